Background: an optimization exercise with open tools, aiming at a short achievable clock period and few clock cycles. Do not read the settings as production practice.
RTL that was checked went through simulation tests only; none was proved equivalent to the original.
Order is by start time. A run may have started before the one above it ended, and the first run may already hold edits.
Not every run is shown, and edits may drop behaviour that the tests do not exercise.
No functional check of the RTL was part of runs 1 to 3, 5 and 6.
No activity file was given, so power comes from the tool's default toggle rates.

File: design/flow/design.v
`default_nettype none
module pipeline_cpu (
    input  logic        clock,
    input  logic        arst_n,
    output logic [31:0] address_imem,
    input  logic [31:0] q_imem,
    output logic [31:0] address_dmem,
    output logic [31:0] data_dmem,
    output logic        wren,
    input  logic [31:0] q_dmem,
    output logic        ctrl_write_enable,
    output logic [4:0]  ctrl_write_reg,
    output logic [4:0]  ctrl_read_reg_a,
    output logic [4:0]  ctrl_read_reg_b,
    output logic [31:0] data_write_reg,
    input  logic [31:0] data_read_reg_a,
    input  logic [31:0] data_read_reg_b
);
    logic [31:0] pc;
    logic [31:0] pc_plus_one;
    assign pc_plus_one = pc + 32'd1;
    logic [31:0] insn;
    logic [4:0]  opcode;
    logic [4:0]  f_rd;
    logic [4:0]  f_rs;
    logic [4:0]  f_rt;
    logic [4:0]  shamt;
    logic [4:0]  func;
    logic [31:0] imm;
    assign insn   = q_imem;
    assign opcode = insn[31:27];
    assign f_rd   = insn[26:22];
    assign f_rs   = insn[21:17];
    assign f_rt   = insn[16:12];
    assign shamt  = insn[11:7];
    assign func   = insn[6:2];
    assign imm    = {{15{insn[16]}}, insn[16:0]};
    logic op_r, op_j, op_bne, op_jal, op_jr, op_addi, op_blt, op_sw, op_lw;
    assign op_r    = opcode == 5'd0;
    assign op_j    = opcode == 5'd1;
    assign op_bne  = opcode == 5'd2;
    assign op_jal  = opcode == 5'd3;
    assign op_jr   = opcode == 5'd4;
    assign op_addi = opcode == 5'd5;
    assign op_blt  = opcode == 5'd6;
    assign op_sw   = opcode == 5'd7;
    assign op_lw   = opcode == 5'd8;
    assign address_imem    = pc;
    assign ctrl_read_reg_a = f_rs;
    assign ctrl_read_reg_b = (insn[28] | insn[29]) ? f_rd : f_rt;
    logic [31:0] ra;    
    logic [31:0] rb;    
    assign ra = data_read_reg_a;
    assign rb = data_read_reg_b;
    logic [31:0] sum_rr, dif_rr, and_rr, or_rr, sll_r, sra_r, sum_ri;
    assign sum_rr = ra + rb;
    assign dif_rr = ra - rb;
    assign and_rr = ra & rb;
    assign or_rr  = ra | rb;
    assign sll_r  = ra << shamt;
    assign sra_r  = $unsigned($signed(ra) >>> shamt);
    assign sum_ri = ra + imm;
    logic [31:0] result;
    always_comb begin
        result = '0;
        if (op_r) begin
            case (func)
                5'd0: result = sum_rr;
                5'd1: result = dif_rr;
                5'd2: result = and_rr;
                5'd3: result = or_rr;
                5'd4: result = sll_r;
                5'd5: result = sra_r;
                default: result = '0;
            endcase
        end else if (op_jal) begin
            result = pc_plus_one;
        end else begin
            result = sum_ri;
        end
    end
    logic taken;
    assign taken = (op_bne & (rb != ra)) | (op_blt & ($signed(rb) < $signed(ra)));
    logic [31:0] br_target;
    assign br_target = pc_plus_one + imm;
    logic [31:0] pc_next;
    always_comb begin
        if (op_j | op_jal)   pc_next = {5'd0, insn[26:0]};
        else if (op_jr)      pc_next = rb;
        else if (taken)      pc_next = br_target;
        else                 pc_next = pc_plus_one;
    end
    logic        wb_en_d;
    logic [4:0]  wb_reg_d;
    assign wb_reg_d = op_jal ? 5'd31 : f_rd;
    assign wb_en_d  = (op_r | op_addi | op_lw | op_jal) & (wb_reg_d != 5'd0);
    logic        s2_load;
    logic [31:0] s2_result;
    logic [31:0] s2_store;
    logic        s2_wren;
    logic        s2_we;
    logic [4:0]  s2_reg;
    always_ff @(posedge clock or negedge arst_n) begin
        if (!arst_n) begin
            pc          <= '0;
            s2_load     <= 1'b0;
            s2_result   <= '0;
            s2_store    <= '0;
            s2_wren     <= 1'b0;
            s2_we       <= 1'b0;
            s2_reg      <= '0;
        end else begin
            pc          <= pc_next;
            s2_load     <= op_lw;
            s2_result   <= result;
            s2_store    <= rb;
            s2_wren     <= op_sw;
            s2_we       <= wb_en_d;
            s2_reg      <= wb_reg_d;
        end
    end
    assign address_dmem      = s2_result;
    assign data_dmem         = s2_store;
    assign wren              = s2_wren;
    assign ctrl_write_enable = s2_we;
    assign ctrl_write_reg    = s2_reg;
    assign data_write_reg    = s2_load ? q_dmem : s2_result;
endmodule
`default_nettype wire
File: design/flow/run.sh
#!/bin/bash
# synth_recipe.tcl (not shown) runs the flow's synth.tcl, then flattens the netlist and writes it again
# the make line also repeats each setting of config.mk as NAME=value (left out here)
make -C /OpenROAD-flow-scripts/flow DESIGN_CONFIG=/design/flow/config.mk WORK_HOME=/design/flow/orfs CLKGATE_MAP_FILE= SYNTH_SCRIPT=/design/flow/synth_recipe.tcl finish
File: design/flow/config.mk
export PLATFORM = sky130hd
export DESIGN_NAME = pipeline_cpu
export DESIGN_NICKNAME = pipeline_cpu
export VERILOG_FILES = /design/flow/design.v
export SDC_FILE = /design/flow/constraint.sdc
export NUM_CORES = 4
export LEC_CHECK = 0
export CAP_MARGIN = 20
export CORE_MARGIN = 2
export CORE_UTILIZATION = 40
export SLEW_MARGIN = 20
File: design/flow/constraint.sdc
create_clock -name core_clock -period 6.5 [get_ports {clock}]
set_input_delay 1.3000 -clock core_clock [delete_from_list [all_inputs] [get_ports {clock}]]
set_output_delay 1.3000 -clock core_clock [all_outputs]
set_load 0.01 [all_outputs]
==> impl_metrics.toml, run 1 <==
[clock_network]
cts_root_buf = "clkbuf_16"
postCtsSetupBuffers = 0
hold_buffers = 0
cts_buffers = 9
cts_buffer_depth = 2
clk_latency_ns = 0.42
cts_tree = "built"
clock-sinks = 104
cts.repair.resized = 0
h-tree-depth = 3
clkTransAtPathRegs_ns = 0.08

[routing]
drc = 0
via_per_inst = 6.249
drtIter0Drc = 1465
vias = 17570
firstDrtPassIters = 9
drt-total-wl_um = 73590
ant_nets = 0
wl_per_cell_um = 26.17

[global_routing]
antenna_found_initial = 5
first_global_vias = 16790
grt_max_degree = 70
grt_pass1_wl_um = 108700
grt_usage = 0.3347
overflow = 0

[synth]
synth_cells = 2011
synth_cell_types = 86
netlist_area_um2 = 16540
ys_ff_latch = 104
avgSynthCellArea_um2 = 8.227
synth_flop_cell = "dfrtp_1"
yosysSeqAreaShare = 0.1573
synth.yosys.warnings = 1
synth_edf_count = 0
ys_async_sr_fraction = 1.000

[pwr]
netSwitchingPower_w = 0.002011
power.density_nw_per_um2 = 215.7
cellLeakagePower_nw = 8.746
power_w = 0.004412
p_int_w = 0.002401
seq_power_share = 0.211
combPwrFrac = 0.635
max-vdd-ir-drop_uv = 145.6
pwr-share-clk = 0.155
switching_share = 0.4558

[place]
io_buffers = 274
post-place-ws_ns = 0.5554
gp_congestion = 1.006
dp_hpwl_um = 58110

[final_layout]
sequential_cell_area_um2 = 2603
area_growth_pct = 23.63
final_core_util = 0.5009
nets = 2598
top_regs = "pc (32), s2_result (32), s2_store (32)"
layout_commonest_cell = "clkdlybuf4s50_1"
multi_input_area_um2 = 12970
drive_gt1_frac = 0.1123
fillers = 3945
mostFrequentLayoutCells = "268 x clkdlybuf4s50_1, 191 x ha_1, 188 x nor2_1"

[setup_path]
crit_slowest_cell = "a2111oi_1"
rr_startpoint = "pc[0]"
critPathLaunchType = "input port"
endpoint_kind = "register"
crit_end = "s2_result[16]"
critical_path.cell_chain = "clkdlybuf4s50_1, nor4_2, buf_4, nand2_1, nand2_1, o21ai_0, fa_1, nand2b_1, a21oi_1, o22ai_1, a21oi_1, a21o_1, a21o_1, a211oi_1, a2111oi_1, buf_4, a211o_1"
r2r_cells = 15
crit_type = "in2reg"
reg2reg_to = "pc[28]"
worstPathRequired_ns = 6.84
path_max_fanout = 14
critPathLaunch = "q_imem[6]"
r2r_slack_ns = 1.68
worstPathArrival_ns = 6.03
slowest_delay_ns = 0.86

[sta]
final.setup_skew_ns = 0.01948
rsz0062_at_grt = "false"
fin_crit_sh = 0.8766
drv_slew = 0
slew_headroom = 0.2243
setup_viol = 0
worst_pin_slew_ns = 1.134
tns_ns = 0
finalCriticalPeriod_ns = 5.698
setup_slack_ns = 0.8022
hold_viol = 0
max_freq_ghz = 0.1755

[die]
die_w_um = 207.4
die_h_um = 207.4
die_area_um2 = 43000
core_um2 = 40830
fp-row-count = 74
start_util = 0.4052
ios = 275

[hold_path]
hold_depth = 1
hold_path_class = "reg2reg"

[run_status]
status = "no timing/DRC/antenna violations"

[run]
drv_cap = 0
==> power groups by stage <==
stage | Sequential, W | Combinational (W) | Clock [W]
6_report | 0.000929 | 0.00280 | 0.000682
5_1_grt | 0.000950 | 0.00304 | 0.000708
4_1_cts | 0.000930 | 0.00276 | 0.000695
3_5_place_dp | 0.000943 | 0.00274 | 0
3_3_place_gp | 0.000937 | 0.00272 | 0
2_1_floorplan | 0.000973 | 0.00163 | 0
==> cell usage after synthesis (25+ instances only) <==
library cell / n / area share
ha_1: 191 / 0.14
nor2_1: 189 / 0.043
a21oi_1: 156 / 0.047
o21ai_0: 145 / 0.044
inv_1: 135 / 0.031
nand2_1: 122 / 0.028
dfrtp_1: 104 / 0.16
xnor2_1: 81 / 0.043
mux4_2: 67 / 0.091
clkbuf_1: 64 / 0.015
mux2i_1: 58 / 0.035
a21o_1: 57 / 0.026
xor2_1: 49 / 0.026
mux2_2: 47 / 0.032
nand3_1: 42 / 0.013
a211oi_1: 39 / 0.018
nor3_1: 37 / 0.011
o22ai_1: 29 / 0.011
nand2b_1: 25 / 0.0095
==> area by class of cell <==
cell class / instances / share of cell area
well taps: 532 / 0.03254
clock buffers: 9 / 0.01101
inverters: 137 / 0.02514
flip-flops and latches: 104 / 0.1272
repair buffers: 356 / 0.1642
clock inverters: 7 / 0.005567
diodes: 1 / 0.0001223
multi-input cells: 1666 / 0.6342
==> worst max-delay path: cells and delay by family <==
family          cells  cell delay, ns
compound gates      9            2.28
buf+inv             3            1.08
simple gates        4            0.95
fa+ha+maj           1            0.42
==> cells by family after synthesis <==
kind of cell / Yosys count / synth area share
DFF: 104 / 0.1573
adders and majority gates: 194 / 0.1481
AOI/OAI and AO/OA: 622 / 0.2429
xor gates and xnor gates: 130 / 0.06882
muxes: 176 / 0.1646
and+or+nand+nor: 544 / 0.1582
buffers and inverters: 241 / 0.06005
==> per-layer routing <==
metal / global-route usage / vias up / share of wire
met3: 0.07080 / 137 / 0.10
met1: 0.4645 / 8500 / 0.43
met5: 0 / - / 0.00016
met4: 0.1286 / 2 / 0.037
met2: 0.5087 / 918 / 0.43
li1: - / 8015 / -
==> per-stage QoR <==
stage                     hold slack (ns)  std cells  area [µm²]
after floorplan                    0.6574       2011       16540
after global placement             0.7139       2795       20110
after detailed placement           0.7092       2795       20110
after CTS                          0.7203       2811       20450
after global routing               0.7745       2811       20450
final                              0.7170       2812       20450
==> worst min-delay path by stage <==
stage	slack (ns)	endpoint	from
final	0.72	s2_result[0]	pc[0]
after global routing	0.77	s2_result[0]	pc[0]
after CTS	0.72	s2_result[0]	pc[0]
after detailed placement	0.71	s2_result[0]	pc[0]
after global placement	0.71	s2_result[0]	pc[0]
after floorplan	0.66	s2_result[0]	pc[0]
==> run 2: changes to the inputs <==
--- a/design/flow/config.mk
+++ b/design/flow/config.mk
@@ -5,7 +5,9 @@
 export SDC_FILE = /design/flow/constraint.sdc
 export NUM_CORES = 4
 export LEC_CHECK = 0
+export ABC_CLOCK_PERIOD_IN_PS = 3000
 export CAP_MARGIN = 20
 export CORE_MARGIN = 2
 export CORE_UTILIZATION = 40
+export SETUP_SLACK_MARGIN = 3.0
 export SLEW_MARGIN = 20
==> run 2 against run 1 <==
Register-to-register slack better by 0.88 ns; largest cell class unchanged; routed wire length grew 9.1%; core utilization rose by 10 points; still clean.
==> impl_metrics.toml, run 2 <==
[setup_path]
worstPathArrival_ns = 4.67
path_max_fanout = 5
rr_startpoint = "pc[7]"
worstPathRequired_ns = 6.79
endpoint_kind = "register"
r2r_cells = 17
r2r_slack_ns = 2.56
critPathLaunchType = "input port"
crit_type = "in2reg"
crit_end = "s2_result[28]"
critPathLaunch = "q_imem[3]"
reg2reg_to = "pc[28]"

[place]
dp_hpwl_um = 57510
post-place-ws_ns = 0.5275
post_dp_cell_area_um2 = 20220
gp_congestion = 1.039
dp.cells = 2776
io_buffers = 274

[final_layout]
sequential_cell_area_um2 = 2609
fillers = 3527
top_regs = "pc (32), s2_result (32), s2_store (32)"
mostFrequentLayoutCells = "214 x buf_4, 167 x nor2_1, 148 x clkdlybuf4s50_1"
multi_input_area_um2 = 15460
area_growth_pct = 48.86
layout_commonest_cell = "buf_4"
drive_gt1_frac = 0.3590
final_cells = 3005
final_area_um2 = 24630
nets = 2790

[synth]
synth.yosys.warnings = 1
ys_top_cells_by_count = "191 x ha_1, 189 x nor2_1, 156 x a21oi_1"
ys_async_sr_fraction = 1.000
synth.most_common_cell = "ha_1"
synth_area_leaders = "dfrtp_1 16%, ha_1 14%, mux4_2 9.1%"
yosysSeqAreaShare = 0.1573
synth_cell_types = 86
avgSynthCellArea_um2 = 8.227
synth_top_cell_by_area = "dfrtp_1"
synth_cells = 2011
netlist_area_um2 = 16540
synth_flop_cell = "dfrtp_1"
synth_edf_count = 0
ys_ff_latch = 104
synth.top_cell.area_share = 0.1573

[sta]
drv_slew = 0
slew_headroom = 0.3690
finalCriticalPeriod_ns = 4.373
rsz0062_at_grt = "true"
tns_ns = 0
hold_viol = 0
setup_slack_ns = 2.127
fin_crit_sh = 0.6727
final.setup_skew_ns = 0.01148
worst_pin_slew_ns = 0.9366
hold_slack_ns = 0.8108
max_freq_ghz = 0.2287
setup_viol = 0

[global_routing]
grt_pass1_wl_um = 116700
first_global_vias = 18370
antenna_found_initial = 3
grt_usage = 0.3577
overflow = 0
grt_max_degree = 57

[clock_network]
clk_latency_ns = 0.41
cts_buffer_depth = 2
cts_root_buf = "clkbuf_16"
hold_buffers = 0
clkTransAtPathRegs_ns = 0.09
h-tree-depth = 3
cts_tree = "built"
cts_buffers = 9
clock-sinks = 104

[hold_path]
hold_path_class = "reg2reg"

[routing]
ant_nets = 0
drc = 0
wl_per_cell_um = 26.71
drtIter0Drc = 1922
vias = 18990
via_per_inst = 6.318
firstDrtPassIters = 6
drt-total-wl_um = 80280

[die]
core_um2 = 40830
die_area_um2 = 43000
fp-row-count = 74
start_util = 0.4052
die_h_um = 207.4
die_w_um = 207.4
ios = 275

[run_status]
status = "no timing/DRC/antenna violations"

[run]
drv_cap = 0

[pwr]
cellLeakagePower_nw = 10.37
max-vdd-ir-drop_uv = 156.4
power.density_nw_per_um2 = 209.4
-- run 2: changes by cell type in the layout (fill, tap and decap cells not counted), moves of 43 or more --
cell	previous run	this run
ha_1	191	138
inv_1	135	92
buf_4	82	214
o21ai_0	145	101
buf_6	0	65
clkdlybuf4s50_1	268	148
a21oi_1	156	110
-- run 2: per-stage QoR --
stage                 util  power (W)
floorplan                -   0.002679
CTS                 0.5807   0.004835
global route        0.6031   0.005439
global placement    0.4953   0.003714
finish              0.6032   0.005158
detailed placement  0.4953   0.003737
-- run 2: cell families after synthesis --
kind of cell | synth area share
muxes | 0.1646
buffers and inverters | 0.06005
DFF | 0.1573
and+or+nand+nor | 0.1582
adders and majority gates | 0.1481
AOI/OAI and AO/OA | 0.2429
xor gates and xnor gates | 0.06882
-- run 2: final cells by class --
class,instances,share of cell area
multi-input combinational,1667,0.6279
clock buffer,10,0.009703
tap,532,0.02703
clock inverter,6,0.002337
sequential,104,0.1059
inverter,137,0.02312
antenna,2,0.0002032
timing repair buffer,547,0.2038
-- run 2: where the power goes --
part           switching, W  internal, W
Combinational       0.00190      0.00172
Sequential         0.000152     0.000785
Clock              0.000321     0.000280
-- run 2: worst min-delay path by stage --
| stage | slack [ns] | to | cells after the start | from |
|---|---|---|---|---|
| after floorplan | 0.60 | s2_result[0] | 1 | pc[0] |
| after global placement | 0.66 | s2_result[0] | 1 | pc[0] |
| after detailed placement | 0.67 | s2_result[0] | 1 | pc[0] |
| after CTS | 0.75 | s2_result[0] | 2 | pc[0] |
| after global routing | 0.83 | s2_result[0] | 2 | pc[0] |
| final | 0.81 | s2_result[0] | 2 | pc[0] |
-- run 2: what timing repair did --
action                                  4_1_cts  5_1_grt
resized for setup                           777      179
setup buffers                               153       50
pin swaps                                   171      127
endpoints found under the setup margin      106       93
cloned                                        7        1
-- run 2: worst max-delay path, cell delays in order --
cell and delay [ns]:
buf_12 0.10, nor4_4 0.33, and2_4 0.26, a21oi_2 0.05
xnor2_1 0.15, ha_2 0.31, a21o_1 0.19, a2111o_1 0.35
o22ai_4 0.19, a21oi_4 0.11, a21boi_4 0.25, o21ai_4 0.10
a311oi_2 0.32, mux2_4 0.34, or3_1 0.32
-- run 2: layer usage --
metal | routed length, µm | track usage | vias up | share of wire
met2 | 36050 | 0.5628 | 1125 | 0.45
met1 | 32890 | 0.4796 | 9297 | 0.41
met3 | 8128 | 0.08245 | 185 | 0.10
met4 | 3208 | 0.1303 | 0 | 0.040
met5 | 0 | 0 | - | 0
li1 | - | - | 8378 | -
==> run 3: changes to the inputs <==
--- a/design/flow/config.mk
+++ b/design/flow/config.mk
@@ -9,5 +9,5 @@
 export CAP_MARGIN = 20
 export CORE_MARGIN = 2
 export CORE_UTILIZATION = 40
-export SETUP_SLACK_MARGIN = 3.0
+export SETUP_SLACK_MARGIN = 3.6
 export SLEW_MARGIN = 20
==> run 3 against run 2 <==
Register-to-register slack lost 0.02 ns; die area is the same; synthesized area is the same; synthesized cell count is the same; maximum frequency shrank 3.7%; sequential share of layout area shrank 0.51 points; core utilization grew 3.1 points; count of clock-buffer cells in the layout grew 1; hold slack lost 0.0016 ns; largest power group unchanged.
==> impl_metrics.toml, run 3 <==
[setup_path]
rr_startpoint = "pc[4]"
reg2reg_to = "pc[29]"
critPathLaunchType = "input port"
crit_type = "in2reg"
worstPathRequired_ns = 6.77
path_max_fanout = 4
r2r_cells = 16
r2r_slack_ns = 2.54
worstPathArrival_ns = 4.81
endpoint_kind = "register"

[pwr]
power.density_nw_per_um2 = 204.6
seq_power_share = 0.178
cellLeakagePower_nw = 11.08
switching_share = 0.4521
pwr-share-clk = 0.110
combPwrFrac = 0.712
p_int_w = 0.002903
netSwitchingPower_w = 0.002396
max-vdd-ir-drop_uv = 167.4

[final_layout]
top_regs = "pc (32), s2_result (32), s2_store (32)"
area_growth_pct = 56.58
final_area_um2 = 25910
layout_commonest_cell = "buf_4"
mostFrequentLayoutCells = "250 x buf_4, 173 x buf_6, 165 x nor2_1"
drive_gt1_frac = 0.4088
nets = 2876

[place]
post_dp_cell_area_um2 = 20330
dp_hpwl_um = 57890
gp_congestion = 1.047
io_buffers = 274

[routing]
wl_met1_um = 33260
firstDrtPassIters = 8
vias = 19730
drc = 0
wl_per_cell_um = 26.66
via_per_inst = 6.387
drt-total-wl_um = 82350
dr_wl_met2_um = 35880
routed.top_layer = "met4"
ant_nets = 0
met3WireLength_um = 9562
drtIter0Drc = 2301

[clock_network]
cts_root_buf = "clkbuf_16"
clkTransAtPathRegs_ns = 0.08
h-tree-depth = 3
cts_buffer_depth = 2
hold_buffers = 0
cts_buffers = 9
clock-sinks = 104
cts_tree = "built"
clk_latency_ns = 0.38

[hold_path]
hold_depth = 3
min-delay-start = "pc[0]"
min_to = "s2_result[1]"
hold_path_class = "reg2reg"

[global_routing]
antenna_found_initial = 1
grt_pass1_wl_um = 119300
first_global_vias = 18520
grt_usage = 0.3623
grt_max_degree = 70
overflow = 0

[run]
drv_cap = 0

[sta]
tns_ns = 0
finalCriticalPeriod_ns = 4.540
fin_crit_sh = 0.6985
final.setup_skew_ns = 0.01609
hold_slack_ns = 0.8091
slew_headroom = 0.2915
rsz0062_at_grt = "true"
hold_viol = 0
setup_viol = 0
max_freq_ghz = 0.2203
drv_slew = 0
worst_pin_slew_ns = 1.063

[synth]
synth_cells = 2011
avgSynthCellArea_um2 = 8.227
synth_edf_count = 0
netlist_area_um2 = 16540
synth_cell_types = 86
synth.most_common_cell = "ha_1"
synth_flop_cell = "dfrtp_1"
ys_ff_latch = 104
ys_async_sr_fraction = 1.000
synth_top_cell_by_area = "dfrtp_1"
synth_area_leaders = "dfrtp_1 16%, ha_1 14%, mux4_2 9.1%"
yosysSeqAreaShare = 0.1573
ys_top_cells_by_count = "191 x ha_1, 189 x nor2_1, 156 x a21oi_1"
synth.yosys.warnings = 1
synth.top_cell.area_share = 0.1573

[die]
die_h_um = 207.4
ios = 275
die_w_um = 207.4
die_area_um2 = 43000
start_util = 0.4052
core_um2 = 40830
fp-row-count = 74

[run_status]
status = "no timing/DRC/antenna violations"
==> run 3: worst max-delay path: stages <==
cell and delay (ns):
buf_4 0.15, nor4_4 0.36, nand4_1 0.28, nor2_4 0.26, nand2_4 0.10, or3_4 0.42
o21ai_2 0.13, xnor2_1 0.13, ha_1 0.29, inv_2 0.10, nor3_2 0.04, a21oi_2 0.13
o22ai_1 0.12, a221o_1 0.34, a21oi_2 0.14, o221ai_1 0.13, or3_1 0.38
==> run 3: cell families after synthesis <==
logic type      count (synthesis)  share of synthesized area
xor+xnor                      130                    0.06882
buf+inv                       241                    0.06005
simple gates                  544                     0.1582
fa+ha+maj                     194                     0.1481
compound gates                622                     0.2429
mux                           176                     0.1646
flops                         104                     0.1573
==> run 3: area by class of cell <==
cell class | count | area (µm²)
clock buffers | 11 | 242.7
inverters | 137 | 578.1
repair buffers | 633 | 6142
fillers | 3288 | 14930
multi-input cells | 1667 | 15610
clock inverters | 4 | 52.55
well taps | 532 | 665.6
flip-flops and latches | 104 | 2613
diodes | 1 | 2.502
==> run 3: power groups by stage <==
stage / Clock [W] / Sequential [W] / Combinational (W)
2_1_floorplan: 0 / 0.000979 / 0.00172
3_3_place_gp: 0 / 0.000950 / 0.00279
3_5_place_dp: 0 / 0.000955 / 0.00281
4_1_cts: 0.000593 / 0.000937 / 0.00341
5_1_grt: 0.000617 / 0.000962 / 0.00398
6_report: 0.000583 / 0.000944 / 0.00377
==> run 3: worst max path at each step <==
stage                              startpoint       endpoint  cells past startpoint
final                     data_read_reg_b[13]  s2_result[28]                     17
after detailed placement   data_read_reg_b[6]  s2_result[29]                     16
after global routing      data_read_reg_b[10]  s2_result[28]                     17
after floorplan                     q_imem[4]  s2_result[28]                     15
after CTS                  data_read_reg_b[3]  s2_result[28]                     15
after global placement    data_read_reg_b[10]  s2_result[29]                     16
==> run 3: routing by layer <==
| metal | GRT usage | vias to the layer above |
|---|---|---|
| met2 | 0.5595 | 1331 |
| met3 | 0.06884 | 234 |
| met4 | 0.1229 | 0 |
| met5 | 0 | - |
| li1 | - | 8550 |
| met1 | 0.5069 | 9615 |
==> run 3: stage by stage <==
stage                     power, W    util  std cells  setup slack, ns
after floorplan           0.002696       -       2011            1.966
after global placement    0.003741  0.4979       2783           0.8166
after detailed placement  0.003763  0.4979       2783           0.7958
after CTS                 0.004937  0.6043       3023            2.189
after global routing      0.005557  0.6345       3089            1.866
final                     0.005299  0.6345       3089            1.960
==> run 3: what timing repair did <==
| item | 4_1_cts | 5_1_grt |
|---|---|---|
| setup endpoints to repair | 106 | 105 |
| setup buffers | 219 | 64 |
| resized for setup | 1108 | 193 |
| pin swaps | 196 | 135 |
| gates cloned | 6 | 1 |
==> run 4: changes to the inputs <==
--- a/design/flow/design.v
+++ b/design/flow/design.v
@@ -58,7 +58,7 @@
     assign and_rr = ra & rb;
     assign or_rr  = ra | rb;
     assign sll_r  = ra << shamt;
-    assign sra_r  = $unsigned($signed(ra) >>> shamt);
+    assign sra_r  = $signed(ra) >>> shamt;
     assign sum_ri = ra + imm;
     logic [31:0] result;
     always_comb begin
--- a/design/flow/config.mk
+++ b/design/flow/config.mk
@@ -9,5 +9,5 @@
 export CAP_MARGIN = 20
 export CORE_MARGIN = 2
 export CORE_UTILIZATION = 40
-export SETUP_SLACK_MARGIN = 3.6
+export SETUP_SLACK_MARGIN = 3.0
 export SLEW_MARGIN = 20
==> run 4 against run 3 <==
Flip-flop and latch count unchanged; sequential share of layout area is 0.51 points higher; largest cell class unchanged; maximum frequency increased by 3.8%; largest power group unchanged; count of clock-buffer cells in the layout is 1 lower; worst setup slack better by 0.17 ns; power shrank 2.7%; clock power increased by 3%; combinational power down 4%; highest routed layer unchanged; synthesized area unchanged; register-to-register slack improved by 0.02 ns; cell count down 2.7%; first-iteration DRC count shrank 16%.
==> impl_metrics.toml, run 4 <==
[global_routing]
grt_pass1_wl_um = 116700
overflow = 0
grt.busiest_layer = "met2"
antenna_found_initial = 3
first_global_vias = 18370
use_met3 = 0.08245
grt_usage = 0.3577
met1_usage = 0.4796
grt_max_degree = 57
grt_use_met2 = 0.5628

[routing]
drt-total-wl_um = 80280
wl_per_cell_um = 26.71
firstDrtPassIters = 6
via_per_inst = 6.318
vias = 18990
drtIter0Drc = 1922
ant_nets = 0
drc = 0

[synth]
avgSynthCellArea_um2 = 8.227
synth_cell_types = 86
synth-xor-area-share = 0.06882
yosysSeqAreaShare = 0.1573
synthMuxAreaShare = 0.1646
synth_fa_ha_area_frac = 0.1481
synth.top_cell.area_share = 0.1573
synth_comb_area_leader = "compound AO/OA/AOI/OAI gates"
synth_cells = 2011
synth_flop_cell = "dfrtp_1"
synth_area_leaders = "dfrtp_1 16%, ha_1 14%, mux4_2 9.1%"
netlist_area_um2 = 16540
ys_top_cells_by_count = "191 x ha_1, 189 x nor2_1, 156 x a21oi_1"
ys_ff_latch = 104
synth.yosys.warnings = 1
synth-compound-area-share = 0.2429
synth_simple_gate_area_frac = 0.1582
synth_top_cell_by_area = "dfrtp_1"
ys_async_sr_fraction = 1.000
synth_edf_count = 0
synth.most_common_cell = "ha_1"

[final_layout]
nets = 2790
final_core_util = 0.6032
fillers = 3527
drive_gt1_frac = 0.3590
layout_commonest_cell = "buf_4"
mostFrequentLayoutCells = "214 x buf_4, 167 x nor2_1, 148 x clkdlybuf4s50_1"
final_area_um2 = 24630
area_growth_pct = 48.86
top_regs = "pc (32), s2_result (32), s2_store (32)"

[die]
core_um2 = 40830
die_h_um = 207.4
ios = 275
start_util = 0.4052
die_area_um2 = 43000
fp-row-count = 74
die_w_um = 207.4

[sta]
hold_slack_ns = 0.8108
tns_ns = 0
drv_slew = 0
setup_slack_ns = 2.127
hold_viol = 0
final.setup_skew_ns = 0.01148
slew_headroom = 0.3690
finalCriticalPeriod_ns = 4.373
max_freq_ghz = 0.2287
worst_pin_slew_ns = 0.9366
setup_viol = 0
rsz0062_at_grt = "true"
fin_crit_sh = 0.6727

[setup_path]
path_max_fanout = 5
rr_startpoint = "pc[7]"
endpoint_kind = "register"
critPathLaunchType = "input port"
reg2reg_to = "pc[28]"
r2r_slack_ns = 2.56
r2r_cells = 17
worstPathRequired_ns = 6.79
worstPathArrival_ns = 4.67
crit_type = "in2reg"

[pwr]
max-vdd-ir-drop_uv = 156.4
combPwrFrac = 0.702
seq_power_share = 0.182
switching_share = 0.4605
netSwitchingPower_w = 0.002375
pwr-share-clk = 0.117
cellLeakagePower_nw = 10.37
p_int_w = 0.002783
power.density_nw_per_um2 = 209.4

[clock_network]
cts_tree = "built"
h-tree-depth = 3
clock-sinks = 104
clk_latency_ns = 0.41
cts_root_buf = "clkbuf_16"
clkTransAtPathRegs_ns = 0.09
cts_buffers = 9
cts_buffer_depth = 2

[hold_path]
min-delay-start = "pc[0]"
hold_path_class = "reg2reg"
min_to = "s2_result[0]"
hold_depth = 2

[place]
post-place-ws_ns = 0.5275
io_buffers = 274
post_dp_cell_area_um2 = 20220
dp_hpwl_um = 57510
gp_congestion = 1.039

[run]
drv_cap = 0

[run_status]
status = "no timing/DRC/antenna violations"
-- run 4: cell counts after synthesis --
No cell type changed its count.
-- run 4: kinds of logic (layout without fill, tap and decap cells) --
family                     count (synthesis)  count (layout)
and+or+nand+nor                          544             545
adders and majority gates                194             194
DFF                                      104             104
muxes                                    176             176
AOI/OAI and AO/OA                        622             622
buffers and inverters                    241             700
xor gates and xnor gates                 130             130
other                                      0               2
-- run 4: worst max path at each step --
stage          startpoint            end  slack [ns]  depth (start not counted)
5_1_grt         q_imem[3]  s2_result[28]        2.08                         15
6_report        q_imem[3]  s2_result[28]        2.13                         15
3_5_place_dp    q_imem[4]  s2_result[16]        0.53                         17
3_3_place_gp    q_imem[4]  s2_result[16]        0.64                         17
2_1_floorplan   q_imem[4]  s2_result[28]        1.97                         15
4_1_cts         q_imem[6]  s2_result[28]        2.13                         15
-- run 4: stage by stage --
stage | instances | power (W)
6_report | 3005 | 0.005158
3_5_place_dp | 2776 | 0.003737
4_1_cts | 2952 | 0.004835
3_3_place_gp | 2776 | 0.003714
5_1_grt | 3003 | 0.005439
2_1_floorplan | 2011 | 0.002679
-- run 4: what timing repair did --
item / 4_1_cts / 5_1_grt
gates cloned: 7 / 1
hold buffers: 0 / 0
gates resized for setup: 777 / 179
setup buffers: 153 / 50
endpoints found under the setup margin: 106 / 93
pin swaps: 171 / 127
-- run 4: worst max-delay path, cell delays in order --
cell and delay, ns:
buf_12 0.10, nor4_4 0.33, and2_4 0.26, a21oi_2 0.05, xnor2_1 0.15, ha_2 0.31
a21o_1 0.19, a2111o_1 0.35, o22ai_4 0.19, a21oi_4 0.11, a21boi_4 0.25, o21ai_4 0.10
a311oi_2 0.32, mux2_4 0.34, or3_1 0.32
-- run 4: layout make-up --
type	instances	area (µm²)	area share
multi-input combinational	1667	15460	0.6279
timing repair buffer	547	5019	0.2038
sequential	104	2609	0.1059
tap	532	665.6	0.02703
inverter	137	569.3	0.02312
clock buffer	10	239.0	0.009703
clock inverter	6	57.56	0.002337
antenna	2	5.005	0.0002032
-- run 4: power groups by stage --
stage	Clock, W	Sequential, W	Combinational, W
2_1_floorplan	0	0.000979	0.00170
3_3_place_gp	0	0.000939	0.00278
3_5_place_dp	0	0.000945	0.00279
4_1_cts	0.000611	0.000925	0.00330
5_1_grt	0.000628	0.000955	0.00386
6_report	0.000602	0.000937	0.00362
-- run 4: per-layer routing --
| layer | part of all wire | wire length [µm] |
|---|---|---|
| met2 | 0.45 | 36050 |
| met1 | 0.41 | 32890 |
| met4 | 0.040 | 3208 |
| met3 | 0.10 | 8128 |
| met5 | 0 | 0 |
Testbench counts for the RTL of run 4, summed over its fixed seeds: cycles 584,710.
==> run 5: changes to the inputs <==
==> design/flow/design.v (replaced) <==
`default_nettype none
module c_inv   (input logic a, output logic y); assign y = ~a; endmodule
module c_nand2 (input logic a, input logic b, output logic y); assign y = ~(a & b); endmodule
module c_nor2  (input logic a, input logic b, output logic y); assign y = ~(a | b); endmodule
module c_xor2  (input logic a, input logic b, output logic y); assign y = a ^ b; endmodule
module c_xnor2 (input logic a, input logic b, output logic y); assign y = ~(a ^ b); endmodule
module c_nand2b (input logic a, input logic bn, output logic y); assign y = ~(a & ~bn); endmodule
module c_nor2b  (input logic a, input logic bn, output logic y); assign y = ~(a | ~bn); endmodule
module c_o21ai (input logic pn, input logic gn_lo, input logic gn, output logic g);
    assign g = ~((pn | gn_lo) & gn);
endmodule
module c_a21oi (input logic p, input logic g_lo, input logic g, output logic gn);
    assign gn = ~((p & g_lo) | g);
endmodule
module ks_tree #(parameter int W = 32, parameter int LV = 5) (
    input  logic [W-1:0] gn0,
    input  logic [W-1:0] pn0,
    output logic [W-1:0] go
);
    logic [W-1:0] g [0:LV];
    logic [W-1:0] p [0:LV];
    assign g[0] = gn0;
    assign p[0] = pn0;
    genvar k, i;
    generate
        for (k = 1; k <= LV; k++) begin : lvl
            localparam int D = 1 << (k - 1);
            for (i = 0; i < W; i++) begin : bit_
                if (i >= D) begin : comb
                    if (k % 2 == 1) begin : odd    
                        c_o21ai ug (.pn(p[k-1][i]), .gn_lo(g[k-1][i-D]), .gn(g[k-1][i]), .g(g[k][i]));
                        c_nor2  up (.a(p[k-1][i]), .b(p[k-1][i-D]), .y(p[k][i]));
                    end else begin : even          
                        c_a21oi ug (.p(p[k-1][i]), .g_lo(g[k-1][i-D]), .g(g[k-1][i]), .gn(g[k][i]));
                        c_nand2 up (.a(p[k-1][i]), .b(p[k-1][i-D]), .y(p[k][i]));
                    end
                end else begin : pass
                    c_inv ug (.a(g[k-1][i]), .y(g[k][i]));
                    assign p[k][i] = 1'b0;    
                end
            end
        end
    endgenerate
    assign go = g[LV];
endmodule
module fast_add #(parameter int W = 32, parameter int LV = 5, parameter bit SUB = 0) (
    input  logic [W-1:0] a,
    input  logic [W-1:0] b,
    output logic [W-1:0] sum,
    output logic         cout
);
    logic [W-1:0] gn0, pn0, x, c;
    genvar i;
    generate
        for (i = 0; i < W; i++) begin : l0
            if (!SUB) begin : add
                c_nand2 ug (.a(a[i]), .b(b[i]), .y(gn0[i]));
                c_nor2  up (.a(a[i]), .b(b[i]), .y(pn0[i]));
                c_xor2  ux (.a(a[i]), .b(b[i]), .y(x[i]));
            end else if (i == 0) begin : sub0
                c_nor2b ug (.a(a[i]), .bn(b[i]), .y(gn0[i]));
                assign pn0[i] = 1'b1;
                c_xnor2 ux (.a(a[i]), .b(b[i]), .y(x[i]));
            end else begin : sub
                c_nand2b ug (.a(a[i]), .bn(b[i]), .y(gn0[i]));
                c_nor2b  up (.a(a[i]), .bn(b[i]), .y(pn0[i]));
                c_xnor2  ux (.a(a[i]), .b(b[i]), .y(x[i]));
            end
        end
    endgenerate
    ks_tree #(.W(W), .LV(LV)) u_t (.gn0(gn0), .pn0(pn0), .go(c));
    generate
        if (!SUB) begin : s0a
            assign sum[0] = x[0];
        end else begin : s0s
            c_inv us (.a(x[0]), .y(sum[0]));
        end
        for (i = 1; i < W; i++) begin : s
            c_xor2 us (.a(x[i]), .b(c[i-1]), .y(sum[i]));
        end
    endgenerate
    assign cout = c[W-1];
endmodule
`default_nettype wire
`default_nettype none
module ks_and #(parameter int W = 32, parameter int LV = 5, parameter bit INV_IN = 0) (
    input  logic [W-1:0] x,
    output logic [W-1:0] o,
    output logic         out_true
);
    logic [W-1:0] t [0:LV];
    assign t[0] = x;
    genvar k, i;
    generate
        for (k = 1; k <= LV; k++) begin : lvl
            localparam int D = 1 << (k - 1);
            localparam bit TRUE_IN = (((k - 1) + INV_IN) % 2) == 0;
            for (i = 0; i < W; i++) begin : bit_
                if (i >= D) begin : comb
                    if (TRUE_IN) begin : n
                        c_nand2 u (.a(t[k-1][i]), .b(t[k-1][i-D]), .y(t[k][i]));
                    end else begin : r
                        c_nor2 u (.a(t[k-1][i]), .b(t[k-1][i-D]), .y(t[k][i]));
                    end
                end else begin : pass
                    c_inv u (.a(t[k-1][i]), .y(t[k][i]));
                end
            end
        end
    endgenerate
    assign o = t[LV];
    assign out_true = ((LV + INV_IN) % 2) == 0;
endmodule
module fast_incdec #(parameter int W = 32, parameter int LV = 5, parameter bit DEC = 0) (
    input  logic [W-1:0] x,
    output logic [W-1:0] y
);
    logic [W-1:0] o;
    logic         ot;
    ks_and #(.W(W), .LV(LV), .INV_IN(DEC)) u_t (.x(x), .o(o), .out_true(ot));
    localparam bit OT = ((LV + DEC) % 2) == 0;
    genvar i;
    generate
        c_inv u0 (.a(x[0]), .y(y[0]));
        for (i = 1; i < W; i++) begin : b
            if (OT) begin : t
                c_xor2 u (.a(x[i]), .b(o[i-1]), .y(y[i]));
            end else begin : n
                c_xnor2 u (.a(x[i]), .b(o[i-1]), .y(y[i]));
            end
        end
    endgenerate
endmodule
module fast_eq32 (
    input  logic [31:0] a,
    input  logic [31:0] b,
    output logic        eq
);
    logic [31:0] d;
    logic [15:0] l1;
    logic [7:0]  l2;
    logic [3:0]  l3;
    logic [1:0]  l4;
    genvar i;
    generate
        for (i = 0; i < 32; i++) begin : x
            c_xor2 u (.a(a[i]), .b(b[i]), .y(d[i]));
        end
        for (i = 0; i < 16; i++) begin : g1
            c_nor2 u (.a(d[2*i]), .b(d[2*i+1]), .y(l1[i]));       
        end
        for (i = 0; i < 8; i++) begin : g2
            c_nand2 u (.a(l1[2*i]), .b(l1[2*i+1]), .y(l2[i]));    
        end
        for (i = 0; i < 4; i++) begin : g3
            c_nor2 u (.a(l2[2*i]), .b(l2[2*i+1]), .y(l3[i]));     
        end
        for (i = 0; i < 2; i++) begin : g4
            c_nand2 u (.a(l3[2*i]), .b(l3[2*i+1]), .y(l4[i]));    
        end
    endgenerate
    c_nor2 u5 (.a(l4[0]), .b(l4[1]), .y(eq));
endmodule
`default_nettype wire
`default_nettype none
module fwd7 (
    input  logic [6:0]  sel,
    input  logic [31:0] r,
    input  logic [31:0] q,
    input  logic [31:0] m_add,
    input  logic [31:0] m_sub,
    input  logic [31:0] m_addi,
    input  logic [31:0] m_shift,
    input  logic [31:0] m_logic,
    output logic [31:0] y
);
    genvar i;
    generate
        for (i = 0; i < 32; i++) begin : b
            oh7 u (.d({m_logic[i], m_shift[i], m_addi[i], m_sub[i], m_add[i], q[i], r[i]}),
                   .s(sel), .y(y[i]));
        end
    endgenerate
endmodule
module oh4 (input logic [3:0] d, input logic [3:0] s, output logic y);
    assign y = |(d & s);
endmodule
module oh16 (input logic [15:0] d, input logic [15:0] s, output logic y);
    assign y = |(d & s);
endmodule
module oh7 (input logic [6:0] d, input logic [6:0] s, output logic y);
    assign y = |(d & s);
endmodule
module shifter (
    input  logic [31:0] a,
    input  logic [3:0]  lo,
    input  logic [7:0]  hl,
    input  logic [7:0]  hr,
    output logic [31:0] y
);
    logic [31:0] l1, r1;
    genvar i, k;
    generate
        for (i = 0; i < 32; i++) begin : s1
            logic [3:0] dl, dr;
            for (k = 0; k < 4; k++) begin : t
                assign dl[k] = (i - k >= 0) ? a[(i - k >= 0) ? i - k : 0] : 1'b0;
                assign dr[k] = a[(i + k > 31) ? 31 : i + k];
            end
            oh4 ul (.d(dl), .s(lo), .y(l1[i]));
            oh4 ur (.d(dr), .s(lo), .y(r1[i]));
        end
        for (i = 0; i < 32; i++) begin : s2
            logic [15:0] d, sel;
            for (k = 0; k < 8; k++) begin : t
                assign d[k]     = (i - 4 * k >= 0) ? l1[(i - 4 * k >= 0) ? i - 4 * k : 0] : 1'b0;
                assign d[k + 8] = (i + 4 * k > 31) ? a[31] : r1[(i + 4 * k > 31) ? 31 : i + 4 * k];
            end
            assign sel = {hr, hl};
            oh16 u (.d(d), .s(sel), .y(y[i]));
        end
    endgenerate
endmodule
module pipeline_cpu (
    input  logic        clock,
    input  logic        arst_n,
    output logic [31:0] address_imem,
    input  logic [31:0] q_imem,
    output logic [31:0] address_dmem,
    output logic [31:0] data_dmem,
    output logic        wren,
    input  logic [31:0] q_dmem,
    output logic        ctrl_write_enable,
    output logic [4:0]  ctrl_write_reg,
    output logic [4:0]  ctrl_read_reg_a,
    output logic [4:0]  ctrl_read_reg_b,
    output logic [31:0] data_write_reg,
    input  logic [31:0] data_read_reg_a,
    input  logic [31:0] data_read_reg_b
);
    logic [31:0] pc;
    logic [31:0] ras;          
    logic        x_valid;
    logic        x_jr, x_bne, x_blt, x_sw, x_lw;
    logic [7:0]  x_sel;        
    logic [3:0]  x_sh_lo;      
    logic [7:0]  x_sh_hl;      
    logic [7:0]  x_sh_hr;      
    logic [31:0] x_imm;
    logic [31:0] x_pc1;        
    logic [31:0] x_ptgt;       
    logic        x_pred;       
    logic        x_we;         
    logic [4:0]  x_dest;
    logic [4:0]  x_ra, x_rb;   
    logic [6:0]  x_fa, x_fb;   
    logic        m_we, m_ld, m_wren;
    logic [4:0]  m_dest;
    logic [2:0]  m_sel;        
    logic [31:0] m_add, m_sub, m_addi, m_shift, m_logic;
    logic [31:0] m_store;
    logic        m_bne, m_blt, m_jr, m_pred, m_eq, m_lt, m_jreq;
    logic [31:0] m_redirect;
    logic        w_we;
    logic [4:0]  w_dest;
    logic [31:0] w_data;
    logic        mispredict;   
    logic [31:0] ctr_hi, ctr_lo;   
    logic [4:0]  x_bidx, m_bidx;
    logic        x_static, m_static;
    logic [31:0] insn;
    logic [4:0]  opcode;
    logic [4:0]  f_rd, f_rs, f_rt, f_func;
    logic [31:0] f_imm;
    logic [31:0] pc1;
    logic        f_r, f_j, f_bne, f_jal, f_jr, f_addi, f_blt, f_sw, f_lw;
    assign address_imem = pc;
    assign insn   = q_imem;
    assign opcode = insn[31:27];
    assign f_rd   = insn[26:22];
    assign f_rs   = insn[21:17];
    assign f_rt   = insn[16:12];
    assign f_func = insn[6:2];
    assign f_imm  = {{15{insn[16]}}, insn[16:0]};
    assign f_r    = opcode == 5'd0;
    assign f_j    = opcode == 5'd1;
    assign f_bne  = opcode == 5'd2;
    assign f_jal  = opcode == 5'd3;
    assign f_jr   = opcode == 5'd4;
    assign f_addi = opcode == 5'd5;
    assign f_blt  = opcode == 5'd6;
    assign f_sw   = opcode == 5'd7;
    assign f_lw   = opcode == 5'd8;
    fast_incdec #(.W(32), .LV(5), .DEC(0)) u_pc1 (.x(pc), .y(pc1));
    logic        f_near;
    logic [7:0]  lo_sum;
    logic        lo_c;
    logic [23:0] hi_inc, hi_dec, hi_sel;
    logic [31:0] near_tgt;
    assign f_near = (insn[16:8] == 9'h000) | (insn[16:8] == 9'h1FF);
    fast_add #(.W(8), .LV(3), .SUB(1)) u_lo (.a(pc[7:0]), .b(~insn[7:0]), .sum(lo_sum), .cout(lo_c));
    fast_incdec #(.W(24), .LV(5), .DEC(0)) u_hinc (.x(pc[31:8]), .y(hi_inc));
    fast_incdec #(.W(24), .LV(5), .DEC(1)) u_hdec (.x(pc[31:8]), .y(hi_dec));
    always_comb begin
        case ({insn[16], lo_c})
            2'b01:   hi_sel = hi_inc;     
            2'b10:   hi_sel = hi_dec;     
            default: hi_sel = pc[31:8];
        endcase
    end
    assign near_tgt = {hi_sel, lo_sum};
    logic f_static, f_dir, f_pred;
    assign f_static = f_bne | (f_blt & insn[16]);
    assign f_dir    = ctr_hi[pc[4:0]] ? f_static : ~f_static;
    assign f_pred   = f_near & (f_bne | f_blt) & f_dir;
    logic [31:0] other_pc, pc_next;
    always_comb begin
        if (mispredict)        other_pc = m_redirect;
        else if (f_j | f_jal)  other_pc = {5'd0, insn[26:0]};
        else if (f_jr)         other_pc = ras;
        else                   other_pc = pc1;
    end
    assign pc_next = (f_pred & ~mispredict) ? near_tgt : other_pc;
    logic [4:0] f_ra, f_rb;
    assign f_ra = f_rs;
    assign f_rb = (insn[28] | insn[29]) ? f_rd : f_rt;
    logic [4:0] f_dest;
    logic       f_we;
    assign f_dest = f_jal ? 5'd31 : f_rd;
    assign f_we   = (f_r | f_addi | f_lw | f_jal) & (f_dest != 5'd0);
    logic fwd_ok, fa_hit, fb_hit, x_logic_sel, x_shift_sel;
    assign x_logic_sel = x_sel[2] | x_sel[3] | x_sel[7];
    assign x_shift_sel = x_sel[4] | x_sel[5];
    assign fwd_ok = x_live & x_we;
    assign fa_hit = fwd_ok & (x_dest == f_ra);
    assign fb_hit = fwd_ok & (x_dest == f_rb);
    logic [31:0] m_result;
    logic [31:0] a, b, aa, ab, ca, cb;
    fwd7 u_fa (.sel(x_fa), .r(data_read_reg_a), .q(q_dmem), .m_add(m_add), .m_sub(m_sub), .m_addi(m_addi), .m_shift(m_shift), .m_logic(m_logic), .y(a));
    fwd7 u_fb (.sel(x_fb), .r(data_read_reg_b), .q(q_dmem), .m_add(m_add), .m_sub(m_sub), .m_addi(m_addi), .m_shift(m_shift), .m_logic(m_logic), .y(b));
    fwd7 u_faa (.sel(x_fa), .r(data_read_reg_a), .q(q_dmem), .m_add(m_add), .m_sub(m_sub), .m_addi(m_addi), .m_shift(m_shift), .m_logic(m_logic), .y(aa));
    fwd7 u_fab (.sel(x_fb), .r(data_read_reg_b), .q(q_dmem), .m_add(m_add), .m_sub(m_sub), .m_addi(m_addi), .m_shift(m_shift), .m_logic(m_logic), .y(ab));
    fwd7 u_fca (.sel(x_fa), .r(data_read_reg_a), .q(q_dmem), .m_add(m_add), .m_sub(m_sub), .m_addi(m_addi), .m_shift(m_shift), .m_logic(m_logic), .y(ca));
    fwd7 u_fcb (.sel(x_fb), .r(data_read_reg_b), .q(q_dmem), .m_add(m_add), .m_sub(m_sub), .m_addi(m_addi), .m_shift(m_shift), .m_logic(m_logic), .y(cb));
    assign ctrl_read_reg_a = x_ra;
    assign ctrl_read_reg_b = x_rb;
    logic [31:0] add_rr, sub_rr, add_ri;
    logic co_add, co_sub, co_adi, co_brt;
    fast_add #(.W(32), .LV(5), .SUB(0)) u_add (.a(aa), .b(ab),    .sum(add_rr), .cout(co_add));
    fast_add #(.W(32), .LV(5), .SUB(1)) u_sub (.a(aa), .b(ab),    .sum(sub_rr), .cout(co_sub));
    fast_add #(.W(32), .LV(5), .SUB(0)) u_adi (.a(aa), .b(x_imm), .sum(add_ri), .cout(co_adi));
    logic [31:0] shift_r;
    shifter u_sh (.a(a), .lo(x_sh_lo), .hl(x_sh_hl), .hr(x_sh_hr), .y(shift_r));
    logic eq, ge_c, lt;
    logic [31:0] cmp_unused;
    fast_eq32 u_eq (.a(ca), .b(cb), .eq(eq));
    fast_add #(.W(32), .LV(5), .SUB(1)) u_cmp (.a({~cb[31], cb[30:0]}), .b({~ca[31], ca[30:0]}), .sum(cmp_unused), .cout(ge_c));
    assign lt = ~ge_c;
    logic jreq;
    fast_eq32 u_jreq (.a(b), .b(x_ptgt), .eq(jreq));
    logic [31:0] x_brt, redirect_pc;
    fast_add #(.W(32), .LV(5), .SUB(0)) u_brt (.a(x_pc1), .b(x_imm), .sum(x_brt), .cout(co_brt));
    assign redirect_pc = x_jr ? b : (x_pred ? x_pc1 : x_brt);
    logic [31:0] logic_r;
    assign logic_r = ({32{x_sel[2]}} & (a & b)) | ({32{x_sel[3]}} & (a | b))
                   | ({32{x_sel[7]}} & x_pc1);
    logic x_live;
    assign x_live = x_valid & ~mispredict;
    assign mispredict = (m_bne & (m_eq == m_pred)) | (m_blt & (m_lt ^ m_pred)) | (m_jr & ~m_jreq);
    assign m_result = ({32{m_sel[0]}} & m_add) | ({32{m_sel[1]}} & m_sub)
                    | ({32{m_sel[2]}} & m_addi) | m_shift | m_logic;
    assign address_dmem = m_addi;
    assign data_dmem    = m_store;
    assign wren         = m_wren;
    assign ctrl_write_enable = w_we;
    assign ctrl_write_reg    = w_dest;
    assign data_write_reg    = w_data;
    always_ff @(posedge clock or negedge arst_n) begin
        if (!arst_n) begin
            pc      <= '0;
            x_valid <= 1'b0;
            m_we    <= 1'b0;
            m_ld    <= 1'b0;
            m_wren  <= 1'b0;
            m_bne   <= 1'b0;
            m_blt   <= 1'b0;
            m_jr    <= 1'b0;
            w_we    <= 1'b0;
        end else begin
            pc      <= pc_next;
            x_valid <= ~mispredict;
            m_we    <= x_live & x_we;
            m_ld    <= x_live & x_lw;
            m_wren  <= x_live & x_sw;
            m_bne   <= x_live & x_bne;
            m_blt   <= x_live & x_blt;
            m_jr    <= x_live & x_jr;
            w_we    <= m_we;
        end
    end
    logic m_taken, m_agree;
    assign m_taken = m_bne ? ~m_eq : m_lt;
    assign m_agree = m_taken == m_static;
    always_ff @(posedge clock or negedge arst_n) begin
        if (!arst_n) begin
            ctr_hi <= '1;
            ctr_lo <= '0;
        end else begin
            for (int e = 0; e < 32; e++) begin
                if ((m_bne | m_blt) && m_bidx == e) begin
                    if (m_agree) begin
                        ctr_hi[e] <= ctr_hi[e] | ctr_lo[e];
                        ctr_lo[e] <= ~ctr_lo[e] | ctr_hi[e];
                    end else begin
                        ctr_hi[e] <= ctr_hi[e] & ctr_lo[e];
                        ctr_lo[e] <= ctr_hi[e] & ~ctr_lo[e];
                    end
                end
            end
        end
    end
    always_ff @(posedge clock) begin
        if (f_jal) ras <= pc1;
        x_bidx     <= pc[4:0];
        m_bidx     <= x_bidx;
        x_static   <= f_static;
        m_static   <= x_static;
        x_jr       <= f_jr;
        x_bne      <= f_bne;
        x_blt      <= f_blt;
        x_sw       <= f_sw;
        x_lw       <= f_lw;
        x_sel[0]   <= f_r & (f_func == 5'd0);
        x_sel[1]   <= f_r & (f_func == 5'd1);
        x_sel[2]   <= f_r & (f_func == 5'd2);
        x_sel[3]   <= f_r & (f_func == 5'd3);
        x_sel[4]   <= f_r & (f_func == 5'd4);
        x_sel[5]   <= f_r & (f_func == 5'd5);
        x_sel[6]   <= f_addi | f_lw | f_sw;
        x_sel[7]   <= f_jal;
        for (int k = 0; k < 4; k++) x_sh_lo[k] <= insn[8:7] == k;
        for (int k = 0; k < 8; k++) x_sh_hl[k] <= (insn[11:9] == k) & f_r & (f_func == 5'd4);
        for (int k = 0; k < 8; k++) x_sh_hr[k] <= (insn[11:9] == k) & f_r & (f_func == 5'd5);
        x_imm      <= f_imm;
        x_pc1      <= pc1;
        x_ptgt     <= ras;
        x_pred     <= f_pred;
        x_we       <= f_we;
        x_dest     <= f_dest;
        x_ra       <= f_ra;
        x_rb       <= f_rb;
        x_fa       <= {fa_hit & x_logic_sel, fa_hit & x_shift_sel, fa_hit & x_sel[6] & ~x_lw, fa_hit & x_sel[1], fa_hit & x_sel[0], fa_hit & x_lw, ~fa_hit};
        x_fb       <= {fb_hit & x_logic_sel, fb_hit & x_shift_sel, fb_hit & x_sel[6] & ~x_lw, fb_hit & x_sel[1], fb_hit & x_sel[0], fb_hit & x_lw, ~fb_hit};
        m_dest     <= x_dest;
        m_sel      <= {x_sel[6], x_sel[1], x_sel[0]};
        m_add      <= add_rr;
        m_sub      <= sub_rr;
        m_addi     <= add_ri;
        m_shift    <= shift_r;
        m_logic    <= logic_r;
        m_store    <= b;
        m_pred     <= x_pred;
        m_eq       <= eq;
        m_lt       <= lt;
        m_jreq     <= jreq;
        m_redirect <= redirect_pc;
        w_dest     <= m_dest;
        w_data     <= m_ld ? q_dmem : m_result;
    end
endmodule
`default_nettype wire
==> design/flow/config.mk (replaced) <==
export PLATFORM = sky130hd
export DESIGN_NAME = pipeline_cpu
export DESIGN_NICKNAME = pipeline_cpu
export VERILOG_FILES = /design/flow/design.v
export SDC_FILE = /design/flow/constraint.sdc
export NUM_CORES = 4
export LEC_CHECK = 0
export CAP_MARGIN = 20
export CORE_MARGIN = 2
export CORE_UTILIZATION = 60
export SETUP_SLACK_MARGIN = 4.0
export SLEW_MARGIN = 20
export SYNTH_HIERARCHICAL = 1
export TNS_END_PERCENT = 100
==> run 5 against run 4 <==
The run now fails in 5_1_grt; synthesized area increased to 2.6 times the previous value; synthesized cell count rose to 2.6 times the previous value.
==> impl_metrics.toml, run 5 <==
[die]
fp-row-count = 97
die_w_um = 270.2
die_h_um = 270.2
ios = 275
start_util = 0.6061

[global_routing]
overflow = 29
grt_usage = 0.7017
first_global_vias = 57470
grt_max_degree = 97
grt_pass1_wl_um = 388000

[place]
gp_congestion = 1.083
post-place-ws_ns = 1.879
dp_hpwl_um = 130200
io_buffers = 274

[clock_network]
cts_buffers = 61
cts_root_buf = "clkbuf_16"
cts_buffer_depth = 3
hold_buffers = 0
h-tree-depth = 2

[run_status]
error = "[ERROR GRT-0116] Global routing finished with congestion. Check the congestion regions in the DRC Viewer."
lastStage = "5_1_grt"
status = "stopped before the end"

[synth]
netlist_area_um2 = 42520
synth_cells = 5273
avgSynthCellArea_um2 = 8.063
synth.yosys.warnings = 23
-- run 5: power groups by stage --
stage	clock network, W	registers (W)	logic, W
after CTS	0.00355	0.00498	0.00641
after detailed placement	0	0.00535	0.00490
after global placement	0	0.00535	0.00483
after floorplan	0	0.00489	0.00336
-- run 5: how the worst max path moves through the flow --
stage	start	endpoint	slack, ns
2_1_floorplan	data_read_reg_a[31]	m_shift[18]	2.56
3_3_place_gp	q_imem[7]	pc[15]	2.00
3_5_place_dp	q_imem[7]	pc[23]	1.88
4_1_cts	q_imem[14]	pc[28]	3.49
-- run 5: repair_timing --
item	4_1_cts
pin swaps	667
setup buffers	513
setup endpoints to repair	413
hold endpoints to repair	0
resized for setup	1951
gates cloned	26
-- run 5: through the flow --
step	cells	instance area, µm²
4_1_cts	7205	58790
3_5_place_dp	6553	47970
3_3_place_gp	6553	47970
2_1_floorplan	5390	44080
-- run 5: layer usage --
layer  overflow  global-route usage
met2         13              0.8879
met4         15              0.6445
met5          0              0.2164
met1          0              0.7226
met3          1              0.5245
==> run 6: changes to the inputs <==
--- a/design/flow/design.v
+++ b/design/flow/design.v
@@ -260,14 +260,21 @@
     logic [31:0] m_add, m_sub, m_addi, m_shift, m_logic;
     logic [31:0] m_store;
     logic        m_bne, m_blt, m_jr, m_pred, m_eq, m_lt, m_jreq;
-    logic [31:0] m_redirect;
+    logic [31:0] m_redirect, m_jrt, m_brt, m_pc1r;
+    logic        x_cross, m_cross;
     logic        w_we;
     logic [4:0]  w_dest;
     logic [31:0] w_data;
     logic        mispredict;   
+    logic        m_taken;
+    assign m_taken = m_bne ? ~m_eq : m_lt;
     logic [31:0] ctr_hi, ctr_lo;   
     logic [4:0]  x_bidx, m_bidx;
     logic        x_static, m_static;
+    logic [4:0]  lp_cur [0:15];
+    logic [4:0]  lp_trip [0:15];
+    logic [15:0] lp_seen, lp_conf, lp_exit;
+    logic        m_back;
     logic [31:0] insn;
     logic [4:0]  opcode;
     logic [4:0]  f_rd, f_rs, f_rt, f_func;
@@ -292,26 +299,17 @@
     assign f_sw   = opcode == 5'd7;
     assign f_lw   = opcode == 5'd8;
     fast_incdec #(.W(32), .LV(5), .DEC(0)) u_pc1 (.x(pc), .y(pc1));
-    logic        f_near;
+    logic        f_near, f_cross;
     logic [7:0]  lo_sum;
     logic        lo_c;
-    logic [23:0] hi_inc, hi_dec, hi_sel;
     logic [31:0] near_tgt;
     assign f_near = (insn[16:8] == 9'h000) | (insn[16:8] == 9'h1FF);
     fast_add #(.W(8), .LV(3), .SUB(1)) u_lo (.a(pc[7:0]), .b(~insn[7:0]), .sum(lo_sum), .cout(lo_c));
-    fast_incdec #(.W(24), .LV(5), .DEC(0)) u_hinc (.x(pc[31:8]), .y(hi_inc));
-    fast_incdec #(.W(24), .LV(5), .DEC(1)) u_hdec (.x(pc[31:8]), .y(hi_dec));
-    always_comb begin
-        case ({insn[16], lo_c})
-            2'b01:   hi_sel = hi_inc;     
-            2'b10:   hi_sel = hi_dec;     
-            default: hi_sel = pc[31:8];
-        endcase
-    end
-    assign near_tgt = {hi_sel, lo_sum};
+    assign f_cross  = lo_c ^ insn[16];
+    assign near_tgt = {pc[31:8], lo_sum};
     logic f_static, f_dir, f_pred;
     assign f_static = f_bne | (f_blt & insn[16]);
-    assign f_dir    = ctr_hi[pc[4:0]] ? f_static : ~f_static;
+    assign f_dir    = (insn[16] & lp_exit[pc[3:0]]) ? 1'b0 : (ctr_hi[pc[4:0]] ? f_static : ~f_static);
     assign f_pred   = f_near & (f_bne | f_blt) & f_dir;
     logic [31:0] other_pc, pc_next;
     always_comb begin
@@ -358,15 +356,15 @@
     assign lt = ~ge_c;
     logic jreq;
     fast_eq32 u_jreq (.a(b), .b(x_ptgt), .eq(jreq));
-    logic [31:0] x_brt, redirect_pc;
+    logic [31:0] x_brt;
     fast_add #(.W(32), .LV(5), .SUB(0)) u_brt (.a(x_pc1), .b(x_imm), .sum(x_brt), .cout(co_brt));
-    assign redirect_pc = x_jr ? b : (x_pred ? x_pc1 : x_brt);
     logic [31:0] logic_r;
     assign logic_r = ({32{x_sel[2]}} & (a & b)) | ({32{x_sel[3]}} & (a | b))
                    | ({32{x_sel[7]}} & x_pc1);
     logic x_live;
     assign x_live = x_valid & ~mispredict;
-    assign mispredict = (m_bne & (m_eq == m_pred)) | (m_blt & (m_lt ^ m_pred)) | (m_jr & ~m_jreq);
+    assign mispredict = ((m_bne | m_blt) & ((m_taken ^ m_pred) | (m_pred & m_cross))) | (m_jr & ~m_jreq);
+    assign m_redirect = m_jr ? m_jrt : (m_taken ? m_brt : m_pc1r);
     assign m_result = ({32{m_sel[0]}} & m_add) | ({32{m_sel[1]}} & m_sub)
                     | ({32{m_sel[2]}} & m_addi) | m_shift | m_logic;
     assign address_dmem = m_addi;
@@ -398,8 +396,7 @@
             w_we    <= m_we;
         end
     end
-    logic m_taken, m_agree;
-    assign m_taken = m_bne ? ~m_eq : m_lt;
+    logic m_agree;
     assign m_agree = m_taken == m_static;
     always_ff @(posedge clock or negedge arst_n) begin
         if (!arst_n) begin
@@ -419,8 +416,36 @@
             end
         end
     end
+    always_ff @(posedge clock or negedge arst_n) begin
+        if (!arst_n) begin
+            for (int e = 0; e < 16; e++) lp_cur[e] <= '0;
+            lp_seen <= '0;
+            lp_conf <= '0;
+            lp_exit <= '0;
+        end else begin
+            for (int e = 0; e < 16; e++) begin
+                if ((m_bne | m_blt) && m_back && m_bidx[3:0] == e) begin
+                    if (m_taken) begin
+                        if (lp_cur[e] != 5'd31) lp_cur[e] <= lp_cur[e] + 5'd1;
+                        lp_exit[e] <= lp_conf[e] & (lp_cur[e] + 5'd2 == lp_trip[e]);
+                    end else begin
+                        lp_cur[e]  <= '0;
+                        lp_seen[e] <= 1'b1;
+                        lp_conf[e] <= lp_seen[e] & (lp_trip[e] == lp_cur[e] + 5'd1);
+                        lp_exit[e] <= lp_seen[e] & (lp_trip[e] == lp_cur[e] + 5'd1) & (lp_cur[e] == 5'd0);
+                    end
+                end
+            end
+        end
+    end
+    always_ff @(posedge clock) begin
+        for (int e = 0; e < 16; e++) begin
+            if ((m_bne | m_blt) && m_back && m_bidx[3:0] == e && !m_taken) lp_trip[e] <= lp_cur[e] + 5'd1;
+        end
+    end
     always_ff @(posedge clock) begin
         if (f_jal) ras <= pc1;
+        m_back     <= x_imm[31];
         x_bidx     <= pc[4:0];
         m_bidx     <= x_bidx;
         x_static   <= f_static;
@@ -445,6 +470,7 @@
         x_pc1      <= pc1;
         x_ptgt     <= ras;
         x_pred     <= f_pred;
+        x_cross    <= f_cross;
         x_we       <= f_we;
         x_dest     <= f_dest;
         x_ra       <= f_ra;
@@ -463,7 +489,10 @@
         m_eq       <= eq;
         m_lt       <= lt;
         m_jreq     <= jreq;
-        m_redirect <= redirect_pc;
+        m_jrt      <= b;
+        m_brt      <= x_brt;
+        m_pc1r     <= x_pc1;
+        m_cross    <= x_cross;
         w_dest     <= m_dest;
         w_data     <= m_ld ? q_dmem : m_result;
     end
==> design/flow/flow/run.sh (new file) <==
#!/bin/bash
# Standard layout, with one extra step after placement: the port buffers
# that placement inserted are set to sky130 buf_8 (they stay buffers, one
# per port), and the resizer repairs setup once without the footprint
# restriction. Then the standard flow runs on to the end.
set -e
cp standard.sh standard_sh.log
cp config.mk config_mk.log
bash standard.sh place > std_place.log 2>&1
R=orfs/results/sky130hd/pipeline_cpu/base
ls -la $R > results_ls.log
openroad -exit -no_init flow/fix_io.tcl > fix_io.log 2>&1
bash standard.sh finish > std_finish.log 2>&1
==> design/flow/flow/fix_io.tcl (new file) <==
# Port buffers to buf_8, then one setup repair on the placed design
set R orfs/results/sky130hd/pipeline_cpu/base
set P $::env(FLOW_HOME)/platforms/sky130hd
read_db $R/3_place.odb
read_liberty $P/lib/sky130_fd_sc_hd__tt_025C_1v80.lib
read_sdc $R/3_place.sdc
source $P/setRC.tcl
set db [ord::get_db]
set block [ord::get_db_block]
set buf8 [$db findMaster sky130_fd_sc_hd__buf_8]
set n 0
foreach bt [$block getBTerms] {
  set net [$bt getNet]
  if { $net == "NULL" } { continue }
  if { [$bt getSigType] != "SIGNAL" } { continue }
  if { [$net getName] == "clock" } { continue }
  foreach it [$net getITerms] {
    set inst [$it getInst]
    set m [[$inst getMaster] getName]
    if { [string match "sky130_fd_sc_hd__buf*" $m] || [string match "sky130_fd_sc_hd__clkbuf*" $m] || [string match "sky130_fd_sc_hd__clkdlybuf*" $m] || [string match "sky130_fd_sc_hd__dlygate*" $m] } {
      puts "port [$bt getName]: [$inst getName] $m -> buf_8"
      $inst swapMaster $buf8
      incr n
    }
  }
}
puts "swapped $n port buffers"
estimate_parasitics -placement
report_worst_slack -max
repair_timing -setup_margin 4.0 -repair_tns 100 -verbose
report_worst_slack -max
detailed_placement
check_placement -verbose
write_db $R/3_place.odb
==> design/flow/standard.sh (new file) <==
#!/bin/bash
# synth_recipe.tcl (not shown) runs the flow's synth.tcl, then flattens the netlist and writes it again
# the make line also repeats each setting of config.mk as NAME=value (left out here)
make -C /OpenROAD-flow-scripts/flow DESIGN_CONFIG=/design/flow/config.mk WORK_HOME=/design/flow/orfs CLKGATE_MAP_FILE= SYNTH_SCRIPT=/design/flow/synth_recipe.tcl "${@:-finish}"
removed: design/flow/run.sh
==> run 6 against run 5 <==
The run again fails in 5_1_grt; synthesized area grew 23%; synthesized cell count grew 13%.
==> impl_metrics.toml, run 6 <==
[run_status]
status = "stopped before the end"
lastStage = "5_1_grt"
error = "[ERROR GRT-0232] Routing congestion too high. Check the congestion heatmap in the GUI."

[die]
fp-row-count = 108
start_util = 0.6050
die_w_um = 299.8
ios = 275
die_h_um = 299.8

[clock_network]
cts_root_buf = "clkbuf_16"
hold_buffers = 0
cts_buffer_depth = 3
h-tree-depth = 3
cts_buffers = 89

[place]
io_buffers = 274
post-place-ws_ns = 1.829
dp.cells = 7472
gp_congestion = 1.062
post_dp_cell_area_um2 = 58120
dp_hpwl_um = 154400

[sta]
grt-worst-endpoint = "m_sub[18]$_DFF_P_/D"
endpoint_type = "sequential cell input"

[synth]
synth_cells = 5982
synth.yosys.warnings = 21
avgSynthCellArea_um2 = 8.774
netlist_area_um2 = 52490

[global_routing]
grt_max_degree = 109
overflow = 7
grt_usage = 0.6792
run 6: how the worst max path moves through the flow:
stage	slack [ns]	from	endpoint
3_3_place_gp	1.90	data_read_reg_a[31]	m_shift[24]
3_5_place_dp	1.83	q_imem[31]	pc[28]
4_1_cts	3.71	pc[1]	address_imem[1]
2_1_floorplan	2.56	data_read_reg_a[31]	m_shift[18]
run 6: metal layers:
layer / overflow / track usage
met5: 0 / 0.2687
met4: 3 / 0.5925
met3: 0 / 0.5093
met2: 3 / 0.8563
met1: 1 / 0.7088
run 6: timing repair:
item	4_1_cts
setup endpoints to repair	279
pin swaps	276
setup buffers	217
cloned	11
resized for setup	397
run 6: stage by stage:
| stage | util | total power [W] |
|---|---|---|
| 2_1_floorplan | - | 0.009196 |
| 3_3_place_gp | 0.6699 | 0.01102 |
| 3_5_place_dp | 0.6699 | 0.01108 |
| 4_1_cts | 0.8313 | 0.01790 |
run 6: power by group through the flow:
stage                     sequential (W)  clock, W  combinational [W]
after detailed placement         0.00681         0            0.00428
after CTS                        0.00661   0.00549            0.00580
after global placement           0.00680         0            0.00422
after floorplan                  0.00645         0            0.00275
==> run 7: changes to the inputs <==
--- a/design/flow/design.v
+++ b/design/flow/design.v
@@ -163,6 +163,37 @@
 endmodule
 `default_nettype wire
 `default_nettype none
+module c_a22oi (input logic a1, input logic a2, input logic b1, input logic b2, output logic y);
+    assign y = ~((a1 & a2) | (b1 & b2));
+endmodule
+module c_nand4 (input logic a, input logic b, input logic c, input logic d, output logic y);
+    assign y = ~(a & b & c & d);
+endmodule
+`default_nettype wire
+`default_nettype none
+module pc_sel (
+    input  logic        s,
+    input  logic [31:0] a,
+    input  logic [31:0] b,
+    output logic [31:0] y
+);
+    assign y = s ? a : b;
+endmodule
+module fsel (
+    input  logic       hit,
+    input  logic       x_lw,
+    input  logic [7:0] x_sel,
+    output logic [6:0] y
+);
+    assign y = {hit & (x_sel[2] | x_sel[3] | x_sel[7]), hit & (x_sel[4] | x_sel[5]),
+                hit & x_sel[6] & ~x_lw, hit & x_sel[1], hit & x_sel[0], hit & x_lw, ~hit};
+endmodule
+module rd32 (input logic [4:0] idx, input logic [31:0] v, output logic y);
+    assign y = v[idx];
+endmodule
+module rd16 (input logic [3:0] idx, input logic [15:0] v, output logic y);
+    assign y = v[idx];
+endmodule
 module fwd7 (
     input  logic [6:0]  sel,
     input  logic [31:0] r,
@@ -174,11 +205,15 @@
     input  logic [31:0] m_logic,
     output logic [31:0] y
 );
+    logic [31:0] t0, t1, t2, t3;
     genvar i;
     generate
         for (i = 0; i < 32; i++) begin : b
-            oh7 u (.d({m_logic[i], m_shift[i], m_addi[i], m_sub[i], m_add[i], q[i], r[i]}),
-                   .s(sel), .y(y[i]));
+            c_a22oi u0 (.a1(sel[0]), .a2(r[i]),      .b1(sel[1]), .b2(q[i]),       .y(t0[i]));
+            c_a22oi u1 (.a1(sel[2]), .a2(m_add[i]),  .b1(sel[3]), .b2(m_sub[i]),   .y(t1[i]));
+            c_a22oi u2 (.a1(sel[4]), .a2(m_addi[i]), .b1(sel[5]), .b2(m_shift[i]), .y(t2[i]));
+            c_nand2 u3 (.a(sel[6]), .b(m_logic[i]), .y(t3[i]));
+            c_nand4 u4 (.a(t0[i]), .b(t1[i]), .c(t2[i]), .d(t3[i]), .y(y[i]));
         end
     endgenerate
 endmodule
@@ -239,6 +274,9 @@
     input  logic [31:0] data_read_reg_b
 );
     logic [31:0] pc;
+    logic [31:0] pc_o;         
+    logic [4:0]  pcx;          
+    logic [31:0] m_addr_o;     
     logic [31:0] ras;          
     logic        x_valid;
     logic        x_jr, x_bne, x_blt, x_sw, x_lw;
@@ -253,7 +291,7 @@
     logic        x_we;         
     logic [4:0]  x_dest;
     logic [4:0]  x_ra, x_rb;   
-    logic [6:0]  x_fa, x_fb;   
+    logic [6:0]  x_fa, x_fb, x_faa, x_fab, x_fca, x_fcb;
     logic        m_we, m_ld, m_wren;
     logic [4:0]  m_dest;
     logic [2:0]  m_sel;        
@@ -281,7 +319,7 @@
     logic [31:0] f_imm;
     logic [31:0] pc1;
     logic        f_r, f_j, f_bne, f_jal, f_jr, f_addi, f_blt, f_sw, f_lw;
-    assign address_imem = pc;
+    assign address_imem = pc_o;
     assign insn   = q_imem;
     assign opcode = insn[31:27];
     assign f_rd   = insn[26:22];
@@ -309,7 +347,10 @@
     assign near_tgt = {pc[31:8], lo_sum};
     logic f_static, f_dir, f_pred;
     assign f_static = f_bne | (f_blt & insn[16]);
-    assign f_dir    = (insn[16] & lp_exit[pc[3:0]]) ? 1'b0 : (ctr_hi[pc[4:0]] ? f_static : ~f_static);
+    logic bht_agree, lp_exit_rd;
+    rd32 u_bht (.idx(pcx), .v(ctr_hi), .y(bht_agree));
+    rd16 u_lpx (.idx(pcx[3:0]), .v(lp_exit), .y(lp_exit_rd));
+    assign f_dir    = (insn[16] & lp_exit_rd) ? 1'b0 : (bht_agree ? f_static : ~f_static);
     assign f_pred   = f_near & (f_bne | f_blt) & f_dir;
     logic [31:0] other_pc, pc_next;
     always_comb begin
@@ -318,7 +359,13 @@
         else if (f_jr)         other_pc = ras;
         else                   other_pc = pc1;
     end
-    assign pc_next = (f_pred & ~mispredict) ? near_tgt : other_pc;
+    logic        sel_near;
+    logic [31:0] pc_next_o;
+    assign sel_near = f_pred & ~mispredict;
+    pc_sel u_pcn  (.s(sel_near), .a(near_tgt), .b(other_pc), .y(pc_next));
+    pc_sel u_pcno (.s(sel_near), .a(near_tgt), .b(other_pc), .y(pc_next_o));
+    logic [31:0] pc_next_x;
+    pc_sel u_pcnx (.s(sel_near), .a(near_tgt), .b(other_pc), .y(pc_next_x));
     logic [4:0] f_ra, f_rb;
     assign f_ra = f_rs;
     assign f_rb = (insn[28] | insn[29]) ? f_rd : f_rt;
@@ -327,6 +374,13 @@
     assign f_dest = f_jal ? 5'd31 : f_rd;
     assign f_we   = (f_r | f_addi | f_lw | f_jal) & (f_dest != 5'd0);
     logic fwd_ok, fa_hit, fb_hit, x_logic_sel, x_shift_sel;
+    logic [6:0] n_fa, n_fb, n_faa, n_fab, n_fca, n_fcb;
+    fsel u_sfa  (.hit(fa_hit), .x_lw(x_lw), .x_sel(x_sel), .y(n_fa));
+    fsel u_sfb  (.hit(fb_hit), .x_lw(x_lw), .x_sel(x_sel), .y(n_fb));
+    fsel u_sfaa (.hit(fa_hit), .x_lw(x_lw), .x_sel(x_sel), .y(n_faa));
+    fsel u_sfab (.hit(fb_hit), .x_lw(x_lw), .x_sel(x_sel), .y(n_fab));
+    fsel u_sfca (.hit(fa_hit), .x_lw(x_lw), .x_sel(x_sel), .y(n_fca));
+    fsel u_sfcb (.hit(fb_hit), .x_lw(x_lw), .x_sel(x_sel), .y(n_fcb));
     assign x_logic_sel = x_sel[2] | x_sel[3] | x_sel[7];
     assign x_shift_sel = x_sel[4] | x_sel[5];
     assign fwd_ok = x_live & x_we;
@@ -336,10 +390,10 @@
     logic [31:0] a, b, aa, ab, ca, cb;
     fwd7 u_fa (.sel(x_fa), .r(data_read_reg_a), .q(q_dmem), .m_add(m_add), .m_sub(m_sub), .m_addi(m_addi), .m_shift(m_shift), .m_logic(m_logic), .y(a));
     fwd7 u_fb (.sel(x_fb), .r(data_read_reg_b), .q(q_dmem), .m_add(m_add), .m_sub(m_sub), .m_addi(m_addi), .m_shift(m_shift), .m_logic(m_logic), .y(b));
-    fwd7 u_faa (.sel(x_fa), .r(data_read_reg_a), .q(q_dmem), .m_add(m_add), .m_sub(m_sub), .m_addi(m_addi), .m_shift(m_shift), .m_logic(m_logic), .y(aa));
-    fwd7 u_fab (.sel(x_fb), .r(data_read_reg_b), .q(q_dmem), .m_add(m_add), .m_sub(m_sub), .m_addi(m_addi), .m_shift(m_shift), .m_logic(m_logic), .y(ab));
-    fwd7 u_fca (.sel(x_fa), .r(data_read_reg_a), .q(q_dmem), .m_add(m_add), .m_sub(m_sub), .m_addi(m_addi), .m_shift(m_shift), .m_logic(m_logic), .y(ca));
-    fwd7 u_fcb (.sel(x_fb), .r(data_read_reg_b), .q(q_dmem), .m_add(m_add), .m_sub(m_sub), .m_addi(m_addi), .m_shift(m_shift), .m_logic(m_logic), .y(cb));
+    fwd7 u_faa (.sel(x_faa), .r(data_read_reg_a), .q(q_dmem), .m_add(m_add), .m_sub(m_sub), .m_addi(m_addi), .m_shift(m_shift), .m_logic(m_logic), .y(aa));
+    fwd7 u_fab (.sel(x_fab), .r(data_read_reg_b), .q(q_dmem), .m_add(m_add), .m_sub(m_sub), .m_addi(m_addi), .m_shift(m_shift), .m_logic(m_logic), .y(ab));
+    fwd7 u_fca (.sel(x_fca), .r(data_read_reg_a), .q(q_dmem), .m_add(m_add), .m_sub(m_sub), .m_addi(m_addi), .m_shift(m_shift), .m_logic(m_logic), .y(ca));
+    fwd7 u_fcb (.sel(x_fcb), .r(data_read_reg_b), .q(q_dmem), .m_add(m_add), .m_sub(m_sub), .m_addi(m_addi), .m_shift(m_shift), .m_logic(m_logic), .y(cb));
     assign ctrl_read_reg_a = x_ra;
     assign ctrl_read_reg_b = x_rb;
     logic [31:0] add_rr, sub_rr, add_ri;
@@ -347,6 +401,9 @@
     fast_add #(.W(32), .LV(5), .SUB(0)) u_add (.a(aa), .b(ab),    .sum(add_rr), .cout(co_add));
     fast_add #(.W(32), .LV(5), .SUB(1)) u_sub (.a(aa), .b(ab),    .sum(sub_rr), .cout(co_sub));
     fast_add #(.W(32), .LV(5), .SUB(0)) u_adi (.a(aa), .b(x_imm), .sum(add_ri), .cout(co_adi));
+    logic [31:0] addr_o;
+    logic        co_ado;
+    fast_add #(.W(32), .LV(5), .SUB(0)) u_ado (.a(ca), .b(x_imm), .sum(addr_o), .cout(co_ado));
     logic [31:0] shift_r;
     shifter u_sh (.a(a), .lo(x_sh_lo), .hl(x_sh_hl), .hr(x_sh_hr), .y(shift_r));
     logic eq, ge_c, lt;
@@ -367,7 +424,7 @@
     assign m_redirect = m_jr ? m_jrt : (m_taken ? m_brt : m_pc1r);
     assign m_result = ({32{m_sel[0]}} & m_add) | ({32{m_sel[1]}} & m_sub)
                     | ({32{m_sel[2]}} & m_addi) | m_shift | m_logic;
-    assign address_dmem = m_addi;
+    assign address_dmem = m_addr_o;
     assign data_dmem    = m_store;
     assign wren         = m_wren;
     assign ctrl_write_enable = w_we;
@@ -376,6 +433,8 @@
     always_ff @(posedge clock or negedge arst_n) begin
         if (!arst_n) begin
             pc      <= '0;
+            pc_o    <= '0;
+            pcx     <= '0;
             x_valid <= 1'b0;
             m_we    <= 1'b0;
             m_ld    <= 1'b0;
@@ -386,6 +445,8 @@
             w_we    <= 1'b0;
         end else begin
             pc      <= pc_next;
+            pc_o    <= pc_next_o;
+            pcx     <= pc_next_x[4:0];
             x_valid <= ~mispredict;
             m_we    <= x_live & x_we;
             m_ld    <= x_live & x_lw;
@@ -475,13 +536,18 @@
         x_dest     <= f_dest;
         x_ra       <= f_ra;
         x_rb       <= f_rb;
-        x_fa       <= {fa_hit & x_logic_sel, fa_hit & x_shift_sel, fa_hit & x_sel[6] & ~x_lw, fa_hit & x_sel[1], fa_hit & x_sel[0], fa_hit & x_lw, ~fa_hit};
-        x_fb       <= {fb_hit & x_logic_sel, fb_hit & x_shift_sel, fb_hit & x_sel[6] & ~x_lw, fb_hit & x_sel[1], fb_hit & x_sel[0], fb_hit & x_lw, ~fb_hit};
+        x_fa       <= n_fa;
+        x_fb       <= n_fb;
+        x_faa      <= n_faa;
+        x_fab      <= n_fab;
+        x_fca      <= n_fca;
+        x_fcb      <= n_fcb;
         m_dest     <= x_dest;
         m_sel      <= {x_sel[6], x_sel[1], x_sel[0]};
         m_add      <= add_rr;
         m_sub      <= sub_rr;
         m_addi     <= add_ri;
+        m_addr_o   <= addr_o;
         m_shift    <= shift_r;
         m_logic    <= logic_r;
         m_store    <= b;
==> design/flow/flow/run.sh (replaced) <==
#!/bin/bash
# The standard layout, with the resizer free to change a cell's footprint
# (so the port buffers and other cells can take any buffer or gate size).
set -e
bash standard.sh MATCH_CELL_FOOTPRINT=0 finish > std_finish.log 2>&1
--- a/design/flow/config.mk
+++ b/design/flow/config.mk
@@ -7,7 +7,7 @@
 export LEC_CHECK = 0
 export CAP_MARGIN = 20
 export CORE_MARGIN = 2
-export CORE_UTILIZATION = 60
+export CORE_UTILIZATION = 50
 export SETUP_SLACK_MARGIN = 4.0
 export SLEW_MARGIN = 20
 export SYNTH_HIERARCHICAL = 1
removed: design/flow/flow/fix_io.tcl
==> run 7 against run 6 <==
The run now finishes clean; synthesized cell count rose by 9.9%; synthesized area up 17%.
==> impl_metrics.toml, run 7 <==
[final_layout]
fillers = 10110
area_growth_pct = 29.65
final_cells = 9342
drive_gt1_frac = 0.4078
final_area_um2 = 79440
layout_commonest_cell = "nand2_1"
nets = 7812
mostFrequentLayoutCells = "903 x nand2_1, 628 x a22oi_2, 449 x buf_4"
top_regs = "lp_cur (80), lp_trip (80)"

[routing]
ant_nets = 0
wl_per_cell_um = 31.72
drt-total-wl_um = 296300
drc = 0
vias = 62600
drtIter0Drc = 8924
firstDrtPassIters = 9
via_per_inst = 6.701

[pwr]
power.density_nw_per_um2 = 242.4
power_w = 0.01926
cellLeakagePower_nw = 31.78
max-vdd-ir-drop_uv = 236.5

[global_routing]
first_global_vias = 57470
grt_pass1_wl_um = 407600
grt_usage = 0.4412
antenna_found_initial = 10
grt_max_degree = 129
overflow = 0

[setup_path]
crit_type = "reg2reg"
worstPathArrival_ns = 3.84
critPathLaunchType = "register"
crit_slowest_cell = "mux4_2"
worstPathRequired_ns = 7.11
path_max_fanout = 8
critical_path.cell_chain = "buf_12, mux4_2, mux2i_4, mux2i_4, nand4b_1, nor3_2, a21oi_2, nor4_4, buf_8, clkbuf_16, mux2_4"
slowest_delay_ns = 0.64
critical_path_buf_inv_count = 3
crit_top_cell = "mux2i_4"
endpoint_kind = "register"
critPathTopFamily = "multiplexers"

[sta]
fin_crit_sh = 0.4956
rsz0062_at_grt = "true"
setup_viol = 0
drv_slew = 0
setup_slack_ns = 3.278
hold_slack_ns = 0.3037
slew_headroom = 0.1383
finalCriticalPeriod_ns = 3.222
max_freq_ghz = 0.3104
hold_viol = 0
final.setup_skew_ns = 0.06427
worst_pin_slew_ns = 1.293

[clock_network]
clock-sinks = 906
cts_root_buf = "clkbuf_16"
clkTransAtPathRegs_ns = 0.06
h-tree-depth = 3
cts_buffers = 102
cts_tree = "built"
cts_buffer_depth = 3
clk_latency_ns = 0.75

[synth]
synth.yosys.warnings = 21
avgSynthCellArea_um2 = 9.316
synth_cells = 6577
netlist_area_um2 = 61270

[place]
gp_congestion = 1.079
post_dp_cell_area_um2 = 67550
post-place-ws_ns = 1.892
dp_hpwl_um = 196800
dp.cells = 8604
io_buffers = 274

[die]
start_util = 0.5034
ios = 275
fp-row-count = 128
die_w_um = 354.1
core_um2 = 121700
die_h_um = 354.1
die_area_um2 = 125400

[run_status]
status = "no timing/DRC/antenna violations"

[hold_path]
hold_path_class = "reg2reg"

[run]
drv_cap = 0
run 7: final timing paths:
path | from | to | slack, ns | cells after the start
max in group asynchronous | arst_n | pc[18] | 4.57 | 2
setup reg to reg | pcx[0] | pc[17] | 3.28 | 11
hold / removal | m_dest[4] | w_dest[4] | 0.30 | 0
hold reg to reg | m_dest[4] | w_dest[4] | 0.30 | 0
min in group asynchronous | arst_n | lp_cur[6][1] | 0.57 | 1
setup / recovery | pcx[0] | pc[17] | 3.28 | 11
run 7: per-stage QoR:
| step | util | setup TNS [ns] |
|---|---|---|
| after detailed placement | 0.5550 | 0 |
| after global routing | 0.6525 | 0 |
| final | 0.6527 | 0 |
| after floorplan | - | -0.5838 |
| after global placement | 0.5549 | 0 |
| after CTS | 0.6221 | 0 |
run 7: cell type report:
class | count | area [µm²] | share of cell area
inverters | 271 | 1055 | 0.01328
well taps | 1625 | 2033 | 0.02559
repair inverters | 1 | 7.507 | 0.00009450
diodes | 10 | 25.02 | 0.0003150
multi-input cells | 5408 | 42750 | 0.5382
clock buffers | 147 | 2988 | 0.03761
clock inverters | 46 | 425.4 | 0.005355
flip-flops and latches | 906 | 20930 | 0.2635
repair buffers | 928 | 9219 | 0.1160
run 7: timing repair:
item | in CTS | in global routing
setup buffers | 360 | 141
gates cloned | 19 | 15
hold buffers | 0 | 0
endpoints found under the setup margin | 705 | 483
pin swaps | 216 | 330
gates resized for setup | 1142 | 724
run 7: per-layer routing:
metal / track usage / share of wire
met1: 0.5734 / 0.38
met2: 0.6176 / 0.40
met3: 0.1643 / 0.14
met4: 0.2696 / 0.080
met5: 0 / 0.00078
run 7: worst reg2reg max path: stages, from the launching register on:
cell and delay (ns):
dfrtp_2 0.37, buf_12 0.15, mux4_2 0.64, mux2i_4 0.21
mux2i_4 0.13, nand4b_1 0.24, nor3_2 0.18, a21oi_2 0.10
nor4_4 0.29, buf_8 0.25, clkbuf_16 0.23, mux2_4 0.30
run 7: where the power goes:
group	internal, W	switching, W	total, W
clock network	0.00331	0.00264	0.00594
logic	0.00219	0.00338	0.00557
registers	0.00645	0.00130	0.00775
total	0.0119	0.00732	0.0193
Testbench counts for the RTL of run 7, summed over its fixed seeds: cycles 591,592.
==> run 8: changes to the inputs <==
==> design/flow/run.sh (new file) <==
#!/bin/bash
# synth_recipe.tcl (not shown) runs the flow's synth.tcl, then flattens the netlist and writes it again
# the make line also repeats each setting of config.mk as NAME=value (left out here)
make -C /OpenROAD-flow-scripts/flow DESIGN_CONFIG=/design/flow/config.mk WORK_HOME=/design/flow/orfs CLKGATE_MAP_FILE= SYNTH_SCRIPT=/design/flow/synth_recipe.tcl finish
--- a/design/flow/config.mk
+++ b/design/flow/config.mk
@@ -7,7 +7,7 @@
 export LEC_CHECK = 0
 export CAP_MARGIN = 20
 export CORE_MARGIN = 2
-export CORE_UTILIZATION = 50
+export CORE_UTILIZATION = 45
 export SETUP_SLACK_MARGIN = 4.0
 export SLEW_MARGIN = 20
 export SYNTH_HIERARCHICAL = 1
removed: design/flow/flow/run.sh
removed: design/flow/standard.sh
==> run 8 against run 7 <==
Core utilization is 6.1 points lower; critical path depth is 1 higher; critical path type unchanged; count of clock-buffer cells in the layout is 8 lower; cell count is 1.8% higher; register-to-register slack worse by 0.11 ns; synthesized cell count stayed put; worst setup slack worse by 0.11 ns; flip-flop and latch count stayed put; clock power is 3.9% higher; maximum frequency is 3.2% lower; routed wire length is 0.81% lower; first-iteration DRC count is 7.9% lower.
==> impl_metrics.toml, run 8 <==
[run_status]
status = "no timing/DRC/antenna violations"

[final_layout]
mostFrequentLayoutCells = "889 x nand2_1, 617 x a22oi_2, 472 x buf_4"
area_growth_pct = 30.72
drive_gt1_frac = 0.4239
final_area_um2 = 80100
final_core_util = 0.5920
layout_commonest_cell = "nand2_1"
nets = 7834
top_regs = "lp_cur (80), lp_trip (80)"

[routing]
ant_nets = 0
drc = 0
firstDrtPassIters = 7
via_per_inst = 6.491
drtIter0Drc = 8222
vias = 61750
wl_per_cell_um = 30.90
drt-total-wl_um = 293900

[sta]
hold_viol = 0
fin_crit_sh = 0.5119
rsz0062_at_grt = "true"
drv_slew = 0
slew_headroom = 0.2403
max_freq_ghz = 0.3006
final.setup_skew_ns = 0.05025
finalCriticalPeriod_ns = 3.327
setup_viol = 0
worst_pin_slew_ns = 1.139

[setup_path]
crit_slowest_cell = "mux4_2"
slowest_delay_ns = 0.59
crit_top_cell = "buf_12"
endpoint_kind = "register"
r2r_slack_ns = 3.17
critical_path.cell_chain = "buf_12, mux4_2, mux2i_2, mux2i_4, nand4b_1, nor3_2, a21oi_4, nor4_4, buf_6, buf_12, clkbuf_16, mux2_4"
path_max_fanout = 7
worstPathRequired_ns = 7.11
worstPathArrival_ns = 3.93
crit_type = "reg2reg"
critPathTopFamily = "multiplexers"
critPathLaunchType = "register"
critical_path_buf_inv_count = 4

[pwr]
max-vdd-ir-drop_uv = 211.2
power.density_nw_per_um2 = 244.3
power_w = 0.01957
cellLeakagePower_nw = 31.78

[synth]
synth.yosys.warnings = 21
avgSynthCellArea_um2 = 9.316
synth_cells = 6577
netlist_area_um2 = 61270

[global_routing]
grt_max_degree = 126
grt_pass1_wl_um = 406900
grt_usage = 0.3964
first_global_vias = 57060
antenna_found_initial = 7
overflow = 0

[place]
io_buffers = 274
dp_hpwl_um = 204100
gp_congestion = 1.074
post_dp_cell_area_um2 = 67990

[hold_path]
hold_path_class = "reg2reg"

[run]
drv_cap = 0

[die]
die_area_um2 = 139100
ios = 275
fp-row-count = 135
die_h_um = 373.0
die_w_um = 373.0
start_util = 0.4529
core_um2 = 135300

[clock_network]
cts_buffer_depth = 3
clkTransAtPathRegs_ns = 0.06
cts_root_buf = "clkbuf_16"
clock-sinks = 906
cts_tree = "built"
clk_latency_ns = 0.75
h-tree-depth = 3
hold_buffers = 0
cts_buffers = 103
-- run 8: path summary, 6_finish.rpt --
path / from / endpoint / cells after the start
max: pcx[0] / pc_o[30] / 12
max reg2reg: pcx[0] / pc_o[30] / 12
min in group asynchronous: arst_n / lp_cur[6][3] / 1
min reg2reg: m_dest[1] / w_dest[1] / 0
max in group asynchronous: arst_n / pc_o[14] / 2
min: m_dest[1] / w_dest[1] / 0
-- run 8: where the power goes --
part | internal [W] | leakage, nW | switching, W
logic | 0.00223 | 21.0 | 0.00344
clock network | 0.00350 | 1.74 | 0.00267
registers | 0.00645 | 9.05 | 0.00129
-- run 8: worst register-to-register path, cell delays in order (launching register included) --
cell and delay, ns:
dfrtp_2 0.37, buf_12 0.14, mux4_2 0.60, mux2i_2 0.24, mux2i_4 0.18, nand4b_1 0.24, nor3_2 0.25, a21oi_4 0.11
nor4_4 0.25, buf_6 0.21, buf_12 0.14, clkbuf_16 0.17, mux2_4 0.31
-- run 8: layout make-up --
cell class              count  area (µm²)
fillers                 11820       55200
multi-input cells        5406       43130
flip-flops and latches    906       20970
repair buffers            951        9175
clock buffers             139        2992
well taps                1781        2228
inverters                 271        1036
clock inverters            56       563.0
repair inverters            1       7.507
diodes                      2       5.005
-- run 8: what timing repair did --
item	in CTS	in global routing
gates cloned	9	11
pin swaps	217	336
endpoints found under the setup margin	653	483
setup buffers	361	144
resized for setup	1663	750
-- run 8: per-layer routing --
metal  wire length, µm  vias to the layer above  GRT usage
met5                65                        -          0
met4             20710                       10     0.2268
met3             36090                     1114     0.1293
met2            120400                     4150     0.5706
met1            116600                    30040     0.5180
li1                  -                    26440          -
-- run 8: metrics by stage --
step | hold slack (ns) | instances | TNS [ns] | setup slack [ns]
after floorplan | 0.3096 | 6694 | -0.5838 | -0.06991
after global placement | 0.3099 | 8788 | 0 | 1.695
after detailed placement | 0.3135 | 8791 | 0 | 1.791
after CTS | 0.3174 | 9356 | 0 | 3.201
after global routing | 0.3221 | 9511 | 0 | 3.149
final | 0.3209 | 9513 | 0 | 3.173
==> run 9: changes to the inputs <==
--- a/design/flow/design.v
+++ b/design/flow/design.v
@@ -194,6 +194,18 @@
 module rd16 (input logic [3:0] idx, input logic [15:0] v, output logic y);
     assign y = v[idx];
 endmodule
+module pc_sel2 (
+    input  logic        s,
+    input  logic        r1,
+    input  logic        r0,
+    input  logic [31:0] a,
+    input  logic [31:0] b,
+    output logic [31:0] y
+);
+    logic r;
+    assign r = s ? r1 : r0;
+    assign y = r ? a : b;
+endmodule
 module fwd7 (
     input  logic [6:0]  sel,
     input  logic [31:0] r,
@@ -359,13 +371,26 @@
         else if (f_jr)         other_pc = ras;
         else                   other_pc = pc1;
     end
-    logic        sel_near;
-    logic [31:0] pc_next_o;
-    assign sel_near = f_pred & ~mispredict;
-    pc_sel u_pcn  (.s(sel_near), .a(near_tgt), .b(other_pc), .y(pc_next));
-    pc_sel u_pcno (.s(sel_near), .a(near_tgt), .b(other_pc), .y(pc_next_o));
-    logic [31:0] pc_next_x;
-    pc_sel u_pcnx (.s(sel_near), .a(near_tgt), .b(other_pc), .y(pc_next_x));
+    logic        br_ok, fwd_blt, d1, d0;
+    logic [31:0] pc_if1, pc_if0, pc_next_o, pc_next_x;
+    logic [31:0] tb_back;
+    assign tb_back = ctr_hi & ~{lp_exit, lp_exit};
+    assign br_ok   = f_near & (f_bne | f_blt) & ~mispredict;
+    assign fwd_blt = f_blt & ~insn[16];
+    assign d1      = br_ok & ~fwd_blt;
+    assign d0      = br_ok & fwd_blt;
+    pc_sel u_pt1 (.s(d1), .a(near_tgt), .b(other_pc), .y(pc_if1));
+    pc_sel u_pt0 (.s(d0), .a(near_tgt), .b(other_pc), .y(pc_if0));
+    logic ra_n, rb_n, ra_o, rb_o, ra_x, rb_x;
+    rd32 u_ran (.idx(pcx), .v(ctr_hi),  .y(ra_n));
+    rd32 u_rbn (.idx(pcx), .v(tb_back), .y(rb_n));
+    rd32 u_rao (.idx(pcx), .v(ctr_hi),  .y(ra_o));
+    rd32 u_rbo (.idx(pcx), .v(tb_back), .y(rb_o));
+    rd32 u_rax (.idx(pcx), .v(ctr_hi),  .y(ra_x));
+    rd32 u_rbx (.idx(pcx), .v(tb_back), .y(rb_x));
+    pc_sel2 u_pcn  (.s(insn[16]), .r1(rb_n), .r0(ra_n), .a(pc_if1), .b(pc_if0), .y(pc_next));
+    pc_sel2 u_pcno (.s(insn[16]), .r1(rb_o), .r0(ra_o), .a(pc_if1), .b(pc_if0), .y(pc_next_o));
+    pc_sel2 u_pcnx (.s(insn[16]), .r1(rb_x), .r0(ra_x), .a(pc_if1), .b(pc_if0), .y(pc_next_x));
     logic [4:0] f_ra, f_rb;
     assign f_ra = f_rs;
     assign f_rb = (insn[28] | insn[29]) ? f_rd : f_rt;
==> design/flow/flow/run.sh (new file) <==
#!/bin/bash
# The standard layout, with the resizer free to change a cell's footprint
# (so the port buffers and other cells can take any buffer or gate size).
set -e
bash standard.sh MATCH_CELL_FOOTPRINT=0 finish > std_finish.log 2>&1
==> design/flow/standard.sh (new file) <==
#!/bin/bash
# synth_recipe.tcl (not shown) runs the flow's synth.tcl, then flattens the netlist and writes it again
# the make line also repeats each setting of config.mk as NAME=value (left out here)
make -C /OpenROAD-flow-scripts/flow DESIGN_CONFIG=/design/flow/config.mk WORK_HOME=/design/flow/orfs CLKGATE_MAP_FILE= SYNTH_SCRIPT=/design/flow/synth_recipe.tcl "${@:-finish}"
--- a/design/flow/config.mk
+++ b/design/flow/config.mk
@@ -7,7 +7,7 @@
 export LEC_CHECK = 0
 export CAP_MARGIN = 20
 export CORE_MARGIN = 2
-export CORE_UTILIZATION = 45
+export CORE_UTILIZATION = 50
 export SETUP_SLACK_MARGIN = 4.0
 export SLEW_MARGIN = 20
 export SYNTH_HIERARCHICAL = 1
removed: design/flow/run.sh
==> run 9 against run 8 <==
Still clean; synthesized area is 5.7% higher; power rose by 22%; critical path depth shrank 4; register-to-register slack better by 0.60 ns; maximum frequency up 20%.
==> impl_metrics.toml, run 9 <==
[clock_network]
clock-sinks = 906
clk_latency_ns = 0.78
h-tree-depth = 3
cts_root_buf = "clkbuf_16"
clkTransAtPathRegs_ns = 0.06
cts_buffer_depth = 3
hold_buffers = 0
cts_buffers = 102
cts_tree = "built"

[global_routing]
overflow = 0
antenna_found_initial = 31
grt_usage = 0.4619
grt_pass1_wl_um = 444000
grt_max_degree = 108
first_global_vias = 62650

[die]
start_util = 0.5022
die_h_um = 363.9
die_w_um = 363.9
ios = 275
fp-row-count = 132
core_um2 = 129000
die_area_um2 = 132400

[routing]
wl_per_cell_um = 33.31
drtIter0Drc = 9590
firstDrtPassIters = 13
ant_nets = 0
drt-total-wl_um = 328600
via_per_inst = 6.826
drc = 0
vias = 67340

[final_layout]
mostFrequentLayoutCells = "813 x nand2_1, 623 x a22oi_2, 480 x buf_4"
layout_commonest_cell = "nand2_1"
nets = 8214
final_area_um2 = 85110
drive_gt1_frac = 0.4329
top_regs = "lp_cur (80), lp_trip (80)"
area_growth_pct = 31.39

[synth]
synth.yosys.warnings = 21
netlist_area_um2 = 64780
synth_cells = 6914
avgSynthCellArea_um2 = 9.369

[sta]
drv_slew = 0
finalCriticalPeriod_ns = 2.779
rsz0062_at_grt = "true"
slew_headroom = 0.1709
setup_slack_ns = 3.721
max_freq_ghz = 0.3598
fin_crit_sh = 0.4276
worst_pin_slew_ns = 1.244
final.setup_skew_ns = 0.07823
hold_viol = 0
setup_viol = 0

[pwr]
max-vdd-ir-drop_uv = 278.5
p_int_w = 0.01431
cellLeakagePower_nw = 34.09
switching_share = 0.4015
seq_power_share = 0.336
netSwitchingPower_w = 0.009598
combPwrFrac = 0.405
pwr-share-clk = 0.259
power.density_nw_per_um2 = 280.9

[run]
drv_cap = 0

[place]
post-place-ws_ns = 1.356
io_buffers = 274
post_dp_cell_area_um2 = 71030
dp_hpwl_um = 207900
gp_congestion = 1.029

[setup_path]
crit_slowest_cell = "or3b_4"
critical_path_buf_inv_count = 3
slowest_delay_ns = 0.42
critical_path.cell_chain = "buf_12, or3b_4, buf_8, nor3_4, and2_4, buf_8, mux2_4, mux2_4"
critPathLaunchType = "input port"
worstPathRequired_ns = 7.11
crit_type = "in2reg"
path_max_fanout = 6
critPathLaunch = "q_imem[31]"
worst-path-stages = 8
r2r_cells = 10
endpoint_kind = "register"
critPathTopFamily = "simple AND/OR/NAND/NOR gates"
worstPathArrival_ns = 3.39
rr_startpoint = "pcx[1]"

[run_status]
status = "no timing/DRC/antenna violations"

[hold_path]
hold_depth = 0
min-delay-start = "x_bidx[2]"
hold_path_class = "reg2reg"
run 9: metal layers:
metal	vias up	share of wire	track usage
li1	28010	-	-
met1	32550	0.36	0.5557
met2	5115	0.40	0.6629
met3	1638	0.14	0.1954
met4	34	0.092	0.3200
met5	-	0.0017	0.01198
run 9: what timing repair did:
action / 4_1_cts / 5_1_grt
setup buffers: 392 / 180
gates resized for setup: 1249 / 871
endpoints found under the setup margin: 674 / 443
cloned: 18 / 28
pin swaps: 206 / 367
hold endpoints to repair: 0 / 0
run 9: power by group through the flow:
stage	Clock, W	Sequential [W]	Combinational, W
after detailed placement	0	0.00812	0.00785
final	0.00619	0.00804	0.00968
after global routing	0.00643	0.00808	0.0101
after floorplan	0	0.00764	0.00559
after CTS	0.00619	0.00793	0.00854
after global placement	0	0.00810	0.00781
run 9: path summary, 6_finish.rpt:
kind | to | slack, ns
setup / recovery | pcx[4] | 3.72
max in group asynchronous | pcx[2] | 4.81
hold reg to reg | m_bidx[2] | 0.33
hold / removal | m_bidx[2] | 0.33
setup reg to reg | pc_o[2] | 3.77
min in group asynchronous | lp_cur[10][1] | 0.50
run 9: cell type report:
cell class                 instances  area (µm²)
multi-input combinational       5744       47120
fill                           10590       43880
sequential                       906       21030
timing repair buffer            1005       10220
clock buffer                     141        2935
tap                             1742        2180
inverter                         261       987.2
clock inverter                    52       608.1
antenna                           14       35.03
run 9: per-stage QoR:
stage,hold slack [ns],util,cells,power (W),setup TNS (ns)
floorplan,0.3096,-,7031,0.01323,-0.5838
global placement,0.3127,0.5507,9039,0.01591,0
detailed placement,0.3121,0.5507,9039,0.01597,0
CTS,0.3255,0.6205,9642,0.02267,0
global route,0.3290,0.6596,9854,0.02459,0
finish,0.3257,0.6598,9865,0.02391,0
Testbench counts for the RTL of run 9, summed over its fixed seeds: cycles 591,592.
==> run 10: changes to the inputs <==
--- a/design/flow/config.mk
+++ b/design/flow/config.mk
@@ -7,7 +7,7 @@
 export LEC_CHECK = 0
 export CAP_MARGIN = 20
 export CORE_MARGIN = 2
-export CORE_UTILIZATION = 50
+export CORE_UTILIZATION = 45
 export SETUP_SLACK_MARGIN = 4.0
 export SLEW_MARGIN = 20
 export SYNTH_HIERARCHICAL = 1
==> run 10 against run 9 <==
Still clean; hold slack improved by 0.0012 ns; die area rose by 11%; register-to-register slack got worse by 0.02 ns; sequential share of layout area fell by 0.31 points; largest cell class unchanged; highest routed layer unchanged.
==> impl_metrics.toml, run 10 <==
[sta]
rsz0062_at_grt = "true"
fin_crit_sh = 0.4284
drv_slew = 0
max_freq_ghz = 0.3591
finalCriticalPeriod_ns = 2.785
hold_viol = 0
setup_viol = 0
hold_slack_ns = 0.3269
slew_headroom = 0.1535
final.setup_skew_ns = 0.04483
worst_pin_slew_ns = 1.270

[routing]
firstDrtPassIters = 8
wl_per_cell_um = 32.80
routed.top_layer = "met5"
drtIter0Drc = 9403
drc = 0
met3WireLength_um = 42110
ant_nets = 0
drt-total-wl_um = 330400
dr_wl_met2_um = 133800
wl_met1_um = 124800
vias = 66780
via_per_inst = 6.629

[hold_path]
hold_path_class = "reg2reg"
min-delay-start = "m_dest[4]"
hold_depth = 0
min_to = "w_dest[4]"

[setup_path]
critPathTopFamily = "compound AO/OA/AOI/OAI gates"
crit_type = "in2reg"
reg2reg_to = "pc[4]"
r2r_cells = 11
crit_slowest_cell = "nand4_1"
critPathLaunchType = "input port"
slowest_delay_ns = 0.34
critical_path_buf_inv_count = 4
critical_path.cell_chain = "buf_8, a22oi_2, nand4_1, buf_6, a22oi_2, nand2_4, buf_4, buf_6, a22o_1, a221oi_2, nand4_1"
worstPathRequired_ns = 7.00
r2r_slack_ns = 3.75
path_max_fanout = 4
worstPathArrival_ns = 3.28
rr_startpoint = "pcx[2]"
endpoint_kind = "register"

[final_layout]
mostFrequentLayoutCells = "824 x nand2_1, 608 x a22oi_2, 519 x buf_4"
top_regs = "lp_cur (80), lp_trip (80)"
multi_input_area_um2 = 47170
nets = 8257
area_growth_pct = 33.18
sequential_cell_area_um2 = 21040
final_cells = 10070
drive_gt1_frac = 0.4358
fillers = 12370
layout_commonest_cell = "nand2_1"

[clock_network]
clkTransAtPathRegs_ns = 0.06
h-tree-depth = 3
cts_buffers = 105
cts_tree = "built"
cts_root_buf = "clkbuf_16"
clk_latency_ns = 0.76
clock-sinks = 906
cts_buffer_depth = 3
hold_buffers = 0

[global_routing]
overflow = 0
grt_usage = 0.4244
grt_max_degree = 101
first_global_vias = 62770
grt_pass1_wl_um = 454600
antenna_found_initial = 23

[place]
dp_hpwl_um = 213500
gp_congestion = 1.073
dp.cells = 9220
io_buffers = 274

[die]
core_um2 = 143300
die_area_um2 = 147000
start_util = 0.4520
die_w_um = 383.4
ios = 275
die_h_um = 383.4
fp-row-count = 139

[pwr]
power.density_nw_per_um2 = 286.3
netSwitchingPower_w = 0.009820
combPwrFrac = 0.411
seq_power_share = 0.324
p_int_w = 0.01488
pwr-share-clk = 0.265
switching_share = 0.3976
max-vdd-ir-drop_uv = 259.9
cellLeakagePower_nw = 34.58

[synth]
synth_cells = 6914
avgSynthCellArea_um2 = 9.369
netlist_area_um2 = 64780
synth.yosys.warnings = 21

[run]
drv_cap = 0

[run_status]
status = "no timing/DRC/antenna violations"
[run 10: cell count changes in the layout (fill, tap and decap cells not counted), sizes merged]
cell and delta:
buf +65, clkbuf -10, dlymetal6s2s -6, diode +4
clkinv -2, clkinvlp +2, inv -2, clkdlybuf4s50 -1
nor2 +1, o211a -1, or2 -1, or4b -1
[run 10: how the worst max path moves through the flow]
stage                        startpoint              end  depth (start not counted)
floorplan           data_read_reg_a[31]      m_shift[18]                          7
global placement             q_imem[11]           pc[15]                          9
detailed placement           q_imem[11]           pc[10]                          9
CTS                             pc_o[8]  address_imem[8]                          1
global route        data_read_reg_a[30]      m_shift[16]                          9
finish              data_read_reg_a[30]      m_shift[12]                         11
[run 10: layout make-up]
class                      instances  share of cell area
antenna                           18           0.0005221
clock buffer                     147             0.03719
clock inverter                    50            0.007223
inverter                         261             0.01156
multi-input combinational       5742              0.5468
sequential                       906              0.2439
tap                             1903             0.02760
timing repair buffer            1047              0.1252
[run 10: repair_timing]
item	in CTS	in global routing
pin swaps	249	340
gates resized for setup	1500	735
setup endpoints to repair	654	439
cloned	32	15
endpoints found under the hold margin	0	0
setup buffers	424	168
[run 10: power groups by stage]
stage	Clock (W)	Combinational (W)	Sequential (W)
final	0.00653	0.0102	0.00802
after global routing	0.00680	0.0106	0.00805
after global placement	0	0.00777	0.00816
after CTS	0.00657	0.00925	0.00796
after detailed placement	0	0.00780	0.00818
after floorplan	0	0.00559	0.00764
[run 10: metal layers]
layer,vias to the layer above,track usage
li1,28090,-
met1,32370,0.5318
met2,4803,0.6066
met4,18,0.2975
met3,1512,0.1479
met5,-,0
[run 10: through the flow]
| step | utilization | setup slack, ns | setup TNS (ns) | instance area (µm²) | power [W] |
|---|---|---|---|---|---|
| final | 0.6020 | 3.715 | 0 | 86270 | 0.02470 |
| after detailed placement | 0.4981 | 1.306 | 0 | 71380 | 0.01598 |
| after global placement | 0.4981 | 1.353 | 0 | 71380 | 0.01594 |
| after CTS | 0.5708 | 3.801 | 0 | 81800 | 0.02377 |
| after floorplan | - | -0.06991 | -0.5838 | 65980 | 0.01323 |
| after global routing | 0.6017 | 3.672 | 0 | 86230 | 0.02540 |
[run 10: worst register-to-register path: stages, from the launching register on]
cell	delay, ns
dfrtp_4	0.48
clkbuf_4	0.20
buf_4	0.16
nor2_4	0.16
a21oi_1	0.10
nand3_1	0.11
nand2_2	0.09
a311o_1	0.40
mux2i_4	0.21
buf_12	0.19
clkbuf_16	0.19
mux2_4	0.31

## re-timing with driven ports
The flow's constraints put no driver on any port. The routed layouts listed below were extracted and timed again, unchanged, in two steps.
Step 1: set_driving_cell puts a clkbuf_16 on clock and a buf_2 on each other input, an assumption about the parent block.
Step 2 times the ports against the registers' clock, not the clock port: input delays grow and output delays shrink by t, the midpoint of the rising clock arrivals with the driver on.
a / b / c = no drivers / after step 1 / after step 2; a / b = the first two.
run | shift t [ns] | setup WS [ns] | worst setup path at the end | latest minus earliest clock arrival (ns) | cell pins on the clock port's net
run 1 | 0.473 | 0.802 / 0.830 / 0.357 | input to register | 0.023 / 0.022 | 1
run 2 | 0.463 | 2.127 / 2.129 / 1.666 | input to register | 0.014 / 0.014 | 1
run 3 | 0.423 | 1.960 / 1.944 / 1.521 | input to register | 0.016 / 0.016 | 1
run 4 | 0.463 | 2.127 / 2.129 / 1.666 | input to register | 0.014 / 0.014 | 1
run 7 | 0.802 | 3.278 / 3.279 / 2.801 | input to register | 0.064 / 0.064 | 1
run 8 | 0.807 | 3.173 / 3.173 / 2.606 | input to register | 0.051 / 0.051 | 1
run 9 | 0.827 | 3.721 / 3.711 / 2.911 | input to register | 0.078 / 0.079 | 1
run 10 | 0.831 | 3.715 / 3.726 / 2.922 | input to register | 0.046 / 0.045 | 1
After both steps every run listed still meets setup and hold. For run 9, which loses most, drivers alone change the setup slack by -0.010 ns; drivers and shift together by -0.810 ns.
